This is an optimization exercise on Yosys and OpenROAD, whose aim is a short achievable clock period and few clock cycles, not a production implementation. At most, simulation tests tie the RTL to the original design; equivalence was not proved. Order is by start time. A run may have started before the one above it ended, and the first run may already hold edits. Not every run is shown, and edits may drop behaviour that the tests do not exercise. Only the layout flow was run in runs 2 to 5; the RTL was not checked for function there. Power figures rest on the tool's default switching activity, not on a simulated workload.

[config.mk]
export PLATFORM = sky130hd
export DESIGN_NAME = riscvCore
export DESIGN_NICKNAME = riscvCore
export VERILOG_FILES = /design/flow/design.v
export SDC_FILE = /design/flow/constraint.sdc
export NUM_CORES = 4
export LEC_CHECK = 0
export CAP_MARGIN = 20
export CORE_MARGIN = 2
export CORE_UTILIZATION = 40
export SETUP_SLACK_MARGIN = 5
export SLEW_MARGIN = 20
[design.v]
`timescale 1ns/100ps
module regFile #(
    parameter int xlen = 32,
    parameter int regIdxBits = 5
) (
    input  logic                  clk,
    input  logic [regIdxBits-1:0] rdIdxA,
    input  logic [regIdxBits-1:0] rdIdxB,
    input  logic [regIdxBits-1:0] wrIdx,
    input  logic [xlen-1:0]       wrData,
    input  logic                  wrEn,
    output logic [xlen-1:0]       rdDataA,
    output logic [xlen-1:0]       rdDataB
);
    localparam logic [31:0] resetVector = 32'h0000_1000;
    localparam logic [31:0] nopInstr = 32'h0000_0013;
    localparam logic [2:0] f3Beq = 3'b000;
    localparam logic [2:0] f3Bne = 3'b001;
    localparam logic [2:0] f3AddSub = 3'b000;
    localparam logic [2:0] f3Sll = 3'b001;
    localparam logic [2:0] f3Slt = 3'b010;
    localparam logic [2:0] f3Sltu = 3'b011;
    localparam logic [2:0] f3Xor = 3'b100;
    localparam logic [2:0] f3Shr = 3'b101;
    localparam logic [2:0] f3Or = 3'b110;
    localparam logic [2:0] f3And = 3'b111;
    localparam logic [6:0] opReg = 7'b0110011;
    localparam logic [6:0] opImm = 7'b0010011;
    localparam logic [6:0] opLui = 7'b0110111;
    localparam logic [6:0] opLoad = 7'b0000011;
    localparam logic [6:0] opStore = 7'b0100011;
    localparam logic [6:0] opBranch = 7'b1100011;
    localparam logic [3:0] aluAdd = 4'd0;
    localparam logic [3:0] aluSub = 4'd1;
    localparam logic [3:0] aluSll = 4'd2;
    localparam logic [3:0] aluSlt = 4'd3;
    localparam logic [3:0] aluSltu = 4'd4;
    localparam logic [3:0] aluXor = 4'd5;
    localparam logic [3:0] aluSrl = 4'd6;
    localparam logic [3:0] aluSra = 4'd7;
    localparam logic [3:0] aluOr = 4'd8;
    localparam logic [3:0] aluAnd = 4'd9;
    localparam logic [3:0] aluPassB = 4'd10;
    localparam logic [1:0] fromReg = 2'd0;
    localparam logic [1:0] fromExec = 2'd1;
    localparam logic [1:0] fromMem = 2'd2;
    localparam logic [1:0] fromWb = 2'd3;
    function automatic logic writesReg(input logic [31:0] instr);
        logic isWriter;
        isWriter = (instr[6:0] == opReg) || (instr[6:0] == opImm) ||
                   (instr[6:0] == opLui) || (instr[6:0] == opLoad);
        writesReg = isWriter && (instr[11:7] != 5'd0);
    endfunction
    logic [xlen-1:0] regs [1:(2**regIdxBits)-1];
    always_ff @(posedge clk) begin
        if (wrEn && (wrIdx != '0)) begin
            regs[wrIdx] <= wrData;
        end
    end
    always_comb begin
        if (rdIdxA == '0) begin
            rdDataA = '0;
        end else begin
            rdDataA = regs[rdIdxA];
        end
        if (rdIdxB == '0) begin
            rdDataB = '0;
        end else begin
            rdDataB = regs[rdIdxB];
        end
    end
endmodule
`timescale 1ns/100ps
module fetchDecode #(
    parameter int xlen = 32,
    parameter int regIdxBits = 5
) (
    input  logic                  clk,
    input  logic                  reset,
    input  logic                  stall,
    input  logic [xlen-1:0]       icacheDout,
    input  logic                  flush,
    input  logic [xlen-1:0]       branchTarget,
    input  logic [xlen-1:0]       aluResultX,
    input  logic [xlen-1:0]       memForward,
    input  logic [xlen-1:0]       wbData,
    input  logic [xlen-1:0]       instrM,
    input  logic [regIdxBits-1:0] wbIdx,
    input  logic                  wbEn,
    input  logic [xlen-1:0]       rdDataA,
    input  logic [xlen-1:0]       rdDataB,
    output logic [regIdxBits-1:0] rdIdxA,
    output logic [regIdxBits-1:0] rdIdxB,
    output logic [xlen-1:0]       icacheAddr,
    output logic                  icacheRe,
    output logic [xlen-1:0]       instrX,
    output logic [xlen-1:0]       pcX,
    output logic [xlen-1:0]       immX,
    output logic [xlen-1:0]       opAX,
    output logic [xlen-1:0]       opBX
);
    localparam logic [31:0] resetVector = 32'h0000_1000;
    localparam logic [31:0] nopInstr = 32'h0000_0013;
    localparam logic [2:0] f3Beq = 3'b000;
    localparam logic [2:0] f3Bne = 3'b001;
    localparam logic [2:0] f3AddSub = 3'b000;
    localparam logic [2:0] f3Sll = 3'b001;
    localparam logic [2:0] f3Slt = 3'b010;
    localparam logic [2:0] f3Sltu = 3'b011;
    localparam logic [2:0] f3Xor = 3'b100;
    localparam logic [2:0] f3Shr = 3'b101;
    localparam logic [2:0] f3Or = 3'b110;
    localparam logic [2:0] f3And = 3'b111;
    localparam logic [6:0] opReg = 7'b0110011;
    localparam logic [6:0] opImm = 7'b0010011;
    localparam logic [6:0] opLui = 7'b0110111;
    localparam logic [6:0] opLoad = 7'b0000011;
    localparam logic [6:0] opStore = 7'b0100011;
    localparam logic [6:0] opBranch = 7'b1100011;
    localparam logic [3:0] aluAdd = 4'd0;
    localparam logic [3:0] aluSub = 4'd1;
    localparam logic [3:0] aluSll = 4'd2;
    localparam logic [3:0] aluSlt = 4'd3;
    localparam logic [3:0] aluSltu = 4'd4;
    localparam logic [3:0] aluXor = 4'd5;
    localparam logic [3:0] aluSrl = 4'd6;
    localparam logic [3:0] aluSra = 4'd7;
    localparam logic [3:0] aluOr = 4'd8;
    localparam logic [3:0] aluAnd = 4'd9;
    localparam logic [3:0] aluPassB = 4'd10;
    localparam logic [1:0] fromReg = 2'd0;
    localparam logic [1:0] fromExec = 2'd1;
    localparam logic [1:0] fromMem = 2'd2;
    localparam logic [1:0] fromWb = 2'd3;
    function automatic logic writesReg(input logic [31:0] instr);
        logic isWriter;
        isWriter = (instr[6:0] == opReg) || (instr[6:0] == opImm) ||
                   (instr[6:0] == opLui) || (instr[6:0] == opLoad);
        writesReg = isWriter && (instr[11:7] != 5'd0);
    endfunction
    logic [xlen-1:0] pc;
    logic [xlen-1:0] nextPc;
    logic fetchValid;
    logic [xlen-1:0] instrFd;
    logic [xlen-1:0] immFd;
    logic [1:0] selA;
    logic [1:0] selB;
    logic [xlen-1:0] opAFd;
    logic [xlen-1:0] opBFd;
    logic [xlen-1:0] opARegX;
    logic [xlen-1:0] opBRegX;
    logic lateLoadA;
    logic lateLoadB;
    logic loadInX;
    function automatic logic [1:0] pickSource(
        input logic [regIdxBits-1:0] src,
        input logic [xlen-1:0]       instrInX,
        input logic [xlen-1:0]       instrInM,
        input logic [regIdxBits-1:0] idxW,
        input logic                  enW
    );
        logic [1:0] sel;
        sel = fromReg;
        if (src != '0) begin
            if (writesReg(instrInX) && (instrInX[11:7] == src)) begin
                sel = fromExec;
            end else if (writesReg(instrInM) && (instrInM[11:7] == src)) begin
                sel = fromMem;
            end else if (enW && (idxW == src)) begin
                sel = fromWb;
            end
        end
        pickSource = sel;
    endfunction
    assign icacheRe = 1'b1;
    assign nextPc = flush ? branchTarget : pc + 32'd4;
    assign icacheAddr = nextPc;
    assign instrFd = fetchValid ? icacheDout : nopInstr;
    assign rdIdxA = instrFd[19:15];
    assign rdIdxB = instrFd[24:20];
    assign loadInX = (instrX[6:0] == opLoad);
    always_comb begin
        case (instrFd[6:0])
            opImm, opLoad: immFd = {{20{instrFd[31]}}, instrFd[31:20]};
            opStore: immFd = {{20{instrFd[31]}}, instrFd[31:25], instrFd[11:7]};
            opBranch: immFd = {{19{instrFd[31]}}, instrFd[31], instrFd[7],
                               instrFd[30:25], instrFd[11:8], 1'b0};
            opLui: immFd = {instrFd[31:12], 12'b0};
            default: immFd = '0;
        endcase
    end
    always_comb begin
        selA = pickSource(rdIdxA, instrX, instrM, wbIdx, wbEn);
        selB = pickSource(rdIdxB, instrX, instrM, wbIdx, wbEn);
        case (selA)
            fromExec: opAFd = aluResultX;
            fromMem: opAFd = memForward;
            fromWb: opAFd = wbData;
            default: opAFd = rdDataA;
        endcase
        case (selB)
            fromExec: opBFd = aluResultX;
            fromMem: opBFd = memForward;
            fromWb: opBFd = wbData;
            default: opBFd = rdDataB;
        endcase
    end
    assign opAX = lateLoadA ? memForward : opARegX;
    assign opBX = lateLoadB ? memForward : opBRegX;
    always_ff @(posedge clk) begin
        if (reset) begin
            pc <= resetVector - 32'd4;
            fetchValid <= 1'b0;
            instrX <= nopInstr;
            pcX <= '0;
            immX <= '0;
            opARegX <= '0;
            opBRegX <= '0;
            lateLoadA <= 1'b0;
            lateLoadB <= 1'b0;
        end else if (!stall) begin
            pc <= nextPc;
            fetchValid <= 1'b1;
            pcX <= pc;
            immX <= immFd;
            opARegX <= opAFd;
            opBRegX <= opBFd;
            if (flush) begin
                instrX <= nopInstr;
                lateLoadA <= 1'b0;
                lateLoadB <= 1'b0;
            end else begin
                instrX <= instrFd;
                lateLoadA <= loadInX && (selA == fromExec);
                lateLoadB <= loadInX && (selB == fromExec);
            end
        end
    end
endmodule
`timescale 1ns/100ps
module executeStage #(
    parameter int xlen = 32,
    parameter int regIdxBits = 5
) (
    input  logic            clk,
    input  logic            reset,
    input  logic            stall,
    input  logic [xlen-1:0] instrX,
    input  logic [xlen-1:0] pcX,
    input  logic [xlen-1:0] immX,
    input  logic [xlen-1:0] opAX,
    input  logic [xlen-1:0] opBX,
    output logic [xlen-1:0] aluResultX,
    output logic            flush,
    output logic [xlen-1:0] branchTarget,
    output logic [xlen-1:0] dcacheAddr,
    output logic [3:0]      dcacheWe,
    output logic            dcacheRe,
    output logic [xlen-1:0] dcacheDin,
    output logic [xlen-1:0] instrM,
    output logic [xlen-1:0] aluResultM,
    output logic            loadPendingM
);
    localparam logic [31:0] resetVector = 32'h0000_1000;
    localparam logic [31:0] nopInstr = 32'h0000_0013;
    localparam logic [2:0] f3Beq = 3'b000;
    localparam logic [2:0] f3Bne = 3'b001;
    localparam logic [2:0] f3AddSub = 3'b000;
    localparam logic [2:0] f3Sll = 3'b001;
    localparam logic [2:0] f3Slt = 3'b010;
    localparam logic [2:0] f3Sltu = 3'b011;
    localparam logic [2:0] f3Xor = 3'b100;
    localparam logic [2:0] f3Shr = 3'b101;
    localparam logic [2:0] f3Or = 3'b110;
    localparam logic [2:0] f3And = 3'b111;
    localparam logic [6:0] opReg = 7'b0110011;
    localparam logic [6:0] opImm = 7'b0010011;
    localparam logic [6:0] opLui = 7'b0110111;
    localparam logic [6:0] opLoad = 7'b0000011;
    localparam logic [6:0] opStore = 7'b0100011;
    localparam logic [6:0] opBranch = 7'b1100011;
    localparam logic [3:0] aluAdd = 4'd0;
    localparam logic [3:0] aluSub = 4'd1;
    localparam logic [3:0] aluSll = 4'd2;
    localparam logic [3:0] aluSlt = 4'd3;
    localparam logic [3:0] aluSltu = 4'd4;
    localparam logic [3:0] aluXor = 4'd5;
    localparam logic [3:0] aluSrl = 4'd6;
    localparam logic [3:0] aluSra = 4'd7;
    localparam logic [3:0] aluOr = 4'd8;
    localparam logic [3:0] aluAnd = 4'd9;
    localparam logic [3:0] aluPassB = 4'd10;
    localparam logic [1:0] fromReg = 2'd0;
    localparam logic [1:0] fromExec = 2'd1;
    localparam logic [1:0] fromMem = 2'd2;
    localparam logic [1:0] fromWb = 2'd3;
    function automatic logic writesReg(input logic [31:0] instr);
        logic isWriter;
        isWriter = (instr[6:0] == opReg) || (instr[6:0] == opImm) ||
                   (instr[6:0] == opLui) || (instr[6:0] == opLoad);
        writesReg = isWriter && (instr[11:7] != 5'd0);
    endfunction
    logic [6:0] opcode;
    logic [2:0] funct3;
    logic altBit;
    logic [3:0] aluOp;
    logic useImm;
    logic [xlen-1:0] aluB;
    logic [4:0] shamt;
    logic isLoad;
    logic isStore;
    function automatic logic [3:0] aluFromFunct(
        input logic [2:0] f3,
        input logic       alt,
        input logic       isReg
    );
        logic [3:0] op;
        case (f3)
            f3AddSub: op = (isReg && alt) ? aluSub : aluAdd;
            f3Sll: op = aluSll;
            f3Slt: op = aluSlt;
            f3Sltu: op = aluSltu;
            f3Xor: op = aluXor;
            f3Shr: op = alt ? aluSra : aluSrl;
            f3Or: op = aluOr;
            default: op = aluAnd;
        endcase
        aluFromFunct = op;
    endfunction
    assign opcode = instrX[6:0];
    assign funct3 = instrX[14:12];
    assign altBit = instrX[30];
    assign isLoad = (opcode == opLoad);
    assign isStore = (opcode == opStore);
    always_comb begin
        aluOp = aluAdd;
        useImm = 1'b1;
        case (opcode)
            opReg: begin
                aluOp = aluFromFunct(funct3, altBit, 1'b1);
                useImm = 1'b0;
            end
            opImm: aluOp = aluFromFunct(funct3, altBit, 1'b0);
            opLui: aluOp = aluPassB;
            default: ;
        endcase
    end
    assign aluB = useImm ? immX : opBX;
    assign shamt = aluB[4:0];
    always_comb begin
        case (aluOp)
            aluSub: aluResultX = opAX - aluB;
            aluSll: aluResultX = opAX << shamt;
            aluSlt: aluResultX = {{(xlen-1){1'b0}}, $signed(opAX) < $signed(aluB)};
            aluSltu: aluResultX = {{(xlen-1){1'b0}}, opAX < aluB};
            aluXor: aluResultX = opAX ^ aluB;
            aluSrl: aluResultX = opAX >> shamt;
            aluSra: aluResultX = $signed(opAX) >>> shamt;
            aluOr: aluResultX = opAX | aluB;
            aluAnd: aluResultX = opAX & aluB;
            aluPassB: aluResultX = aluB;
            default: aluResultX = opAX + aluB;
        endcase
    end
    assign flush = (opcode == opBranch) &&
                   (((funct3 == f3Beq) && (opAX == opBX)) ||
                    ((funct3 == f3Bne) && (opAX != opBX)));
    assign branchTarget = pcX + immX;
    assign dcacheAddr = aluResultX;
    assign dcacheRe = isLoad;
    assign dcacheWe = {4{isStore}};
    assign dcacheDin = opBX;
    always_ff @(posedge clk) begin
        if (reset) begin
            instrM <= nopInstr;
            loadPendingM <= 1'b0;
        end else if (!stall) begin
            instrM <= instrX;
            loadPendingM <= isLoad;
        end
    end
    always_ff @(posedge clk) begin
        if (!stall) begin
            aluResultM <= aluResultX;
        end
    end
endmodule
`timescale 1ns/100ps
module memWriteback #(
    parameter int xlen = 32,
    parameter int regIdxBits = 5
) (
    input  logic                  clk,
    input  logic                  reset,
    input  logic                  stall,
    input  logic [xlen-1:0]       instrM,
    input  logic [xlen-1:0]       aluResultM,
    input  logic [xlen-1:0]       dcacheDout,
    input  logic                  loadPendingM,
    output logic [xlen-1:0]       memForward,
    output logic [xlen-1:0]       wbData,
    output logic [regIdxBits-1:0] wbIdx,
    output logic                  wbEn
);
    localparam logic [31:0] resetVector = 32'h0000_1000;
    localparam logic [31:0] nopInstr = 32'h0000_0013;
    localparam logic [2:0] f3Beq = 3'b000;
    localparam logic [2:0] f3Bne = 3'b001;
    localparam logic [2:0] f3AddSub = 3'b000;
    localparam logic [2:0] f3Sll = 3'b001;
    localparam logic [2:0] f3Slt = 3'b010;
    localparam logic [2:0] f3Sltu = 3'b011;
    localparam logic [2:0] f3Xor = 3'b100;
    localparam logic [2:0] f3Shr = 3'b101;
    localparam logic [2:0] f3Or = 3'b110;
    localparam logic [2:0] f3And = 3'b111;
    localparam logic [6:0] opReg = 7'b0110011;
    localparam logic [6:0] opImm = 7'b0010011;
    localparam logic [6:0] opLui = 7'b0110111;
    localparam logic [6:0] opLoad = 7'b0000011;
    localparam logic [6:0] opStore = 7'b0100011;
    localparam logic [6:0] opBranch = 7'b1100011;
    localparam logic [3:0] aluAdd = 4'd0;
    localparam logic [3:0] aluSub = 4'd1;
    localparam logic [3:0] aluSll = 4'd2;
    localparam logic [3:0] aluSlt = 4'd3;
    localparam logic [3:0] aluSltu = 4'd4;
    localparam logic [3:0] aluXor = 4'd5;
    localparam logic [3:0] aluSrl = 4'd6;
    localparam logic [3:0] aluSra = 4'd7;
    localparam logic [3:0] aluOr = 4'd8;
    localparam logic [3:0] aluAnd = 4'd9;
    localparam logic [3:0] aluPassB = 4'd10;
    localparam logic [1:0] fromReg = 2'd0;
    localparam logic [1:0] fromExec = 2'd1;
    localparam logic [1:0] fromMem = 2'd2;
    localparam logic [1:0] fromWb = 2'd3;
    function automatic logic writesReg(input logic [31:0] instr);
        logic isWriter;
        isWriter = (instr[6:0] == opReg) || (instr[6:0] == opImm) ||
                   (instr[6:0] == opLui) || (instr[6:0] == opLoad);
        writesReg = isWriter && (instr[11:7] != 5'd0);
    endfunction
    assign memForward = loadPendingM ? dcacheDout : aluResultM;
    always_ff @(posedge clk) begin
        if (reset) begin
            wbIdx <= '0;
            wbEn <= 1'b0;
        end else if (!stall) begin
            wbIdx <= instrM[11:7];
            wbEn <= writesReg(instrM);
        end
    end
    always_ff @(posedge clk) begin
        if (!stall) begin
            wbData <= memForward;
        end
    end
endmodule
`timescale 1ns/100ps
module riscvCore (
    input  logic            clk,
    input  logic            reset,
    input  logic            stall,
    input  logic [31:0]     icacheDout,
    input  logic [31:0]     dcacheDout,
    output logic [31:0]     icacheAddr,
    output logic            icacheRe,
    output logic [31:0]     dcacheAddr,
    output logic [3:0]      dcacheWe,
    output logic            dcacheRe,
    output logic [31:0]     dcacheDin
);
    localparam int xlen = 32;
    localparam int regIdxBits = 5;
    localparam logic [31:0] resetVector = 32'h0000_1000;
    localparam logic [31:0] nopInstr = 32'h0000_0013;
    localparam logic [2:0] f3Beq = 3'b000;
    localparam logic [2:0] f3Bne = 3'b001;
    localparam logic [2:0] f3AddSub = 3'b000;
    localparam logic [2:0] f3Sll = 3'b001;
    localparam logic [2:0] f3Slt = 3'b010;
    localparam logic [2:0] f3Sltu = 3'b011;
    localparam logic [2:0] f3Xor = 3'b100;
    localparam logic [2:0] f3Shr = 3'b101;
    localparam logic [2:0] f3Or = 3'b110;
    localparam logic [2:0] f3And = 3'b111;
    localparam logic [6:0] opReg = 7'b0110011;
    localparam logic [6:0] opImm = 7'b0010011;
    localparam logic [6:0] opLui = 7'b0110111;
    localparam logic [6:0] opLoad = 7'b0000011;
    localparam logic [6:0] opStore = 7'b0100011;
    localparam logic [6:0] opBranch = 7'b1100011;
    localparam logic [3:0] aluAdd = 4'd0;
    localparam logic [3:0] aluSub = 4'd1;
    localparam logic [3:0] aluSll = 4'd2;
    localparam logic [3:0] aluSlt = 4'd3;
    localparam logic [3:0] aluSltu = 4'd4;
    localparam logic [3:0] aluXor = 4'd5;
    localparam logic [3:0] aluSrl = 4'd6;
    localparam logic [3:0] aluSra = 4'd7;
    localparam logic [3:0] aluOr = 4'd8;
    localparam logic [3:0] aluAnd = 4'd9;
    localparam logic [3:0] aluPassB = 4'd10;
    localparam logic [1:0] fromReg = 2'd0;
    localparam logic [1:0] fromExec = 2'd1;
    localparam logic [1:0] fromMem = 2'd2;
    localparam logic [1:0] fromWb = 2'd3;
    function automatic logic writesReg(input logic [31:0] instr);
        logic isWriter;
        isWriter = (instr[6:0] == opReg) || (instr[6:0] == opImm) ||
                   (instr[6:0] == opLui) || (instr[6:0] == opLoad);
        writesReg = isWriter && (instr[11:7] != 5'd0);
    endfunction
    logic [xlen-1:0] instrX;
    logic [xlen-1:0] pcX;
    logic [xlen-1:0] immX;
    logic [xlen-1:0] opAX;
    logic [xlen-1:0] opBX;
    logic flush;
    logic [xlen-1:0] branchTarget;
    logic [xlen-1:0] aluResultX;
    logic [xlen-1:0] memForward;
    logic [xlen-1:0] instrM;
    logic [xlen-1:0] aluResultM;
    logic loadPendingM;
    logic [xlen-1:0] wbData;
    logic [regIdxBits-1:0] wbIdx;
    logic wbEn;
    logic [regIdxBits-1:0] rdIdxA;
    logic [regIdxBits-1:0] rdIdxB;
    logic [xlen-1:0] rdDataA;
    logic [xlen-1:0] rdDataB;
    fetchDecode fetchDecode_i (
        .clk(clk),
        .reset(reset),
        .stall(stall),
        .icacheDout(icacheDout),
        .flush(flush),
        .branchTarget(branchTarget),
        .aluResultX(aluResultX),
        .memForward(memForward),
        .wbData(wbData),
        .instrM(instrM),
        .wbIdx(wbIdx),
        .wbEn(wbEn),
        .rdDataA(rdDataA),
        .rdDataB(rdDataB),
        .rdIdxA(rdIdxA),
        .rdIdxB(rdIdxB),
        .icacheAddr(icacheAddr),
        .icacheRe(icacheRe),
        .instrX(instrX),
        .pcX(pcX),
        .immX(immX),
        .opAX(opAX),
        .opBX(opBX)
    );
    regFile regFile_i (
        .clk(clk),
        .rdIdxA(rdIdxA),
        .rdIdxB(rdIdxB),
        .wrIdx(wbIdx),
        .wrData(wbData),
        .wrEn(wbEn),
        .rdDataA(rdDataA),
        .rdDataB(rdDataB)
    );
    executeStage executeStage_i (
        .clk(clk),
        .reset(reset),
        .stall(stall),
        .instrX(instrX),
        .pcX(pcX),
        .immX(immX),
        .opAX(opAX),
        .opBX(opBX),
        .aluResultX(aluResultX),
        .flush(flush),
        .branchTarget(branchTarget),
        .dcacheAddr(dcacheAddr),
        .dcacheWe(dcacheWe),
        .dcacheRe(dcacheRe),
        .dcacheDin(dcacheDin),
        .instrM(instrM),
        .aluResultM(aluResultM),
        .loadPendingM(loadPendingM)
    );
    memWriteback memWriteback_i (
        .clk(clk),
        .reset(reset),
        .stall(stall),
        .instrM(instrM),
        .aluResultM(aluResultM),
        .dcacheDout(dcacheDout),
        .loadPendingM(loadPendingM),
        .memForward(memForward),
        .wbData(wbData),
        .wbIdx(wbIdx),
        .wbEn(wbEn)
    );
endmodule
[constraint.sdc]
create_clock -name core_clock -period 9.0 [get_ports {clk}]
set_input_delay 1.8000 -clock core_clock [delete_from_list [all_inputs] [get_ports {clk}]]
set_output_delay 1.8000 -clock core_clock [all_outputs]
set_load 0.01 [all_outputs]
[run.sh]
#!/bin/bash
# synth_recipe.tcl (not shown) runs the flow's synth.tcl, then flattens the netlist and writes it again
# the make line also repeats each setting of config.mk as NAME=value (left out here)
make -C /OpenROAD-flow-scripts/flow DESIGN_CONFIG=/design/flow/config.mk WORK_HOME=/design/flow/orfs CLKGATE_MAP_FILE= SYNTH_SCRIPT=/design/flow/synth_recipe.tcl finish
==> results.ini, run 1 <==
[run_status]
status=complete, no violations

[power]
p_sw_share_pct=30.0
seqPwrFrac_pct=41.3
leakagePower_nw=32.7
p_switching_mw=4.78
intPower_mw=11.2
fin_total_pwr_mw=15.9
p_clk_share_pct=37.0
power_density_mw_per_mm2=176
vdd_drop_max_v=0.000195
power_frac_comb_pct=21.8

[layout]
multi_input_area_mm2=0.0380
final_cell_mix=edfxtp_1, mux2i_1, nand2_1, nor2_1, buf_4
fin_util_pct=50.7
drive_above_1_share_pct=25.3
syn_to_final_growth_pct=25.7
fin_nets=7330
layoutNonFillerInstCount=9607
final_common_cell=edfxtp_1
fillerInstances=15606
seq_area_mm2=0.0357

[floorplan]
die-area_mm2=0.183
std_cell_rows=155
start_util_pct=40.3
die_w_um=428
pin_count=169
core_area_mm2=0.179
fp.dieH_um=428

[worst_setup_path]
timing.reg2reg.setup_slack_ps=3840
worst-endpoint-required_ps=7200
critPathTopFamily=compound AO/OA/AOI/OAI gates
reg2reg_from=fetchDecode_i.instrX[6]
cp_max_fo=3
crit_slowest_cell=a311o_2
start_kind=input port
end_kind=primary output
r2r-end=fetchDecode_i.opBRegX[24]
critPathBufInv=5
critPathMaxStageDelay_ps=470
path_cells=buf_12 > mux2_4 > mux2i_4 > inv_2 > a21oi_4 > inv_2 > ha_4 > fa_2 > a211oi_2 > o311a_1 > nor3_2 > a221o_1 > a311o_2 > buf_6 > a21oi_4 > o21ai_2 > nor2_1 > a21oi_2 > o21ai_2 > nor2_4 > buf_2
crit_type=input port to primary output
ff2ff_path_depth=27
crit_arrival_ps=5640

[routing]
routedWlPerCell_um=35.7
first_pass_iters=9
via_per_inst=6.84
drt-initial-drc-count=9745
wirelength_mm=343
route.detailed.drc=0
drt.antenna.violating_nets=0
vias=65669

[timing]
final_max_slew_viol_count=0
tns_ps=0
setup_viol=0
layout_setup_ws_ps=1560
finalCriticalPeriod_ps=7440
max-slew-margin-rel_pct=19.4
finalClockSkew_ps=28.2
worst_pin_slew_ps=1210
fin_crit_sh_pct=82.7
hold_violations=0
grt_setup_unrepaired=yes
max_freq_mhz=134

[hold_path]
hold_path_class=flip-flop to flip-flop
min_delay_path_depth=2
min_from=executeStage_i.instrM[4]
hold_end=executeStage_i.instrM[4]

[place]
port_buffers=167
place_congestion=1.05
hpwlAfterDp_mm=212
dpl_worst_slack_ps=300
placedCellCount=8925

[synth]
ys_ff_latch=1254
synth_mux_area_share_pct=12.9
yosys.area_share.simple_pct=10.4
netlist_area_mm2=0.0720
synth-seq-area-share_pct=49.5
async_flop_share_pct=0
synthAdderAreaFrac_pct=2.32
synth_edf_count=1056
synth-compound-area-share_pct=19.2
synth_comb_area_leader=compound AO/OA/AOI/OAI gates
synth_top_flop_cell=edfxtp_1
synth_nets=6924
synthCells=6725
yosysUniqueCellTypes=101
avgSynthCellArea_um2=10.7
yosysWarnings=4
synth-xor-area-share_pct=1.61

[clock_tree]
insertion_delay_ps=800
root_buffer=clkbuf_16
cts_tree=built
cts_hold_buf=0
clockBufferDepth=3
htreeDepth=4
clock_sinks=1254
cts.clk_slew.worst_paths_ps=60
numCtsBuffers=143

[grt]
antenna_found_initial=12
grt_overflow=0
grt_max_degree=111
grt_pass1_wl_mm=472
grt_pass1_vias=61893
grt.total_usage_pct=35.6

[flow_run]
maxCapViolCount=0

## registers in the layout, summed over array words and instances (netlist names)
register / cells
executeStage_i.aluResultM: 32
fetchDecode_i.lateLoadB: 1
executeStage_i.instrM: 12
fetchDecode_i.lateLoadA: 1
memWriteback_i.wbEn: 1
regFile_i.regs: 992
executeStage_i.loadPendingM: 1
fetchDecode_i.pcX: 32
fetchDecode_i.fetchValid: 1
fetchDecode_i.opBRegX: 32
memWriteback_i.wbData: 32
fetchDecode_i.immX: 32
fetchDecode_i.pc: 32
fetchDecode_i.opARegX: 32
memWriteback_i.wbIdx: 5
fetchDecode_i.instrX: 16
## how the worst max path moves through the flow
stage,depth (start not counted),to,startpoint
CTS,18,dcacheAddr[16],dcacheDout[0]
global placement,20,dcacheAddr[22],dcacheDout[0]
global route,21,dcacheAddr[24],dcacheDout[0]
floorplan,18,dcacheAddr[30],dcacheDout[1]
detailed placement,19,dcacheAddr[22],dcacheDout[0]
finish,21,dcacheAddr[22],dcacheDout[0]
## metal layers
| metal | track usage, % | wire length [um] | up-vias |
|---|---|---|---|
| met4 | 22.1 | 25200 | 6 |
| met1 | 46.2 | 129000 | 32789 |
| met3 | 8.40 | 39300 | 1160 |
| li1 | - | - | 26967 |
| met2 | 53.8 | 149000 | 4747 |
| met5 | 0 | 45 | - |
## synth_stat cells (all sizes together) (76+ instances only)
cell type,instances,area [um2]
a211oi,196,1490
a21oi,442,2220
a221oi,191,1680
a31oi,140,876
buf,159,756
clkbuf,417,1570
dfxtp,198,3960
edfxtp,1056,31700
ha,129,1610
inv,160,601
mux2,95,1110
mux2i,643,6450
mux4,76,1710
nand2,593,2230
nand3,83,415
nor2,494,1860
nor2b,118,738
nor3,180,906
o21ai,288,1440
o221ai,83,727
o22ai,85,532
xnor2,90,788
## power groups by stage
stage                     clock network, mW  logic [mW]  registers [mW]
after floorplan                           0        1.48            6.67
after global placement                    0        2.60            6.74
after detailed placement                  0        2.59            6.75
after CTS                              5.92        3.11            6.63
after global routing                   6.16        3.55            6.59
final                                  5.89        3.47            6.58
## metrics by stage
stage                     hold slack, ps  instance area [um2]
after global routing                 513                90500
after floorplan                      445                73400
after CTS                            483                88500
final                                483                90600
after detailed placement             466                78000
after global placement               459                78000
## worst min-delay path, delay by kind of cell, from the launching register on
kind / cells / cell delay, ps
flip-flops: 1 / 330
multiplexers: 1 / 70
AND/OR/NAND/NOR: 1 / 60
## cells by family (layout without fill, tap and decap cells)
logic type	count (synthesis)	after routing
AO/OA/AOI/OAI	1990	1990
AND/OR/NAND/NOR	1662	1673
flip-flops	1254	1254
multiplexers	814	814
buffers and inverters	740	1249
adder cells (fa/ha/maj)	132	132
XOR/XNOR	132	132
other	1	8
## layout make-up
cell class,instances,share of cell area [%]
diodes,7,0.0193
multi-input cells,4742,42.0
flip-flops and latches,1254,39.4
well taps,2355,3.25
inverters,164,0.901
repair buffers,826,9.30
clock buffers,194,4.38
clock inverters,65,0.717
## timing repair
item / in CTS / in global routing
setup buffers: 302 / 74
resized for setup: 1219 / 305
pin swaps: 245 / 147
gates cloned: 17 / 7
setup endpoints to repair: 245 / 264
Testbench counts, summed over its fixed seeds: cycles 57,270.
==> inputs of run 2 (changes only) <==
==> design.v (replaced) <==
`timescale 1ns/100ps
module regFile (
    input  logic        clk,
    input  logic [4:0]  rdIdxA,
    input  logic [4:0]  rdIdxB,
    input  logic [4:0]  wrIdx,
    input  logic [31:0] wrData,
    input  logic        wrEn,
    output logic [31:0] rdDataA,
    output logic [31:0] rdDataB
);
    logic [31:0] regs [1:31];
    always_ff @(posedge clk) begin
        if (wrEn && (wrIdx != 5'd0)) begin
            regs[wrIdx] <= wrData;
        end
    end
    assign rdDataA = (rdIdxA == 5'd0) ? 32'd0 : regs[rdIdxA];
    assign rdDataB = (rdIdxB == 5'd0) ? 32'd0 : regs[rdIdxB];
endmodule
`timescale 1ns/100ps
module fetchDecode (
    input  logic [31:0] instr,
    input  logic [31:0] pc,
    output logic        predTaken,
    output logic [31:0] target
);
    logic isBranch;
    logic sameRegs;
    logic [31:0] immB;
    assign isBranch = (instr[6:0] == 7'b1100011);
    assign sameRegs = (instr[19:15] == instr[24:20]);
    assign immB = {{19{instr[31]}}, instr[31], instr[7], instr[30:25], instr[11:8], 1'b0};
    assign predTaken = isBranch && (immB != 32'd4) &&
                       (((instr[14:12] == 3'b000) && sameRegs) ||
                        ((instr[14:12] == 3'b001) && !sameRegs));
    assign target = pc + immB;
endmodule
`timescale 1ns/100ps
module executeStage (
    input  logic [31:0] a,
    input  logic [31:0] b,
    input  logic        doSub,      
    input  logic        selSum,     
    input  logic        selSlt,
    input  logic        selSltu,
    input  logic        selXor,
    input  logic        selOr,
    input  logic        selAnd,
    input  logic        selSll,
    input  logic        selSr,      
    input  logic        arith,      
    output logic [31:0] sum,
    output logic [31:0] result,
    output logic        eq
);
    logic [31:0] bx;
    logic lt;
    logic ltu;
    logic [31:0] sll;
    logic [31:0] sr;
    logic signed [32:0] srIn;
    assign bx = doSub ? ~b : b;
    assign sum = a + bx + {31'd0, doSub};
    assign lt = (a[31] ^ b[31]) ? a[31] : sum[31];
    assign ltu = (a[31] ^ b[31]) ? b[31] : sum[31];
    assign sll = a << b[4:0];
    assign srIn = {arith & a[31], a};
    assign sr = 32'(srIn >>> b[4:0]);
    assign eq = (a == b);
    assign result = ({32{selSum}} & sum) |
                    ({32{selXor}} & (a ^ b)) |
                    ({32{selOr}} & (a | b)) |
                    ({32{selAnd}} & (a & b)) |
                    ({32{selSll}} & sll) |
                    ({32{selSr}} & sr) |
                    {31'd0, (selSlt & lt) | (selSltu & ltu)};
endmodule
`timescale 1ns/100ps
module memWriteback (
    input  logic        isLoadW,
    input  logic [31:0] resW,
    input  logic [31:0] dcacheDout,
    output logic [31:0] wrData
);
    assign wrData = isLoadW ? dcacheDout : resW;
endmodule
`timescale 1ns/100ps
module riscvCore (
    input  logic            clk,
    input  logic            reset,
    input  logic            stall,
    input  logic [31:0]     icacheDout,
    input  logic [31:0]     dcacheDout,
    output logic [31:0]     icacheAddr,
    output logic            icacheRe,
    output logic [31:0]     dcacheAddr,
    output logic [3:0]      dcacheWe,
    output logic            dcacheRe,
    output logic [31:0]     dcacheDin
);
    localparam logic [31:0] resetVector = 32'h0000_1000;
    localparam logic [6:0] opReg = 7'b0110011;
    localparam logic [6:0] opImm = 7'b0010011;
    localparam logic [6:0] opLui = 7'b0110111;
    localparam logic [6:0] opLoad = 7'b0000011;
    localparam logic [6:0] opStore = 7'b0100011;
    localparam logic [6:0] opBranch = 7'b1100011;
    logic [31:0] pcF;
    logic [31:0] pcF2;
    logic        vF2;
    logic        holdV;
    logic [31:0] holdI;
    logic        vD;
    logic [31:0] instrD;
    logic [31:0] pcD;
    logic        predD;
    logic        vE;
    logic        isLoadE;
    logic        isStoreE;
    logic        isBrE;
    logic        brNeE;
    logic        brEqE;
    logic        writesE;
    logic [4:0]  rdE;
    logic [31:0] opAE;
    logic [31:0] opBE;
    logic [31:0] opCE;
    logic        fwdAE;
    logic        fwdBE;
    logic        fwdCE;
    logic        ldCE;
    logic        doSubE;
    logic        selSumE;
    logic        selSltE;
    logic        selSltuE;
    logic        selXorE;
    logic        selOrE;
    logic        selAndE;
    logic        selSllE;
    logic        selSrE;
    logic        arithE;
    logic        predE;
    logic        off4E;
    logic [31:0] redirE;
    logic        writesM;
    logic        isLoadM;
    logic [4:0]  rdM;
    logic [31:0] resM;
    logic [31:0] addrM;
    logic [31:0] dinM;
    logic        weM;
    logic        reM;
    logic        writesW;
    logic        isLoadW;
    logic [4:0]  rdW;
    logic [31:0] resW;
    logic [31:0] instrF2;
    logic        predF2;
    logic [31:0] targetF2;
    assign instrF2 = holdV ? holdI : icacheDout;
    fetchDecode fetchDecode_i (
        .instr(instrF2),
        .pc(pcF2),
        .predTaken(predF2),
        .target(targetF2)
    );
    assign icacheAddr = pcF;
    assign icacheRe = 1'b1;
    logic [6:0] opD;
    logic [2:0] f3D;
    logic [4:0] rs1D;
    logic [4:0] rs2D;
    logic [4:0] rdD;
    logic isRegD;
    logic isImmD;
    logic isLuiD;
    logic isLoadD;
    logic isStoreD;
    logic isBrD;
    logic writesD;
    logic useAD;
    logic useBD;
    logic [31:0] immID;
    logic [31:0] immSD;
    logic [31:0] immUD;
    logic [31:0] immBD;
    assign opD = instrD[6:0];
    assign f3D = instrD[14:12];
    assign rs1D = instrD[19:15];
    assign rs2D = instrD[24:20];
    assign rdD = instrD[11:7];
    assign isRegD = (opD == opReg);
    assign isImmD = (opD == opImm);
    assign isLuiD = (opD == opLui);
    assign isLoadD = (opD == opLoad);
    assign isStoreD = (opD == opStore);
    assign isBrD = (opD == opBranch);
    assign writesD = (isRegD || isImmD || isLuiD || isLoadD) && (rdD != 5'd0);
    assign useAD = isRegD || isImmD || isLoadD || isStoreD || isBrD;
    assign useBD = isRegD || isBrD;
    assign immID = {{20{instrD[31]}}, instrD[31:20]};
    assign immSD = {{20{instrD[31]}}, instrD[31:25], instrD[11:7]};
    assign immUD = {instrD[31:12], 12'b0};
    assign immBD = {{19{instrD[31]}}, instrD[31], instrD[7], instrD[30:25], instrD[11:8], 1'b0};
    logic [31:0] rfA;
    logic [31:0] rfB;
    logic [31:0] wrData;
    logic        rfWe;
    regFile regFile_i (
        .clk(clk),
        .rdIdxA(rs1D),
        .rdIdxB(rs2D),
        .wrIdx(rdW),
        .wrData(wrData),
        .wrEn(rfWe),
        .rdDataA(rfA),
        .rdDataB(rfB)
    );
    memWriteback memWriteback_i (
        .isLoadW(isLoadW),
        .resW(resW),
        .dcacheDout(dcacheDout),
        .wrData(wrData)
    );
    assign rfWe = writesW && !stall;
    logic aInE, aInM, aInW;
    logic bInE, bInM, bInW;
    assign aInE = vE && writesE && (rdE == rs1D);
    assign aInM = writesM && (rdM == rs1D);
    assign aInW = writesW && (rdW == rs1D);
    assign bInE = vE && writesE && (rdE == rs2D);
    assign bInM = writesM && (rdM == rs2D);
    assign bInW = writesW && (rdW == rs2D);
    logic [31:0] valA;
    logic [31:0] valB;
    assign valA = aInM ? resM : (aInW ? wrData : rfA);
    assign valB = bInM ? resM : (bInW ? wrData : rfB);
    logic hazD;
    assign hazD = vD && (
        (useAD && ((aInE && isLoadE) || (!aInE && aInM && isLoadM))) ||
        (useBD && ((bInE && isLoadE) || (!bInE && bInM && isLoadM))) ||
        (isStoreD && bInE && isLoadE));
    logic [31:0] aX;
    logic [31:0] bX;
    logic [31:0] cX;
    logic [31:0] sumX;
    logic [31:0] resX;
    logic        eqX;
    logic        takenX;
    logic        mispX;
    assign aX = fwdAE ? resM : opAE;
    assign bX = fwdBE ? resM : opBE;
    assign cX = ldCE ? dcacheDout : (fwdCE ? resM : opCE);
    executeStage executeStage_i (
        .a(aX),
        .b(bX),
        .doSub(doSubE),
        .selSum(selSumE),
        .selSlt(selSltE),
        .selSltu(selSltuE),
        .selXor(selXorE),
        .selOr(selOrE),
        .selAnd(selAndE),
        .selSll(selSllE),
        .selSr(selSrE),
        .arith(arithE),
        .sum(sumX),
        .result(resX),
        .eq(eqX)
    );
    assign takenX = (brEqE && eqX) || (brNeE && !eqX);
    assign mispX = vE && isBrE && (takenX != predE) && !off4E;
    always_ff @(posedge clk) begin
        if (reset) begin
            pcF <= resetVector;
            vF2 <= 1'b0;
            holdV <= 1'b0;
            vD <= 1'b0;
            vE <= 1'b0;
            writesM <= 1'b0;
            weM <= 1'b0;
            reM <= 1'b0;
            writesW <= 1'b0;
        end else if (!stall) begin
            if (mispX) begin
                pcF <= redirE;
                vF2 <= 1'b0;
                holdV <= 1'b0;
                vD <= 1'b0;
            end else if (hazD) begin
                holdV <= 1'b1;
            end else begin
                holdV <= 1'b0;
                vD <= vF2;
                if (vF2 && predF2) begin
                    pcF <= targetF2;
                    vF2 <= 1'b0;
                end else begin
                    pcF <= pcF + 32'd4;
                    vF2 <= 1'b1;
                end
            end
            vE <= vD && !hazD && !mispX;
            writesM <= vE && writesE;
            weM <= vE && isStoreE;
            reM <= vE && isLoadE;
            writesW <= writesM;
        end
    end
    always_ff @(posedge clk) begin
        if (!stall) begin
            holdI <= instrF2;
            if (!hazD && !mispX) begin
                pcF2 <= pcF;
                instrD <= instrF2;
                pcD <= pcF2;
                predD <= vF2 && predF2;
            end
            isLoadE <= isLoadD;
            isStoreE <= isStoreD;
            isBrE <= isBrD;
            brEqE <= (f3D == 3'b000);
            brNeE <= (f3D == 3'b001);
            writesE <= writesD;
            rdE <= rdD;
            opAE <= (!useAD || rs1D == 5'd0) ? 32'd0 : valA;
            fwdAE <= useAD && (rs1D != 5'd0) && aInE;
            opBE <= isRegD || isBrD ? ((rs2D == 5'd0) ? 32'd0 : valB) :
                    isStoreD ? immSD :
                    isLuiD ? immUD : immID;
            fwdBE <= useBD && (rs2D != 5'd0) && bInE;
            opCE <= (rs2D == 5'd0) ? 32'd0 : valB;
            fwdCE <= (rs2D != 5'd0) && bInE;
            ldCE <= (rs2D != 5'd0) && !bInE && bInM && isLoadM;
            doSubE <= (isRegD && (f3D == 3'b000) && instrD[30]) ||
                      ((isRegD || isImmD) && (f3D == 3'b010 || f3D == 3'b011));
            selSumE <= !(isRegD || isImmD) || (f3D == 3'b000);
            selSltE <= (isRegD || isImmD) && (f3D == 3'b010);
            selSltuE <= (isRegD || isImmD) && (f3D == 3'b011);
            selXorE <= (isRegD || isImmD) && (f3D == 3'b100);
            selOrE <= (isRegD || isImmD) && (f3D == 3'b110);
            selAndE <= (isRegD || isImmD) && (f3D == 3'b111);
            selSllE <= (isRegD || isImmD) && (f3D == 3'b001);
            selSrE <= (isRegD || isImmD) && (f3D == 3'b101);
            arithE <= instrD[30];
            predE <= predD;
            off4E <= (immBD == 32'd4);
            redirE <= predD ? pcD + 32'd4 : pcD + immBD;
            isLoadM <= isLoadE;
            rdM <= rdE;
            resM <= resX;
            addrM <= sumX;
            dinM <= cX;
            isLoadW <= isLoadM;
            rdW <= rdM;
            resW <= resM;
        end
    end
    assign dcacheAddr = addrM;
    assign dcacheWe = {4{weM}};
    assign dcacheRe = reM;
    assign dcacheDin = dinM;
endmodule
--- a/config.mk
+++ b/config.mk
@@ -6,4 +6,5 @@
 export NUM_CORES = 4
 export LEC_CHECK = 0
+export ABC_CLOCK_PERIOD_IN_PS = 2500
 export CAP_MARGIN = 20
 export CORE_MARGIN = 2
==> run 2 against run 1 <==
Against the previous run:
- first-iteration DRC count is 25% lower
- cell count decreased by 13%
- via count fell by 19%
- synthesized cell count fell by 19%
- die area up 7.6%
- total power grew 15%
- sequential power grew 24%
- combinational power rose by 11%
- maximum frequency grew 83%
- critical path type is now input port to flip-flop
- largest power group unchanged
==> results.ini, run 2 <==
[worst_setup_path]
critPathMaxStageDelay_ps=400
critPathTopFamily=compound AO/OA/AOI/OAI gates
crit_type=input port to flip-flop
crit_start=icacheDout[10]
end_kind=flip-flop
path_cells=clkdlybuf4s15_2 > mux2_4 > ha_4 > a21o_4 > a2111oi_4 > buf_4 > nor3_4 > or2_4 > a311oi_4 > o21bai_4 > a21oi_4 > buf_6 > xnor2_2 > a221oi_2 > nor2_1
crit_arrival_ps=4730
worst-endpoint-required_ps=9670
start_kind=input port
crit_slowest_cell=a311oi_4
cp_max_fo=3
critPathBufInv=3

[hold_path]
min_from=pcD[0]
hold_path_class=flip-flop to flip-flop

[grt]
grt_pass1_vias=50090
grt.total_usage_pct=26.0
grt_pass1_wl_mm=371
grt_overflow=0
antenna_found_initial=13
grt_max_degree=158

[clock_tree]
insertion_delay_ps=840
cts.clk_slew.worst_paths_ps=60
clockBufferDepth=3
htreeDepth=4
cts_tree=built
clock_sinks=1466
numCtsBuffers=157
root_buffer=clkbuf_16

[routing]
drt.antenna.violating_nets=0
first_pass_iters=6
wirelength_mm=265
vias=53116
drt-initial-drc-count=7335
route.detailed.drc=0
routedWlPerCell_um=31.9
via_per_inst=6.39

[floorplan]
fp.dieH_um=444
core_area_mm2=0.193
std_cell_rows=161
die-area_mm2=0.197
pin_count=169
die_w_um=444
start_util_pct=40.3

[timing]
hold_violations=0
grt_setup_unrepaired=yes
tns_ps=0
setup_viol=0
final_max_slew_viol_count=0
worst_pin_slew_ps=1180
max_freq_mhz=246
finalCriticalPeriod_ps=4060
fin_crit_sh_pct=45.2
finalClockSkew_ps=47.7
max-slew-margin-rel_pct=21.0

[synth]
synth_edf_count=1416
synth_nets=5697
yosysWarnings=2
avgSynthCellArea_um2=14.2
synth_top_area_share_pct=54.8
yosysTopAreaCell=edfxtp_1
yosysUniqueCellTypes=89
async_flop_share_pct=0
yosys-top-cells-area=edfxtp_1, mux4_2, mux2i_1
synth-seq-area-share_pct=56.1
synthCells=5478
yosysMostFrequentCell=edfxtp_1
netlist_top_cells_count=edfxtp_1, mux4_2, nor2_1
ys_ff_latch=1466
netlist_area_mm2=0.0776
synth_top_flop_cell=edfxtp_1

[place]
place_congestion=0.961
placedCellCount=7896
port_buffers=167
hpwlAfterDp_mm=177

[layout]
final_cell_mix=edfxtp_1, mux4_2, nor2_1, a21oi_1, nand2_1
final_common_cell=edfxtp_1
layoutNonFillerInstCount=8316
fin_util_pct=46.9
largest_reg_flops=992
fillerInstances=16542
syn_to_final_growth_pct=16.4
drive_above_1_share_pct=23.7
regMostFlops=regFile_i.regs
fin_nets=5876

[power]
vdd_drop_max_v=0.000235
fin_total_pwr_mw=18.3
leakagePower_nw=30.4
power_density_mw_per_mm2=203

[run_status]
status=complete, no violations

[flow_run]
maxCapViolCount=0

run 2: what timing repair did:
| item | in CTS | in global routing |
|---|---|---|
| gates resized for setup | 190 | 112 |
| setup endpoints to repair | 1020 | 218 |
| cloned | 15 | 9 |
| pin swaps | 45 | 57 |
| hold buffers | 0 | 0 |
| setup buffers | 67 | 37 |
run 2: layout make-up:
cell class              count  area [um2]  share of cell area, %
multi-input cells        3472       33500                   37.1
diodes                      3        7.51                0.00831
clock buffers             198        4190                   4.64
inverters                 155         619                  0.686
clock inverters            91         751                  0.831
well taps                2526        3160                   3.50
repair inverters            3        23.8                 0.0263
flip-flops and latches   1466       43600                   48.2
repair buffers            402        4500                   4.99
run 2: path summary, 6_finish.rpt:
kind	end	cells past startpoint	slack [ps]
setup reg to reg	opAE[24]	8	4960
hold reg to reg	redirE[0]	0	420
setup / recovery	pcF[26]	15	4940
hold / removal	redirE[0]	0	420
run 2: where the power goes:
part,internal (mW),switching (mW)
logic,1.53,2.33
clock network,3.52,2.83
registers,7.86,0.283
run 2: cell families (layout without fill, tap and decap cells):
kind of cell | count (synthesis) | after routing | synth area share [%]
xor gates and xnor gates | 223 | 223 | 2.52
buffers and inverters | 542 | 849 | 2.79
DFF | 1466 | 1466 | 56.1
muxes | 907 | 907 | 20.9
adders and majority gates | 154 | 154 | 2.51
other | 1 | 4 | 0.00483
and+or+nand+nor | 1163 | 1165 | 6.71
AOI/OAI and AO/OA | 1022 | 1022 | 8.43
run 2: worst reg2reg max path: stages, from the launching register on:
cell	delay (ps)
dfxtp_4	660
buf_16	360
buf_4	720
mux4_2	450
mux4_2	520
a21oi_1	660
o22ai_1	140
nor2_1	210
nor3_1	90
run 2: metrics by stage:
stage / worst slack [ps] / hold WS (ps) / cell area (um2)
finish: 4940 / 423 / 90300
global route: 4880 / 424 / 90300
CTS: 4770 / 423 / 89300
detailed placement: 3190 / 408 / 82600
global placement: 3160 / 404 / 82300
floorplan: 4080 / 400 / 77900
run 2: metal layers:
layer  vias to the layer above  track usage, %  wire [um]
li1                      22096               -          -
met1                     27568            37.4     108000
met2                      3019            38.6     118000
met3                       427            5.57      28000
met4                         6            9.77      11400
met5                         -               0         40
==> inputs of run 3 (changes only) <==
--- a/design.v
+++ b/design.v
@@ -35,5 +35,19 @@
                        (((instr[14:12] == 3'b000) && sameRegs) ||
                         ((instr[14:12] == 3'b001) && !sameRegs));
-    assign target = pc + immB;
+    logic [13:0] lo;
+    logic [18:0] hi;
+    logic [18:0] hiUp;
+    logic [18:0] hiDown;
+    ksAdd #(.W(13)) lowAdd_i (
+        .a(pc[12:0]),
+        .b(immB[12:0]),
+        .cin(1'b0),
+        .sum(lo[12:0]),
+        .cout(lo[13])
+    );
+    incDec #(.W(19), .down(1'b0)) up_i (.a(pc[31:13]), .y(hiUp));
+    incDec #(.W(19), .down(1'b1)) down_i (.a(pc[31:13]), .y(hiDown));
+    assign hi = (lo[13] == immB[12]) ? pc[31:13] : (lo[13] ? hiUp : hiDown);
+    assign target = {hi, lo[12:0]};
 endmodule
 `timescale 1ns/100ps
@@ -41,4 +55,6 @@
     input  logic [31:0] a,
     input  logic [31:0] b,
+    input  logic [31:0] shA,        
+    input  logic [4:0]  shamt,
     input  logic        doSub,      
     input  logic        selSum,     
@@ -62,10 +78,16 @@
     logic signed [32:0] srIn;
     assign bx = doSub ? ~b : b;
-    assign sum = a + bx + {31'd0, doSub};
+    ksAdd #(.W(32)) adder_i (
+        .a(a),
+        .b(bx),
+        .cin(doSub),
+        .sum(sum),
+        .cout()
+    );
     assign lt = (a[31] ^ b[31]) ? a[31] : sum[31];
     assign ltu = (a[31] ^ b[31]) ? b[31] : sum[31];
-    assign sll = a << b[4:0];
-    assign srIn = {arith & a[31], a};
-    assign sr = 32'(srIn >>> b[4:0]);
+    assign sll = shA << shamt;
+    assign srIn = {arith & shA[31], shA};
+    assign sr = 32'(srIn >>> shamt);
     assign eq = (a == b);
     assign result = ({32{selSum}} & sum) |
@@ -77,4 +99,53 @@
                     {31'd0, (selSlt & lt) | (selSltu & ltu)};
 endmodule
+module ksAdd #(
+    parameter int W = 32
+) (
+    input  logic [W-1:0] a,
+    input  logic [W-1:0] b,
+    input  logic         cin,
+    output logic [W-1:0] sum,
+    output logic         cout
+);
+    localparam int L = $clog2(W);
+    logic [W-1:0] gen [L+1];
+    logic [W-1:0] prop [L+1];
+    logic [W-1:0] p0;
+    always_comb begin
+        p0 = a ^ b;
+        gen[0] = a & b;
+        prop[0] = p0;
+        gen[0][0] = (a[0] & b[0]) | (p0[0] & cin);
+        for (int l = 0; l < L; l++) begin
+            for (int i = 0; i < W; i++) begin
+                if (i >= (1 << l)) begin
+                    gen[l+1][i] = gen[l][i] | (prop[l][i] & gen[l][i - (1 << l)]);
+                    prop[l+1][i] = prop[l][i] & prop[l][i - (1 << l)];
+                end else begin
+                    gen[l+1][i] = gen[l][i];
+                    prop[l+1][i] = prop[l][i];
+                end
+            end
+        end
+    end
+    assign sum = p0 ^ {gen[L][W-2:0], cin};
+    assign cout = gen[L][W-1];
+endmodule
+module incDec #(
+    parameter int W = 30,
+    parameter bit down = 1'b0
+) (
+    input  logic [W-1:0] a,
+    output logic [W-1:0] y
+);
+    assign y[0] = ~a[0];
+    for (genvar i = 1; i < W; i++) begin : bitG
+        if (down) begin : dnG
+            assign y[i] = a[i] ^ ~(|a[i-1:0]);
+        end else begin : upG
+            assign y[i] = a[i] ^ (&a[i-1:0]);
+        end
+    end
+endmodule
 `timescale 1ns/100ps
 module memWriteback (
@@ -110,4 +181,5 @@
     logic [31:0] pcF2;
     logic        vF2;
+    logic        hitF2;
     logic        holdV;
     logic [31:0] holdI;
@@ -115,5 +187,5 @@
     logic [31:0] instrD;
     logic [31:0] pcD;
-    logic        predD;
+    logic        hitD;
     logic        vE;
     logic        isLoadE;
@@ -127,7 +199,6 @@
     logic [31:0] opBE;
     logic [31:0] opCE;
-    logic        fwdAE;
-    logic        fwdBE;
-    logic        fwdCE;
+    logic [31:0] shAE;
+    logic [4:0]  shamtE;
     logic        ldCE;
     logic        doSubE;
@@ -156,16 +227,28 @@
     logic [4:0]  rdW;
     logic [31:0] resW;
-    logic [31:0] instrF2;
-    logic        predF2;
-    logic [31:0] targetF2;
-    assign instrF2 = holdV ? holdI : icacheDout;
-    fetchDecode fetchDecode_i (
-        .instr(instrF2),
-        .pc(pcF2),
-        .predTaken(predF2),
-        .target(targetF2)
-    );
+    localparam int btbN = 8;
+    logic [btbN-1:0] btbV;
+    logic [29:0] btbTag [btbN];
+    logic [29:0] btbTgt [btbN];
+    logic [2:0]  btbPtr;
+    logic        btbWr;
+    logic [29:0] btbWrTag;
+    logic [29:0] btbWrTgt;
+    logic        hitF1;
+    logic [29:0] hitTgtF1;
+    always_comb begin
+        hitF1 = 1'b0;
+        hitTgtF1 = '0;
+        for (int i = 0; i < btbN; i++) begin
+            if (btbV[i] && (btbTag[i] == pcF[31:2])) begin
+                hitF1 = 1'b1;
+                hitTgtF1 = hitTgtF1 | btbTgt[i];
+            end
+        end
+    end
     assign icacheAddr = pcF;
     assign icacheRe = 1'b1;
+    logic [31:0] instrF2;
+    assign instrF2 = holdV ? holdI : icacheDout;
     logic [6:0] opD;
     logic [2:0] f3D;
@@ -200,8 +283,22 @@
     assign useAD = isRegD || isImmD || isLoadD || isStoreD || isBrD;
     assign useBD = isRegD || isBrD;
+    logic isShiftD;
+    assign isShiftD = (isRegD || isImmD) && (f3D[1:0] == 2'b01);
     assign immID = {{20{instrD[31]}}, instrD[31:20]};
     assign immSD = {{20{instrD[31]}}, instrD[31:25], instrD[11:7]};
     assign immUD = {instrD[31:12], 12'b0};
     assign immBD = {{19{instrD[31]}}, instrD[31], instrD[7], instrD[30:25], instrD[11:8], 1'b0};
+    logic        predD;
+    logic [31:0] takenPcD;
+    logic [31:0] seqPcD;
+    logic [29:0] pcDInc;
+    fetchDecode fetchDecode_i (
+        .instr(instrD),
+        .pc(pcD),
+        .predTaken(predD),
+        .target(takenPcD)
+    );
+    incDec #(.W(30)) pcDInc_i (.a(pcD[31:2]), .y(pcDInc));
+    assign seqPcD = {pcDInc, pcD[1:0]};
     logic [31:0] rfA;
     logic [31:0] rfB;
@@ -250,10 +347,12 @@
     logic        takenX;
     logic        mispX;
-    assign aX = fwdAE ? resM : opAE;
-    assign bX = fwdBE ? resM : opBE;
-    assign cX = ldCE ? dcacheDout : (fwdCE ? resM : opCE);
+    assign aX = opAE;
+    assign bX = opBE;
+    assign cX = ldCE ? dcacheDout : opCE;
     executeStage executeStage_i (
         .a(aX),
         .b(bX),
+        .shA(shAE),
+        .shamt(shamtE),
         .doSub(doSubE),
         .selSum(selSumE),
@@ -272,11 +371,36 @@
     assign takenX = (brEqE && eqX) || (brNeE && !eqX);
     assign mispX = vE && isBrE && (takenX != predE) && !off4E;
+    logic dGo;
+    logic dRedir;
+    logic [31:0] dTgt;
+    assign dGo = vD && !hazD;
+    assign dRedir = dGo && (predD != hitD);
+    assign dTgt = predD ? takenPcD : seqPcD;
+    logic [31:0] pcSeq;
+    logic [29:0] pcFInc;
+    incDec #(.W(30)) pcFInc_i (.a(pcF[31:2]), .y(pcFInc));
+    assign pcSeq = hitF1 ? {hitTgtF1, 2'b00} : {pcFInc, pcF[1:0]};
     always_ff @(posedge clk) begin
         if (reset) begin
             pcF <= resetVector;
+        end else if (!stall) begin
+            if (mispX) begin
+                pcF <= redirE;
+            end else if (dRedir) begin
+                pcF <= dTgt;
+            end else if (!hazD) begin
+                pcF <= pcSeq;
+            end
+        end
+    end
+    always_ff @(posedge clk) begin
+        if (reset) begin
             vF2 <= 1'b0;
             holdV <= 1'b0;
             vD <= 1'b0;
             vE <= 1'b0;
+            btbV <= '0;
+            btbPtr <= '0;
+            btbWr <= 1'b0;
             writesM <= 1'b0;
             weM <= 1'b0;
@@ -284,6 +408,10 @@
             writesW <= 1'b0;
         end else if (!stall) begin
-            if (mispX) begin
-                pcF <= redirE;
+            if (btbWr) begin
+                btbV[btbPtr] <= 1'b1;
+                btbPtr <= btbPtr + 3'd1;
+            end
+            btbWr <= !mispX && dRedir && predD;
+            if (mispX || dRedir) begin
                 vF2 <= 1'b0;
                 holdV <= 1'b0;
@@ -294,13 +422,7 @@
                 holdV <= 1'b0;
                 vD <= vF2;
-                if (vF2 && predF2) begin
-                    pcF <= targetF2;
-                    vF2 <= 1'b0;
-                end else begin
-                    pcF <= pcF + 32'd4;
-                    vF2 <= 1'b1;
-                end
+                vF2 <= 1'b1;
             end
-            vE <= vD && !hazD && !mispX;
+            vE <= dGo && !mispX;
             writesM <= vE && writesE;
             weM <= vE && isStoreE;
@@ -311,10 +433,17 @@
     always_ff @(posedge clk) begin
         if (!stall) begin
+            if (btbWr) begin
+                btbTag[btbPtr] <= btbWrTag;
+                btbTgt[btbPtr] <= btbWrTgt;
+            end
+            btbWrTag <= pcD[31:2];
+            btbWrTgt <= takenPcD[31:2];
             holdI <= instrF2;
-            if (!hazD && !mispX) begin
+            if (!hazD) begin
                 pcF2 <= pcF;
+                hitF2 <= hitF1;
                 instrD <= instrF2;
                 pcD <= pcF2;
-                predD <= vF2 && predF2;
+                hitD <= hitF2;
             end
             isLoadE <= isLoadD;
@@ -325,12 +454,19 @@
             writesE <= writesD;
             rdE <= rdD;
-            opAE <= (!useAD || rs1D == 5'd0) ? 32'd0 : valA;
-            fwdAE <= useAD && (rs1D != 5'd0) && aInE;
-            opBE <= isRegD || isBrD ? ((rs2D == 5'd0) ? 32'd0 : valB) :
+            opAE <= (useAD && (rs1D != 5'd0) && aInE) ? resX :
+                    (!useAD || rs1D == 5'd0) ? 32'd0 : valA;
+            opBE <= (useBD && (rs2D != 5'd0) && bInE) ? resX :
+                    isRegD || isBrD ? ((rs2D == 5'd0) ? 32'd0 : valB) :
                     isStoreD ? immSD :
                     isLuiD ? immUD : immID;
-            fwdBE <= useBD && (rs2D != 5'd0) && bInE;
-            opCE <= (rs2D == 5'd0) ? 32'd0 : valB;
-            fwdCE <= (rs2D != 5'd0) && bInE;
+            shAE <= !isShiftD ? 32'd0 :
+                    ((rs1D != 5'd0) && aInE) ? resX :
+                    (rs1D == 5'd0) ? 32'd0 : valA;
+            shamtE <= !isShiftD ? 5'd0 :
+                      isImmD ? rs2D :
+                      ((rs2D != 5'd0) && bInE) ? resX[4:0] :
+                      (rs2D == 5'd0) ? 5'd0 : valB[4:0];
+            opCE <= ((rs2D != 5'd0) && bInE) ? resX :
+                    (rs2D == 5'd0) ? 32'd0 : valB;
             ldCE <= (rs2D != 5'd0) && !bInE && bInM && isLoadM;
             doSubE <= (isRegD && (f3D == 3'b000) && instrD[30]) ||
@@ -347,5 +483,5 @@
             predE <= predD;
             off4E <= (immBD == 32'd4);
-            redirE <= predD ? pcD + 32'd4 : pcD + immBD;
+            redirE <= predD ? seqPcD : takenPcD;
             isLoadM <= isLoadE;
             rdM <= rdE;
==> flow/run.sh (new file) <==
#!/bin/bash
set -euo pipefail
bash standard.sh SETUP_SLACK_MARGIN=6 finish > make.log 2>&1
==> standard.sh (new file) <==
#!/bin/bash
# synth_recipe.tcl (not shown) runs the flow's synth.tcl, then flattens the netlist and writes it again
# the make line also repeats each setting of config.mk as NAME=value (left out here)
make -C /OpenROAD-flow-scripts/flow DESIGN_CONFIG=/design/flow/config.mk WORK_HOME=/design/flow/orfs CLKGATE_MAP_FILE= SYNTH_SCRIPT=/design/flow/synth_recipe.tcl "${@:-finish}"
removed: run.sh
==> run 3 against run 2 <==
Against the previous run:
- clock skew rose by 60 ps
- hold slack worse by 38 ps
- clock-buffer cell count grew 56
- cell count is 27% higher
- still clean
- first-iteration DRC count grew 44%
- synthesized cell count increased by 16%
- register-to-register slack better by 320 ps
- die area grew 27%
- setup slack improved by 340 ps
- clock power up 42%
- sequential share of layout area is 0.59 points higher
==> results.ini, run 3 <==
[run_status]
status=complete, no violations

[layout]
regMostFlops=regFile_i.regs
final_cell_mix=edfxtp_1, mux4_2, buf_4, nor2_1, xnor2_1
drive_above_1_share_pct=37.6
largest_reg_flops=992
seq_area_mm2=0.0611
fillerInstances=19723
reg_top3=regFile_i.regs (992), btbTag (240), btbTgt (240)
syn_to_final_growth_pct=26.7
final_common_cell=edfxtp_1
multi_input_area_mm2=0.0404
fin_nets=7301

[synth]
netlist_top_cells_count=edfxtp_1, mux4_2, nor2_1
yosysUniqueCellTypes=91
synth_edf_count=1991
synthCells=6373
synth_nets=6562
yosysMostFrequentCell=edfxtp_1
synth_top_area_share_pct=60.5
yosysWarnings=8
yosys-top-cells-area=edfxtp_1, mux4_2, xnor2_1
ys_ff_latch=2053
avgSynthCellArea_um2=15.5
async_flop_share_pct=0
synth_top_flop_cell=edfxtp_1
yosysTopAreaCell=edfxtp_1
netlist_area_mm2=0.0988
synth-seq-area-share_pct=61.7

[clock_tree]
insertion_delay_ps=900
clockBufferDepth=3
cts.clk_slew.worst_paths_ps=60
numCtsBuffers=209
cts_tree=built
clock_sinks=2053
root_buffer=clkbuf_16
htreeDepth=4

[power]
power_density_mw_per_mm2=189
intPower_mw=17.5
p_clk_share_pct=38.0
power_frac_comb_pct=15.2
p_sw_share_pct=26.2
vdd_drop_max_v=0.000224
p_switching_mw=6.23
leakagePower_nw=41.7
fin_total_pwr_mw=23.7
seqPwrFrac_pct=46.8

[worst_setup_path]
cp_max_fo=7
timing.reg2reg.setup_slack_ps=5280
worst-endpoint-required_ps=9640
start_kind=flip-flop
critPathMaxStageDelay_ps=410
crit_slowest_cell=a221o_2
critPathBufInv=3
critPathTopFamily=compound AO/OA/AOI/OAI gates
crit_arrival_ps=4360
path_cells=buf_6 > buf_6 > buf_16 > xor2_1 > ha_2 > a211oi_2 > o21ai_2 > a221oi_2 > o21bai_2 > a21oi_2 > mux2i_2 > a221o_2 > nor2_2 > a211oi_2
end_kind=flip-flop
crit_type=flip-flop to flip-flop

[routing]
drt.antenna.violating_nets=0
route.detailed.drc=0
vias=67687
via_per_inst=6.43
first_pass_iters=8
wirelength_mm=366
routedWlPerCell_um=34.8
drt-initial-drc-count=10588

[timing]
hold_violations=0
finalClockSkew_ps=108
layout_setup_ws_ps=5280
finalCriticalPeriod_ps=3720
grt_setup_unrepaired=yes
fin_crit_sh_pct=41.4
final_max_slew_viol_count=0
max-slew-margin-rel_pct=18.0
setup_viol=0
worst_pin_slew_ps=1230
max_freq_mhz=269
hold_slack_ps=384

[floorplan]
std_cell_rows=182
pin_count=169
start_util_pct=40.2
die-area_mm2=0.251
die_w_um=501
fp.dieH_um=501
core_area_mm2=0.246

[place]
place_congestion=0.973
hpwlAfterDp_mm=203
dpl_worst_slack_ps=3960
port_buffers=167

[grt]
grt_pass1_vias=64424
grt_pass1_wl_mm=505
grt_overflow=0
antenna_found_initial=21
grt.total_usage_pct=28.3
grt_max_degree=86

[flow_run]
maxCapViolCount=0

[hold_path]
hold_path_class=flip-flop to flip-flop

run 3: cell count changes after synthesis, sizes merged, moves of 62 or more:
cell	previous run	this run
mux2i	269	205
xnor2	132	294
buf	135	205
a21oi	327	242
edfxtp	1416	1991
mux4	558	624
a222oi	0	62
nand4	29	94
nor2	471	378
run 3: cell type report:
class                      instances  area share, %
multi-input combinational       3691           32.2
clock buffer                     254           4.38
tap                             3220           3.22
sequential                      2053           48.8
antenna                            8         0.0160
timing repair inverter             5         0.0300
inverter                         168          0.540
timing repair buffer             984           9.46
clock inverter                   139           1.28
run 3: final timing paths:
check | from | to | cells past startpoint
min reg2reg | pcF2[20] | pcD[20] | 0
max | doSubE | opCE[13] | 14
min | pcF2[20] | pcD[20] | 0
max reg2reg | doSubE | opCE[13] | 14
run 3: cells by family (layout without fill, tap and decap cells):
family	count (synthesis)	in the layout	synth area share, %
simple gates	1139	1147	5.61
fa+ha+maj	122	122	1.56
flops	2053	2053	61.7
xor+xnor	414	414	3.67
other cells	1	9	0.00379
compound gates	1060	1062	7.12
mux	943	945	17.6
buf+inv	641	1550	2.71
run 3: metrics by stage:
step	setup TNS, ps	utilization (%)	std cells	instance area, um2
2_1_floorplan	-90480	-	6373	99000
3_3_place_gp	0	42.4	9438	104000
3_5_place_dp	0	42.4	9438	104000
4_1_cts	0	49.8	10378	122000
5_1_grt	0	50.9	10518	125000
6_report	0	50.9	10522	125000
run 3: what timing repair did:
action,in CTS,in global routing
resized for setup,1725,338
endpoints found under the hold margin,0,0
pin swaps,315,209
endpoints found under the setup margin,2502,1169
gates cloned,76,8
hold buffers,0,0
setup buffers,471,127
run 3: routing by layer:
| metal | share of wire [%] | vias to the layer above | global-route usage (%) |
|---|---|---|---|
| met1 | 38 | 35012 | 38.9 |
| met5 | 0.015 | - | 0 |
| met3 | 12 | 926 | 6.38 |
| met2 | 44 | 4630 | 42.4 |
| li1 | - | 27111 | - |
| met4 | 6.4 | 8 | 14.2 |
run 3: power by group through the flow:
stage | registers [mW] | logic (mW) | clock network [mW]
floorplan | 11.1 | 1.58 | 0
global placement | 11.3 | 2.42 | 0
detailed placement | 11.3 | 2.44 | 0
CTS | 11.1 | 3.32 | 9.08
global route | 11.1 | 3.74 | 9.46
finish | 11.1 | 3.62 | 9.01
==> inputs of run 4 (changes only) <==
--- a/design.v
+++ b/design.v
@@ -57,6 +57,6 @@
     input  logic [31:0] shA,        
     input  logic [4:0]  shamt,
-    input  logic        doSub,      
-    input  logic        selSum,     
+    input  logic        selAdd,     
+    input  logic        selSub,
     input  logic        selSlt,
     input  logic        selSltu,
@@ -71,5 +71,5 @@
     output logic        eq
 );
-    logic [31:0] bx;
+    logic [31:0] diff;
     logic lt;
     logic ltu;
@@ -77,19 +77,26 @@
     logic [31:0] sr;
     logic signed [32:0] srIn;
-    assign bx = doSub ? ~b : b;
     ksAdd #(.W(32)) adder_i (
         .a(a),
-        .b(bx),
-        .cin(doSub),
+        .b(b),
+        .cin(1'b0),
         .sum(sum),
         .cout()
     );
-    assign lt = (a[31] ^ b[31]) ? a[31] : sum[31];
-    assign ltu = (a[31] ^ b[31]) ? b[31] : sum[31];
+    ksAdd #(.W(32)) subtractor_i (
+        .a(a),
+        .b(~b),
+        .cin(1'b1),
+        .sum(diff),
+        .cout()
+    );
+    assign lt = (a[31] ^ b[31]) ? a[31] : diff[31];
+    assign ltu = (a[31] ^ b[31]) ? b[31] : diff[31];
     assign sll = shA << shamt;
     assign srIn = {arith & shA[31], shA};
     assign sr = 32'(srIn >>> shamt);
     assign eq = (a == b);
-    assign result = ({32{selSum}} & sum) |
+    assign result = ({32{selAdd}} & sum) |
+                    ({32{selSub}} & diff) |
                     ({32{selXor}} & (a ^ b)) |
                     ({32{selOr}} & (a | b)) |
@@ -182,4 +189,6 @@
     logic        vF2;
     logic        hitF2;
+    logic        takF2;
+    logic [2:0]  idxF2;
     logic        holdV;
     logic [31:0] holdI;
@@ -188,4 +197,6 @@
     logic [31:0] pcD;
     logic        hitD;
+    logic        takD;
+    logic [2:0]  idxD;
     logic        vE;
     logic        isLoadE;
@@ -202,6 +213,6 @@
     logic [4:0]  shamtE;
     logic        ldCE;
-    logic        doSubE;
-    logic        selSumE;
+    logic        selAddE;
+    logic        selSubE;
     logic        selSltE;
     logic        selSltuE;
@@ -213,4 +224,6 @@
     logic        arithE;
     logic        predE;
+    logic        hitE;
+    logic [2:0]  idxE;
     logic        off4E;
     logic [31:0] redirE;
@@ -235,12 +248,21 @@
     logic [29:0] btbWrTag;
     logic [29:0] btbWrTgt;
+    logic [3:0]  btbCnt [btbN];
+    logic [3:0]  btbTrip [btbN];
+    logic [btbN-1:0] btbTripV;
     logic        hitF1;
+    logic        takF1;
+    logic [2:0]  idxF1;
     logic [29:0] hitTgtF1;
     always_comb begin
         hitF1 = 1'b0;
+        takF1 = 1'b0;
+        idxF1 = '0;
         hitTgtF1 = '0;
         for (int i = 0; i < btbN; i++) begin
             if (btbV[i] && (btbTag[i] == pcF[31:2])) begin
                 hitF1 = 1'b1;
+                takF1 = takF1 | !(btbTripV[i] && (btbCnt[i] == btbTrip[i]));
+                idxF1 = idxF1 | 3'(i);
                 hitTgtF1 = hitTgtF1 | btbTgt[i];
             end
@@ -355,6 +377,6 @@
         .shA(shAE),
         .shamt(shamtE),
-        .doSub(doSubE),
-        .selSum(selSumE),
+        .selAdd(selAddE),
+        .selSub(selSubE),
         .selSlt(selSltE),
         .selSltu(selSltuE),
@@ -375,10 +397,12 @@
     logic [31:0] dTgt;
     assign dGo = vD && !hazD;
-    assign dRedir = dGo && (predD != hitD);
-    assign dTgt = predD ? takenPcD : seqPcD;
+    logic fpD;
+    assign fpD = (hitD && predD) ? takD : predD;
+    assign dRedir = dGo && (fpD != (hitD && takD));
+    assign dTgt = fpD ? takenPcD : seqPcD;
     logic [31:0] pcSeq;
     logic [29:0] pcFInc;
     incDec #(.W(30)) pcFInc_i (.a(pcF[31:2]), .y(pcFInc));
-    assign pcSeq = hitF1 ? {hitTgtF1, 2'b00} : {pcFInc, pcF[1:0]};
+    assign pcSeq = takF1 ? {hitTgtF1, 2'b00} : {pcFInc, pcF[1:0]};
     always_ff @(posedge clk) begin
         if (reset) begin
@@ -412,5 +436,5 @@
                 btbPtr <= btbPtr + 3'd1;
             end
-            btbWr <= !mispX && dRedir && predD;
+            btbWr <= !mispX && dRedir && predD && !hitD;
             if (mispX || dRedir) begin
                 vF2 <= 1'b0;
@@ -433,7 +457,20 @@
     always_ff @(posedge clk) begin
         if (!stall) begin
+            if (vE && isBrE && hitE) begin
+                if (takenX) begin
+                    if (btbCnt[idxE] != 4'hF) begin
+                        btbCnt[idxE] <= btbCnt[idxE] + 4'd1;
+                    end
+                end else begin
+                    btbTrip[idxE] <= btbCnt[idxE];
+                    btbTripV[idxE] <= 1'b1;
+                    btbCnt[idxE] <= 4'd0;
+                end
+            end
             if (btbWr) begin
                 btbTag[btbPtr] <= btbWrTag;
                 btbTgt[btbPtr] <= btbWrTgt;
+                btbCnt[btbPtr] <= 4'd1;
+                btbTripV[btbPtr] <= 1'b0;
             end
             btbWrTag <= pcD[31:2];
@@ -443,7 +480,11 @@
                 pcF2 <= pcF;
                 hitF2 <= hitF1;
+                takF2 <= takF1;
+                idxF2 <= idxF1;
                 instrD <= instrF2;
                 pcD <= pcF2;
                 hitD <= hitF2;
+                takD <= takF2;
+                idxD <= idxF2;
             end
             isLoadE <= isLoadD;
@@ -470,7 +511,6 @@
                     (rs2D == 5'd0) ? 32'd0 : valB;
             ldCE <= (rs2D != 5'd0) && !bInE && bInM && isLoadM;
-            doSubE <= (isRegD && (f3D == 3'b000) && instrD[30]) ||
-                      ((isRegD || isImmD) && (f3D == 3'b010 || f3D == 3'b011));
-            selSumE <= !(isRegD || isImmD) || (f3D == 3'b000);
+            selSubE <= isRegD && (f3D == 3'b000) && instrD[30];
+            selAddE <= !(isRegD || isImmD) || ((f3D == 3'b000) && !(isRegD && instrD[30]));
             selSltE <= (isRegD || isImmD) && (f3D == 3'b010);
             selSltuE <= (isRegD || isImmD) && (f3D == 3'b011);
@@ -481,7 +521,9 @@
             selSrE <= (isRegD || isImmD) && (f3D == 3'b101);
             arithE <= instrD[30];
-            predE <= predD;
+            predE <= fpD;
+            hitE <= hitD && predD;
+            idxE <= idxD;
             off4E <= (immBD == 32'd4);
-            redirE <= predD ? seqPcD : takenPcD;
+            redirE <= fpD ? seqPcD : takenPcD;
             isLoadM <= isLoadE;
             rdM <= rdE;
==> flow/run.sh (replaced) <==
#!/bin/bash
set -euo pipefail
bash standard.sh ADDER_MAP_FILE= SETUP_SLACK_MARGIN=6.2 finish > make.log 2>&1
==> run 4 against run 3 <==
Against the previous run:
- sequential power is 5% higher
- flip-flop and latch count is 87 higher
- register-to-register slack worse by 140 ps
- synthesized area is 4.4% higher
- total power is 7.1% higher
- combinational power is 17% higher
- maximum frequency is 3.6% lower
- first-iteration DRC count is 3.5% higher
- still clean
- highest routed layer unchanged
- largest cell class unchanged
- critical path type unchanged
==> results.ini, run 4 <==
[worst_setup_path]
worst-endpoint-required_ps=9790
reg2reg_from=opAE[26]
critPathMaxStageDelay_ps=540
start_kind=flip-flop
crit_start=opAE[26]
crit_arrival_ps=4650
critPathTopFamily=simple AND/OR/NAND/NOR gates
critPathBufInv=4
end_kind=flip-flop
crit_type=flip-flop to flip-flop
path_cells=xor2_1 > nor3_4 > nand3_1 > o31a_1 > o21a_4 > or4_4 > buf_6 > a21oi_4 > buf_12 > buf_12 > buf_16 > nor2_1 > a311oi_1
crit_path_frequent_cell=buf_12
worst-path-stages=13
timing.reg2reg.setup_slack_ps=5140
endpoint=pcF[7]
cp_max_fo=8
ff2ff_path_depth=13
crit_slowest_cell=edfxtp_1
r2r-end=pcF[7]

[floorplan]
core_area_mm2=0.257
std_cell_rows=186
pin_count=169
die_w_um=512
start_util_pct=40.2
die-area_mm2=0.262
fp.dieH_um=512

[timing]
fin_crit_sh_pct=42.9
finalCriticalPeriod_ps=3860
max-slew-margin-rel_pct=22.4
grt_setup_unrepaired=yes
tns_ps=0
finalClockSkew_ps=89.3
hold_violations=0
final_max_slew_viol_count=0
worst_pin_slew_ps=1160
hold_slack_ps=394
max_freq_mhz=259
setup_viol=0

[synth]
yosysMostFrequentCell=edfxtp_1
synth_nets=6984
synth-compound-area-share_pct=7.61
synth_top_flop_cell=edfxtp_1
avgSynthCellArea_um2=14.9
yosysTopAreaCell=edfxtp_1
yosys.area_share.simple_pct=6.71
netlist_top_cells_count=edfxtp_1, mux4_2, nor2_1
synth-seq-area-share_pct=61.3
synthCells=6917
synth_edf_count=2043
synth_top_area_share_pct=59.4
yosysUniqueCellTypes=98
synth_mux_area_share_pct=17.2
synth_comb_area_leader=multiplexers
yosys-top-cells-area=edfxtp_1, mux4_2, xnor2_1
synthAdderAreaFrac_pct=0.412
ys_ff_latch=2140
yosysWarnings=8
netlist_area_mm2=0.103
async_flop_share_pct=0
synth-xor-area-share_pct=4.36

[grt]
antenna_found_initial=22
grt_pass1_wl_mm=548
grt_max_degree=123
grt_overflow=0
grt_pass1_vias=69998
grt.total_usage_pct=29.4

[clock_tree]
cts_tree=built
clock_sinks=2140
numCtsBuffers=223
root_buffer=clkbuf_16
cts.clk_slew.worst_paths_ps=60
clockBufferDepth=3
htreeDepth=4
insertion_delay_ps=920

[place]
place_congestion=0.946
dpl_cell_area_mm2=0.109
hpwlAfterDp_mm=224
port_buffers=167

[routing]
via_per_inst=6.46
vias=73535
drt-initial-drc-count=10961
routedWlPerCell_um=34.9
wirelength_mm=397
route.detailed.drc=0
first_pass_iters=5
drt.antenna.violating_nets=0

[layout]
regMostFlops=regFile_i.regs
syn_to_final_growth_pct=28.8
final_common_cell=edfxtp_1
reg_top3=regFile_i.regs (992), btbTag (240), btbTgt (240)
largest_reg_flops=992
fillerInstances=20676
fin_nets=7868
final_cell_mix=edfxtp_1, mux4_2, buf_4, nor2_1, xnor2_1
drive_above_1_share_pct=38.0
final_area_mm2=0.133

[power]
power_density_mw_per_mm2=191
leakagePower_nw=44.1
vdd_drop_max_v=0.000222

[hold_path]
min_delay_path_depth=0
min_from=pcF2[23]
hold_path_class=flip-flop to flip-flop

[flow_run]
maxCapViolCount=0

[run_status]
status=complete, no violations

run 4: kinds of logic after synthesis:
group | after synthesis
flip-flops | 2140
buffers and inverters | 610
adder cells (fa/ha/maj) | 42
other | 1
XOR/XNOR | 508
AND/OR/NAND/NOR | 1466
multiplexers | 978
AO/OA/AOI/OAI | 1172
run 4: power by group:
group	leakage [nW]	total (mW)	switching (mW)	internal (mW)
Combinational	20.8	4.22	2.36	1.86
Sequential	19.6	11.6	0.310	11.2
Clock	3.65	9.62	4.13	5.49
Total	44.1	25.4	6.80	18.6
run 4: worst reg2reg max path, cell delays in order (launching register included):
cell	delay, ps
edfxtp_1	540
xor2_1	320
nor3_4	430
nand3_1	260
o31a_1	430
o21a_4	240
or4_4	480
buf_6	160
a21oi_4	150
buf_12	180
buf_12	120
buf_16	130
nor2_1	60
a311oi_1	280
run 4: through the flow:
step                      setup slack, ps  power (mW)  utilization, %  instances
after floorplan                      3990        13.4               -       6917
after global placement               3860        14.6            42.4      10096
after detailed placement             3870        14.6            42.4      10096
after CTS                            5210        25.1            50.5      11201
after global routing                 5090        26.0            51.8      11378
final                                5140        25.4            51.8      11384
run 4: worst min-delay path by stage:
stage,endpoint,slack [ps]
after floorplan,hitD,400
after detailed placement,pcD[15],400
after global routing,pcD[23],400
after global placement,pcD[28],400
after CTS,pcD[15],370
final,pcD[23],390
run 4: layout make-up:
cell class | instances | area (um2) | share of cell area [%]
timing repair buffer | 1164 | 13700 | 10.3
antenna | 7 | 17.5 | 0.0132
sequential | 2140 | 63400 | 47.7
inverter | 86 | 372 | 0.280
tap | 3384 | 4230 | 3.19
multi-input combinational | 4181 | 43500 | 32.8
clock inverter | 132 | 1620 | 1.22
clock buffer | 285 | 5940 | 4.47
timing repair inverter | 5 | 72.6 | 0.0546
run 4: timing repair:
action / 4_1_cts / 5_1_grt
gates resized for setup: 1907 / 325
setup endpoints to repair: 2282 / 1311
hold buffers: 0 / 0
setup buffers: 603 / 165
hold endpoints to repair: 0 / 0
gates cloned: 85 / 11
pin swaps: 284 / 182
run 4: layer usage:
layer / track usage, % / vias up / share of wire, %
li1: - / 29397 / -
met1: 41.1 / 38238 / 39
met2: 44.3 / 5053 / 44
met3: 7.01 / 843 / 12
met4: 11.4 / 4 / 4.9
met5: 0 / - / 0.0058
==> inputs of run 5 (changes only) <==
--- a/design.v
+++ b/design.v
@@ -312,11 +312,18 @@
     assign immBD = {{19{instrD[31]}}, instrD[31], instrD[7], instrD[30:25], instrD[11:8], 1'b0};
     logic        predD;
+    logic        predF2;
     logic [31:0] takenPcD;
     logic [31:0] seqPcD;
     logic [29:0] pcDInc;
+    fetchDecode fetchDecodeF2_i (
+        .instr(instrF2),
+        .pc(pcF2),
+        .predTaken(predF2),
+        .target()
+    );
     fetchDecode fetchDecode_i (
         .instr(instrD),
         .pc(pcD),
-        .predTaken(predD),
+        .predTaken(),
         .target(takenPcD)
     );
@@ -356,9 +363,37 @@
     assign valA = aInM ? resM : (aInW ? wrData : rfA);
     assign valB = bInM ? resM : (bInW ? wrData : rfB);
+    logic hazReg;
     logic hazD;
-    assign hazD = vD && (
-        (useAD && ((aInE && isLoadE) || (!aInE && aInM && isLoadM))) ||
-        (useBD && ((bInE && isLoadE) || (!bInE && bInM && isLoadM))) ||
-        (isStoreD && bInE && isLoadE));
+    assign hazD = vD && hazReg;
+    logic [31:0] nxI;
+    logic [4:0]  nxRs1;
+    logic [4:0]  nxRs2;
+    logic        nxUseA;
+    logic        nxUseB;
+    logic        nxStore;
+    logic        nxEWr;
+    logic        nxELd;
+    logic        nxMWr;
+    logic        nxMLd;
+    logic        nxAE, nxAM, nxBE, nxBM;
+    logic        hazNext;
+    assign nxI = hazD ? instrD : instrF2;
+    assign nxRs1 = nxI[19:15];
+    assign nxRs2 = nxI[24:20];
+    assign nxUseA = (nxI[6:0] == opReg) || (nxI[6:0] == opImm) || (nxI[6:0] == opLoad) ||
+                    (nxI[6:0] == opStore) || (nxI[6:0] == opBranch);
+    assign nxUseB = (nxI[6:0] == opReg) || (nxI[6:0] == opBranch);
+    assign nxStore = (nxI[6:0] == opStore);
+    assign nxEWr = !hazD && vD && writesD;
+    assign nxELd = nxEWr && isLoadD;
+    assign nxMWr = vE && writesE;
+    assign nxMLd = nxMWr && isLoadE;
+    assign nxAE = nxEWr && (rdD == nxRs1);
+    assign nxAM = nxMWr && (rdE == nxRs1);
+    assign nxBE = nxEWr && (rdD == nxRs2);
+    assign nxBM = nxMWr && (rdE == nxRs2);
+    assign hazNext = (nxUseA && ((nxAE && nxELd) || (!nxAE && nxAM && nxMLd))) ||
+                     (nxUseB && ((nxBE && nxELd) || (!nxBE && nxBM && nxMLd))) ||
+                     (nxStore && nxBE && nxELd);
     logic [31:0] aX;
     logic [31:0] bX;
@@ -485,7 +520,9 @@
                 pcD <= pcF2;
                 hitD <= hitF2;
+                predD <= predF2;
                 takD <= takF2;
                 idxD <= idxF2;
             end
+            hazReg <= hazNext;
             isLoadE <= isLoadD;
             isStoreE <= isStoreD;
==> run 5 against run 4 <==
Against the previous run:
- sequential share of layout area fell by 1.0 points
- critical path depth did not move
- clock power fell by 2%
- largest cell class unchanged
- non-clock buffer count rose by 222
- global-route usage fell by 0.52 points
- sequential power barely moved
- final area rose by 2.3%
- via count rose by 1.4%
- critical path type unchanged
- clock skew rose by 9.2 ps
- register-to-register slack improved by 180 ps
- still clean on timing, DRC and antenna
==> results.ini, run 5 <==
[clock_tree]
insertion_delay_ps=950
clockBufferDepth=3
clock_sinks=2142
numCtsBuffers=223
htreeDepth=4
cts_hold_buf=0
cts.clk_slew.worst_paths_ps=60
root_buffer=clkbuf_16
cts_tree=built

[layout]
syn_to_final_growth_pct=31.3
regMostFlops=regFile_i.regs
final_common_cell=edfxtp_1
largest_reg_flops=992
drive_above_1_share_pct=40.6
final_area_mm2=0.136
reg_top3=regFile_i.regs (992), btbTag (240), btbTgt (240)
final_cell_mix=edfxtp_1, buf_4, mux4_2, nor2_1, buf_6
fin_nets=8133

[worst_setup_path]
critPathBufInv=2
end_kind=flip-flop
critPathTopFamily=compound AO/OA/AOI/OAI gates
crit_path_frequent_cell=buf_4
crit_arrival_ps=4280
timing.reg2reg.setup_slack_ps=5320
critPathMaxStageDelay_ps=500
crit_slowest_cell=a221o_2
crit_type=flip-flop to flip-flop
start_kind=flip-flop
path_cells=buf_4 > buf_4 > nand2b_1 > maj3_1 > a21oi_1 > o21ai_1 > nand3_4 > nor2_4 > maj3_2 > xnor2_2 > a221o_2 > o211a_4 > a21o_1
cp_max_fo=6
worst-endpoint-required_ps=9610

[timing]
hold_violations=0
finalCriticalPeriod_ps=3680
worst_pin_slew_ps=1140
final_max_slew_viol_count=0
fin_crit_sh_pct=40.9
grt_setup_unrepaired=yes
max_freq_mhz=272
max-slew-margin-rel_pct=24.2
setup_viol=0
tns_ps=0
finalClockSkew_ps=98.5

[synth]
synth_edf_count=2045
netlist_area_mm2=0.104
synthCells=6978
yosysUniqueCellTypes=104
synth_nets=7045
synth-seq-area-share_pct=61.2
async_flop_share_pct=0
avgSynthCellArea_um2=14.8
synth_top_flop_cell=edfxtp_1
yosysMostFrequentCell=edfxtp_1
netlist_top_cells_count=edfxtp_1, mux4_2, nor2_1
yosys-top-cells-area=edfxtp_1, mux4_2, xnor2_1
yosysTopAreaCell=edfxtp_1
ys_ff_latch=2142
yosysWarnings=8
synth_top_area_share_pct=59.3

[power]
power_density_mw_per_mm2=189
vdd_drop_max_v=0.000227
leakagePower_nw=46.0

[floorplan]
std_cell_rows=186
start_util_pct=40.3
pin_count=169
fp.dieH_um=513
die-area_mm2=0.263
die_w_um=513
core_area_mm2=0.257

[routing]
first_pass_iters=6
routedWlPerCell_um=33.8
wirelength_mm=394
via_per_inst=6.40
vias=74600
route.detailed.drc=0
drt-initial-drc-count=11353
drt.antenna.violating_nets=0

[grt]
grt_use_met2_pct=43.3
grt_overflow=0
grt_max_degree=173
grtUsageMet1_pct=40.3
grt_pass1_wl_mm=540
top_usage_layer=met2
grt.total_usage_pct=28.8
antenna_found_initial=23
use_met3_pct=6.27
grt_pass1_vias=70550

[run_status]
status=complete, no violations

[place]
place_congestion=0.951
hpwlAfterDp_mm=214
dpl_cell_area_mm2=0.109
port_buffers=167

[flow_run]
maxCapViolCount=0

[hold_path]
hold_path_class=flip-flop to flip-flop

run 5: cell types whose count changed in the layout (fill, tap and decap cells not counted), moves of 29 or more:
cell and delta:
nand4_1 -38, buf_6 +68, xnor2_1 -29, buf_4 +125, a211oi_1 -30, inv_1 +31
run 5: worst register-to-register path, stage by stage (launching register included):
cell and delay (ps):
edfxtp_1 390, buf_4 170, buf_4 150, nand2b_1 90
maj3_1 380, a21oi_1 310, o21ai_1 170, nand3_4 160
nor2_4 70, maj3_2 360, xnor2_2 140, a221o_2 500
o211a_4 300, a21o_1 220
run 5: area by class of cell:
class / count / area, um2
antenna: 5 / 12.5
clock buffer: 279 / 5870
clock inverter: 141 / 1610
fill: 20194 / 121000
inverter: 122 / 524
multi-input combinational: 4184 / 44400
sequential: 2142 / 63500
tap: 3384 / 4230
timing repair buffer: 1386 / 15900
timing repair inverter: 7 / 67.6
run 5: final timing paths:
check	start	depth (start not counted)	end
max	opAE[16]	13	opBE[21]
min	pcF2[29]	0	pcD[29]
max reg2reg	opAE[16]	13	opBE[21]
min reg2reg	pcF2[29]	0	pcD[29]
run 5: power by group:
part	internal (mW)	switching, mW	leakage, nW
combinational	2.15	2.54	22.8
clock	5.27	4.18	3.60
sequential	11.3	0.333	19.6
run 5: per-stage QoR:
step / utilization, % / power [mW] / hold WS [ps] / setup slack [ps] / cells
CTS: 50.9 / 25.3 / 365 / 5420 / 11387
global placement: 42.4 / 14.8 / 401 / 3680 / 10147
finish: 52.9 / 25.7 / 362 / 5320 / 11650
floorplan: - / 13.6 / 400 / 3640 / 6978
detailed placement: 42.4 / 14.8 / 405 / 3610 / 10147
global route: 52.9 / 26.4 / 387 / 5290 / 11647
run 5: kinds of logic (layout without fill, tap and decap cells):
kind of cell / count (synthesis) / in the layout / share of synthesized area [%]
flip-flops: 2142 / 2142 / 61.2
AND/OR/NAND/NOR: 1437 / 1440 / 6.57
AO/OA/AOI/OAI: 1177 / 1177 / 7.53
multiplexers: 973 / 980 / 17.1
buffers and inverters: 662 / 1935 / 2.59
XOR/XNOR: 536 / 536 / 4.55
adder cells (fa/ha/maj): 50 / 50 / 0.484
other: 1 / 6 / 0.00362
run 5: metal layers:
layer	vias to the layer above	part of all wire (%)
li1	29855	-
met1	38516	38
met2	5286	44
met3	927	12
met4	16	5.6
met5	-	0.036
run 5: what timing repair did:
item | in CTS | in global routing
resized for setup | 1927 | 567
setup endpoints to repair | 2297 | 827
pin swaps | 306 | 319
gates cloned | 86 | 12
setup buffers | 734 | 246
hold endpoints to repair | 0 | 0
==> inputs of run 6 (changes only) <==
--- a/design.v
+++ b/design.v
@@ -39,5 +39,5 @@
     logic [18:0] hiUp;
     logic [18:0] hiDown;
-    ksAdd #(.W(13)) lowAdd_i (
+    ksAdd #(.W(13), .L(4)) lowAdd_i (
         .a(pc[12:0]),
         .b(immB[12:0]),
@@ -77,5 +77,5 @@
     logic [31:0] sr;
     logic signed [32:0] srIn;
-    ksAdd #(.W(32)) adder_i (
+    ksAdd #(.W(32), .L(5)) adder_i (
         .a(a),
         .b(b),
@@ -84,5 +84,5 @@
         .cout()
     );
-    ksAdd #(.W(32)) subtractor_i (
+    ksAdd #(.W(32), .L(5)) subtractor_i (
         .a(a),
         .b(~b),
@@ -107,5 +107,6 @@
 endmodule
 module ksAdd #(
-    parameter int W = 32
+    parameter int W = 32,
+    parameter int L = 5         
 ) (
     input  logic [W-1:0] a,
@@ -115,5 +116,4 @@
     output logic         cout
 );
-    localparam int L = $clog2(W);
     logic [W-1:0] gen [L+1];
     logic [W-1:0] prop [L+1];
@@ -141,4 +141,5 @@
 module incDec #(
     parameter int W = 30,
+    parameter int L = 5,        
     parameter bit down = 1'b0
 ) (
@@ -146,12 +147,18 @@
     output logic [W-1:0] y
 );
-    assign y[0] = ~a[0];
-    for (genvar i = 1; i < W; i++) begin : bitG
-        if (down) begin : dnG
-            assign y[i] = a[i] ^ ~(|a[i-1:0]);
-        end else begin : upG
-            assign y[i] = a[i] ^ (&a[i-1:0]);
+    logic [W-1:0] pre [L+1];
+    always_comb begin
+        pre[0] = down ? ~a : a;
+        for (int l = 0; l < L; l++) begin
+            for (int i = 0; i < W; i++) begin
+                if (i >= (1 << l)) begin
+                    pre[l+1][i] = pre[l][i] & pre[l][i - (1 << l)];
+                end else begin
+                    pre[l+1][i] = pre[l][i];
+                end
+            end
         end
     end
+    assign y = a ^ {pre[L][W-2:0], 1'b1};
 endmodule
 `timescale 1ns/100ps
@@ -227,4 +234,6 @@
     logic [2:0]  idxE;
     logic        off4E;
+    logic        mEqE;
+    logic        mNeE;
     logic [31:0] redirE;
     logic        writesM;
@@ -269,5 +278,6 @@
         end
     end
-    assign icacheAddr = pcF;
+    logic [31:0] pcOut;
+    assign icacheAddr = pcOut;
     assign icacheRe = 1'b1;
     logic [31:0] instrF2;
@@ -315,5 +325,5 @@
     logic [31:0] takenPcD;
     logic [31:0] seqPcD;
-    logic [29:0] pcDInc;
+    logic [29:0] pcF2Inc;
     fetchDecode fetchDecodeF2_i (
         .instr(instrF2),
@@ -328,6 +338,5 @@
         .target(takenPcD)
     );
-    incDec #(.W(30)) pcDInc_i (.a(pcD[31:2]), .y(pcDInc));
-    assign seqPcD = {pcDInc, pcD[1:0]};
+    incDec #(.W(30)) pcF2Inc_i (.a(pcF2[31:2]), .y(pcF2Inc));
     logic [31:0] rfA;
     logic [31:0] rfB;
@@ -427,5 +436,38 @@
     );
     assign takenX = (brEqE && eqX) || (brNeE && !eqX);
-    assign mispX = vE && isBrE && (takenX != predE) && !off4E;
+    assign mispX = eqX ? mEqE : mNeE;
+    logic [31:0] opAEn, opAEh;
+    logic [31:0] opBEn, opBEh;
+    logic [31:0] shAEn, shAEh;
+    logic [4:0]  shamtEn, shamtEh;
+    assign opAEn = (useAD && (rs1D != 5'd0) && aInE) ? resX :
+                   (!useAD || rs1D == 5'd0) ? 32'd0 : valA;
+    assign opBEn = (useBD && (rs2D != 5'd0) && bInE) ? resX :
+                   isRegD || isBrD ? ((rs2D == 5'd0) ? 32'd0 : valB) :
+                   isStoreD ? immSD :
+                   isLuiD ? immUD : immID;
+    assign shAEn = !isShiftD ? 32'd0 :
+                   ((rs1D != 5'd0) && aInE) ? resX :
+                   (rs1D == 5'd0) ? 32'd0 : valA;
+    assign shamtEn = !isShiftD ? 5'd0 :
+                     isImmD ? rs2D :
+                     ((rs2D != 5'd0) && bInE) ? resX[4:0] :
+                     (rs2D == 5'd0) ? 5'd0 : valB[4:0];
+    logic [31:0] pcDh;
+    logic        holdD;
+    assign holdD = stall || hazD;
+    logic [31:0] instrDh;
+    logic [31:0] addrMh;
+    logic [31:0] dinMh;
+    always_ff @(posedge clk) begin
+        instrD <= ({32{holdD}} & instrDh) | ({32{!holdD}} & instrF2);
+        addrM <= ({32{stall}} & addrMh) | ({32{!stall}} & sumX);
+        dinM <= ({32{stall}} & dinMh) | ({32{!stall}} & cX);
+        pcD <= ({32{holdD}} & pcDh) | ({32{!holdD}} & pcF2);
+        opAE <= ({32{stall}} & opAEh) | ({32{!stall}} & opAEn);
+        opBE <= ({32{stall}} & opBEh) | ({32{!stall}} & opBEn);
+        shAE <= ({32{stall}} & shAEh) | ({32{!stall}} & shAEn);
+        shamtE <= ({5{stall}} & shamtEh) | ({5{!stall}} & shamtEn);
+    end
     logic dGo;
     logic dRedir;
@@ -453,4 +495,17 @@
         end
     end
+    logic        pcLoad;
+    logic [31:0] pcOutNext;
+    assign pcLoad = mispX || dRedir || !hazD;
+    assign pcOutNext = ({32{mispX}} & redirE) |
+                       ({32{!mispX && dRedir}} & dTgt) |
+                       ({32{!mispX && !dRedir}} & pcSeq);
+    always_ff @(posedge clk) begin
+        if (reset) begin
+            pcOut <= resetVector;
+        end else if (!stall && pcLoad) begin
+            pcOut <= pcOutNext;
+        end
+    end
     always_ff @(posedge clk) begin
         if (reset) begin
@@ -459,4 +514,6 @@
             vD <= 1'b0;
             vE <= 1'b0;
+            mEqE <= 1'b0;
+            mNeE <= 1'b0;
             btbV <= '0;
             btbPtr <= '0;
@@ -484,4 +541,8 @@
             end
             vE <= dGo && !mispX;
+            mEqE <= dGo && !mispX && isBrD && (immBD != 32'd4) &&
+                    ((f3D == 3'b000) ? !fpD : fpD);
+            mNeE <= dGo && !mispX && isBrD && (immBD != 32'd4) &&
+                    ((f3D == 3'b001) ? !fpD : fpD);
             writesM <= vE && writesE;
             weM <= vE && isStoreE;
@@ -517,6 +578,7 @@
                 takF2 <= takF1;
                 idxF2 <= idxF1;
-                instrD <= instrF2;
-                pcD <= pcF2;
+                instrDh <= instrF2;
+                pcDh <= pcF2;
+                seqPcD <= {pcF2Inc, pcF2[1:0]};
                 hitD <= hitF2;
                 predD <= predF2;
@@ -532,17 +594,8 @@
             writesE <= writesD;
             rdE <= rdD;
-            opAE <= (useAD && (rs1D != 5'd0) && aInE) ? resX :
-                    (!useAD || rs1D == 5'd0) ? 32'd0 : valA;
-            opBE <= (useBD && (rs2D != 5'd0) && bInE) ? resX :
-                    isRegD || isBrD ? ((rs2D == 5'd0) ? 32'd0 : valB) :
-                    isStoreD ? immSD :
-                    isLuiD ? immUD : immID;
-            shAE <= !isShiftD ? 32'd0 :
-                    ((rs1D != 5'd0) && aInE) ? resX :
-                    (rs1D == 5'd0) ? 32'd0 : valA;
-            shamtE <= !isShiftD ? 5'd0 :
-                      isImmD ? rs2D :
-                      ((rs2D != 5'd0) && bInE) ? resX[4:0] :
-                      (rs2D == 5'd0) ? 5'd0 : valB[4:0];
+            opAEh <= opAEn;
+            opBEh <= opBEn;
+            shAEh <= shAEn;
+            shamtEh <= shamtEn;
             opCE <= ((rs2D != 5'd0) && bInE) ? resX :
                     (rs2D == 5'd0) ? 32'd0 : valB;
@@ -566,6 +619,6 @@
             rdM <= rdE;
             resM <= resX;
-            addrM <= sumX;
-            dinM <= cX;
+            addrMh <= sumX;
+            dinMh <= cX;
             isLoadW <= isLoadM;
             rdW <= rdM;
==> run.sh (new file) <==
#!/bin/bash
# synth_recipe.tcl (not shown) runs the flow's synth.tcl, then flattens the netlist and writes it again
# the make line also repeats each setting of config.mk as NAME=value (left out here)
make -C /OpenROAD-flow-scripts/flow DESIGN_CONFIG=/design/flow/config.mk WORK_HOME=/design/flow/orfs CLKGATE_MAP_FILE= SYNTH_SCRIPT=/design/flow/synth_recipe.tcl finish
removed: flow/run.sh
removed: standard.sh
==> run 6 against run 5 <==
Against the previous run:
- still clean on timing, DRC and antenna
- setup slack worse by 490 ps
- sequential power up 12%
- non-clock buffer count down 917
- critical path depth down 3
- highest routed layer unchanged
==> results.ini, run 6 <==
[place]
place_congestion=0.944
dpl_cell_area_mm2=0.119
hpwlAfterDp_mm=248
port_buffers=167

[layout]
fin_util_pct=46.3
syn_to_final_growth_pct=15.3
final_area_mm2=0.131
fillerInstances=24400
regMostFlops=regFile_i.regs
largest_reg_flops=992
multi_input_area_mm2=0.0422
reg_top3=regFile_i.regs (992), btbTag (240), btbTgt (240)
final_cell_mix=edfxtp_1, mux4_2, nand2_1, nor2_1, dfxtp_1
drive_above_1_share_pct=22.2
final_common_cell=edfxtp_1
fin_nets=8179
seq_area_mm2=0.0693

[synth]
async_flop_share_pct=0
yosysUniqueCellTypes=106
synth_edf_count=2073
netlist_top_cells_count=edfxtp_1, mux4_2, nand2_1
avgSynthCellArea_um2=14.6
synth_top_area_share_pct=55.0
yosysWarnings=14
synth_top_flop_cell=edfxtp_1
synth_nets=7954
yosysMostFrequentCell=edfxtp_1
synthCells=7764
synth-seq-area-share_pct=61.2
yosysTopAreaCell=edfxtp_1
netlist_area_mm2=0.113
ys_ff_latch=2423
yosys-top-cells-area=edfxtp_1, mux4_2, dfxtp_1

[run_status]
status=complete, no violations

[floorplan]
fp.dieH_um=536
die_w_um=536
start_util_pct=40.2
die-area_mm2=0.287
pin_count=169
core_area_mm2=0.282
std_cell_rows=195

[hold_path]
hold_path_class=flip-flop to flip-flop
min_from=shAEh[6]
min_delay_path_depth=2
hold_end=shAE[6]

[routing]
via_per_inst=6.25
wirelength_mm=385
first_pass_iters=6
drt-initial-drc-count=10760
vias=74755
route.detailed.drc=0
routedWlPerCell_um=32.2
drt.antenna.violating_nets=0

[clock_tree]
numCtsBuffers=267
cts_hold_buf=0
insertion_delay_ps=900
root_buffer=clkbuf_16
clockBufferDepth=4
htreeDepth=5
clock_sinks=2423
cts.clk_slew.worst_paths_ps=60
cts_tree=built

[grt]
grt_pass1_vias=71762
grt.total_usage_pct=26.0
grt_pass1_wl_mm=540
grt_max_degree=89
grt_overflow=0
antenna_found_initial=25

[worst_setup_path]
start_kind=flip-flop
cp_max_fo=56
ff2ff_path_depth=10
worst-endpoint-required_ps=9840
reg2reg_from=shamtE[3]
crit_arrival_ps=5010
r2r-end=opBE[3]
end_kind=flip-flop
crit_type=flip-flop to flip-flop
timing.reg2reg.setup_slack_ps=4830

[timing]
final_max_slew_viol_count=0
worst_pin_slew_ps=1290
max_freq_mhz=240
finalClockSkew_ps=73.8
hold_violations=0
max-slew-margin-rel_pct=12.0
fin_crit_sh_pct=46.3
finalCriticalPeriod_ps=4170
setup_viol=0
tns_ps=0
grt_setup_unrepaired=yes

[power]
power_density_mw_per_mm2=213
leakagePower_nw=44.0
vdd_drop_max_v=0.000162
fin_total_pwr_mw=27.8

[flow_run]
maxCapViolCount=0

## run 6: cell types whose count changed after synthesis, sizes merged, moves of 46 or more
cell and change:
xnor2 -63, mux4 -46, ha +118, dfxtp +253, nand2 +221, nor2 -73
maj3 -50, inv +79, a222oi +76, mux2 +140
## run 6: cell type report
| class | instances | area share (%) |
|---|---|---|
| diodes | 10 | 0.0192 |
| clock buffers | 354 | 5.54 |
| clock inverters | 125 | 1.07 |
| inverters | 202 | 0.620 |
| multi-input cells | 4626 | 32.4 |
| flip-flops and latches | 2423 | 53.1 |
| well taps | 3743 | 3.59 |
| repair buffers | 469 | 3.68 |
## run 6: worst max path at each step
| stage | startpoint | slack [ps] | depth (start not counted) | end |
|---|---|---|---|---|
| final | shamtE[3] | 4830 | 10 | opBE[3] |
| after floorplan | stall | 4370 | 4 | btbTag[0][0] |
| after CTS | opAE[21] | 4920 | 12 | pcF[12] |
| after global placement | instrD[20] | 2960 | 8 | opBE[28] |
| after detailed placement | opAE[18] | 3850 | 17 | shAEh[31] |
| after global routing | opBE[6] | 4780 | 20 | opBE[0] |
## run 6: critical path, cell delays in order, from the launching register on
cell      delay, ps
dfxtp_1         320
buf_4           310
inv_2           670
a21oi_1         130
o21ai_0         180
a21boi_0        550
mux2i_1         220
o21ai_0         790
a211oi_1        200
a31oi_1         470
mux2_2          280
## run 6: cells by family after synthesis
logic type      share of synthesized area, %
flops                                   61.2
simple gates                            6.64
compound gates                          8.17
mux                                     16.3
buf+inv                                 2.78
xor+xnor                                3.51
fa+ha+maj                               1.39
other cells                          0.00331
## run 6: routing by layer
metal  global-route usage, %  wire [um]  part of all wire (%)
met5                       0         26                0.0067
met4                    9.65      15800                   4.1
met3                    4.68      37200                   9.7
met2                    40.4     177000                    46
met1                    36.5     155000                    40
## run 6: where the power goes
part,total (mW),internal (mW),switching [mW]
logic,3.85,1.46,2.39
registers,13.0,12.7,0.348
clock network,10.9,6.25,4.68
## run 6: per-stage QoR
step,hold WS (ps),setup WS (ps),cells
2_1_floorplan,400,4370,7764
3_3_place_gp,408,2960,11350
3_5_place_dp,407,3850,11351
4_1_cts,414,4920,11899
5_1_grt,438,4780,11946
6_report,413,4830,11952
## run 6: timing repair
item | 4_1_cts | 5_1_grt
gates cloned | 8 | 4
setup endpoints to repair | 547 | 508
setup buffers | 61 | 39
gates resized for setup | 207 | 117
pin swaps | 31 | 22
Testbench counts for the RTL of run 6, summed over its fixed seeds: cycles 59,124.
==> inputs of run 7 (changes only) <==
--- a/design.v
+++ b/design.v
@@ -197,5 +197,5 @@
     logic        hitF2;
     logic        takF2;
-    logic [2:0]  idxF2;
+    logic [7:0]  idxF2;
     logic        holdV;
     logic [31:0] holdI;
@@ -205,5 +205,5 @@
     logic        hitD;
     logic        takD;
-    logic [2:0]  idxD;
+    logic [7:0]  idxD;
     logic        vE;
     logic        isLoadE;
@@ -232,5 +232,5 @@
     logic        predE;
     logic        hitE;
-    logic [2:0]  idxE;
+    logic [7:0]  idxE;
     logic        off4E;
     logic        mEqE;
@@ -262,5 +262,5 @@
     logic        hitF1;
     logic        takF1;
-    logic [2:0]  idxF1;
+    logic [7:0]  idxF1;      
     logic [29:0] hitTgtF1;
     always_comb begin
@@ -273,5 +273,5 @@
                 hitF1 = 1'b1;
                 takF1 = takF1 | !(btbTripV[i] && (btbCnt[i] == btbTrip[i]));
-                idxF1 = idxF1 | 3'(i);
+                idxF1[i] = 1'b1;
                 hitTgtF1 = hitTgtF1 | btbTgt[i];
             end
@@ -553,21 +553,22 @@
     always_ff @(posedge clk) begin
         if (!stall) begin
-            if (vE && isBrE && hitE) begin
-                if (takenX) begin
-                    if (btbCnt[idxE] != 4'hF) begin
-                        btbCnt[idxE] <= btbCnt[idxE] + 4'd1;
+            for (int i = 0; i < btbN; i++) begin
+                if (btbWr && (btbPtr == 3'(i))) begin
+                    btbTag[i] <= btbWrTag;
+                    btbTgt[i] <= btbWrTgt;
+                    btbCnt[i] <= 4'd1;
+                    btbTripV[i] <= 1'b0;
+                end else if (vE && isBrE && hitE && idxE[i]) begin
+                    if (takenX) begin
+                        if (btbCnt[i] != 4'hF) begin
+                            btbCnt[i] <= btbCnt[i] + 4'd1;
+                        end
+                    end else begin
+                        btbTrip[i] <= btbCnt[i];
+                        btbTripV[i] <= 1'b1;
+                        btbCnt[i] <= 4'd0;
                     end
-                end else begin
-                    btbTrip[idxE] <= btbCnt[idxE];
-                    btbTripV[idxE] <= 1'b1;
-                    btbCnt[idxE] <= 4'd0;
                 end
             end
-            if (btbWr) begin
-                btbTag[btbPtr] <= btbWrTag;
-                btbTgt[btbPtr] <= btbWrTgt;
-                btbCnt[btbPtr] <= 4'd1;
-                btbTripV[btbPtr] <= 1'b0;
-            end
             btbWrTag <= pcD[31:2];
             btbWrTgt <= takenPcD[31:2];
==> flow/run.sh (new file) <==
#!/bin/bash
set -euo pipefail
bash standard.sh ADDER_MAP_FILE= SETUP_SLACK_MARGIN=6.2 finish > make.log 2>&1
==> standard.sh (new file) <==
#!/bin/bash
# synth_recipe.tcl (not shown) runs the flow's synth.tcl, then flattens the netlist and writes it again
# the make line also repeats each setting of config.mk as NAME=value (left out here)
make -C /OpenROAD-flow-scripts/flow DESIGN_CONFIG=/design/flow/config.mk WORK_HOME=/design/flow/orfs CLKGATE_MAP_FILE= SYNTH_SCRIPT=/design/flow/synth_recipe.tcl "${@:-finish}"
removed: run.sh
==> run 7 against run 6 <==
Against the previous run:
- register-to-register slack improved by 660 ps
- highest routed layer unchanged
- synthesized area about the same
- via count increased by 8.7%
- total power increased by 6.8%
- global-route usage increased by 2.9 points
- sequential share of layout area decreased by 5.1 points
- wire length increased by 12%
- maximum frequency increased by 19%
- still clean
- clock power about the same
- die area about the same
- largest power group unchanged
==> results.ini, run 7 <==
[routing]
drt.antenna.violating_nets=0
route.detailed.drc=0
wirelength_mm=432
drt-initial-drc-count=12335
first_pass_iters=7
vias=81227
via_per_inst=6.39
routedWlPerCell_um=34.0

[timing]
max_freq_mhz=285
grt_setup_unrepaired=yes
setup_viol=0
final_max_slew_viol_count=0
max-slew-margin-rel_pct=20.9
worst_pin_slew_ps=1180
finalClockSkew_ps=81.9
fin_crit_sh_pct=39.0
tns_ps=0
finalCriticalPeriod_ps=3510
hold_violations=0

[floorplan]
core_area_mm2=0.282
die-area_mm2=0.287
fp.dieH_um=536
start_util_pct=40.2
std_cell_rows=195
pin_count=169
die_w_um=536

[run_status]
status=complete, no violations

[power]
fin_total_pwr_mw=29.7
leakagePower_nw=50.0
power_density_mw_per_mm2=202
seqPwrFrac_pct=44.5
p_sw_share_pct=27.4
vdd_drop_max_v=0.000146
power_frac_comb_pct=17.7
intPower_mw=21.6
p_clk_share_pct=37.7
p_switching_mw=8.16

[synth]
synth_mux_area_share_pct=16.1
yosysWarnings=18
yosysTopAreaCell=edfxtp_1
synth-seq-area-share_pct=61.8
synth-xor-area-share_pct=4.25
yosysMostFrequentCell=edfxtp_1
synth_edf_count=2120
yosys-top-cells-area=edfxtp_1, mux4_2, dfxtp_1
synthCells=7804
async_flop_share_pct=0
synth_top_flop_cell=edfxtp_1
ys_ff_latch=2435
netlist_area_mm2=0.113
synth_comb_area_leader=multiplexers
avgSynthCellArea_um2=14.5
synth_top_area_share_pct=56.2
yosysUniqueCellTypes=103
yosys.area_share.simple_pct=6.93
netlist_top_cells_count=edfxtp_1, mux4_2, nor2_1
synth-compound-area-share_pct=7.93
synthAdderAreaFrac_pct=0.380
synth_nets=7871

[flow_run]
maxCapViolCount=0

[layout]
final_common_cell=edfxtp_1
seq_area_mm2=0.0705
syn_to_final_growth_pct=29.8
largest_reg_flops=992
fin_util_pct=52.1
drive_above_1_share_pct=39.8
multi_input_area_mm2=0.0477
layoutNonFillerInstCount=12718
regMostFlops=regFile_i.regs
reg_top3=regFile_i.regs (992), btbTag (240), btbTgt (240)
fillerInstances=22725
final_cell_mix=edfxtp_1, mux4_2, buf_4, nand2_1, nor2_1
fin_nets=8812

[worst_setup_path]
worst-endpoint-required_ps=9770
crit_start=pcF[12]
start_kind=flip-flop
reg2reg_from=pcF[12]
critPathMaxStageDelay_ps=430
end_kind=flip-flop
crit_type=flip-flop to flip-flop
crit_slowest_cell=nor4_2
cp_max_fo=15
crit_arrival_ps=4290
timing.reg2reg.setup_slack_ps=5490
path_cells=buf_12 > buf_4 > xnor2_1 > nand4_1 > nor4_2 > and3_1 > buf_4 > a22oi_1 > nand4_1 > buf_4 > buf_12 > nand4_1 > and3b_1 > a221oi_2 > o21ai_1

[grt]
grt_pass1_vias=76686
grt_max_degree=109
antenna_found_initial=33
grt_pass1_wl_mm=591
grt.total_usage_pct=28.9
grt_overflow=0

[clock_tree]
htreeDepth=5
cts_tree=built
root_buffer=clkbuf_16
clockBufferDepth=4
cts.clk_slew.worst_paths_ps=60
numCtsBuffers=273
insertion_delay_ps=930
clock_sinks=2435

[place]
hpwlAfterDp_mm=241
port_buffers=167
place_congestion=0.925
placedCellCount=11340

[hold_path]
min_from=idxF2[4]
hold_path_class=flip-flop to flip-flop

-- run 7: changes by cell type after synthesis, sizes merged, moves of 26 or more --
| cell | delta |
|---|---|
| mux2i | -33 |
| nor2 | +66 |
| dfxtp | -35 |
| xor2 | +38 |
| mux2 | -26 |
| inv | -53 |
| ha | -118 |
| clkbuf | +47 |
| xnor2 | +58 |
| maj3 | +43 |
| edfxtp | +47 |
-- run 7: final timing paths --
path | endpoint | cells after the start
hold reg to reg | idxD[4] | 0
hold / removal | idxD[4] | 0
setup / recovery | pcF[19] | 15
setup reg to reg | pcF[19] | 15
-- run 7: metal layers --
layer	vias to the layer above	track usage, %	wire [um]
li1	32633	-	-
met1	41865	39.7	166000
met2	5634	43.6	193000
met3	1075	6.61	50600
met4	20	13.3	22600
met5	-	0	130
-- run 7: area by class of cell --
type	count	area share, %
Timing Repair Buffer	1196	9.89
Inverter	145	0.429
Clock buffer	359	5.11
Timing Repair inverter	8	0.0417
Clock inverter	129	0.896
Sequential cell	2435	48.0
Multi-Input combinational cell	4686	32.4
Antenna cell	17	0.0290
Tap cell	3743	3.19
-- run 7: kinds of logic after synthesis --
| kind of cell | Yosys count |
|---|---|
| flip-flops | 2435 |
| AND/OR/NAND/NOR | 1699 |
| AO/OA/AOI/OAI | 1330 |
| multiplexers | 1044 |
| buffers and inverters | 703 |
| XOR/XNOR | 549 |
| adder cells (fa/ha/maj) | 43 |
| other | 1 |
-- run 7: what timing repair did --
item	4_1_cts	5_1_grt
setup endpoints to repair	2492	1515
setup buffers	510	248
gates cloned	95	20
pin swaps	316	341
hold buffers	0	0
gates resized for setup	2161	706
-- run 7: power groups by stage --
stage	combinational, mW	sequential (mW)	clock [mW]
after floorplan	2.22	13.2	0
after global placement	3.41	13.5	0
after detailed placement	3.42	13.5	0
after CTS	4.62	13.2	11.3
after global routing	5.45	13.3	11.8
final	5.27	13.2	11.2
-- run 7: critical path: cells and delay by family, from the launching register on --
| kind | cells | cell delay [ps] |
|---|---|---|
| flops | 1 | 330 |
| buf+inv | 5 | 900 |
| compound gates | 3 | 440 |
| xor+xnor | 1 | 140 |
| simple gates | 6 | 1520 |
-- run 7: metrics by stage --
| stage | setup slack, ps | area (um2) | hold WS, ps |
|---|---|---|---|
| 2_1_floorplan | 5040 | 114000 | 400 |
| 3_3_place_gp | 3690 | 119000 | 402 |
| 3_5_place_dp | 3700 | 119000 | 405 |
| 4_1_cts | 5580 | 141000 | 420 |
| 5_1_grt | 5420 | 147000 | 428 |
| 6_report | 5490 | 147000 | 420 |
Testbench counts for the RTL of run 7, summed over its fixed seeds: cycles 59,124.
==> inputs of run 8 (changes only) <==
--- a/design.v
+++ b/design.v
@@ -204,4 +204,5 @@
     logic [31:0] pcD;
     logic        hitD;
+    logic        wentD;      
     logic        takD;
     logic [7:0]  idxD;
@@ -323,4 +324,5 @@
     logic        predD;
     logic        predF2;
+    logic [31:0] takenPcF2;
     logic [31:0] takenPcD;
     logic [31:0] seqPcD;
@@ -330,5 +332,5 @@
         .pc(pcF2),
         .predTaken(predF2),
-        .target()
+        .target(takenPcF2)
     );
     fetchDecode fetchDecode_i (
@@ -476,5 +478,9 @@
     logic fpD;
     assign fpD = (hitD && predD) ? takD : predD;
-    assign dRedir = dGo && (fpD != (hitD && takD));
+    assign dRedir = dGo && (fpD != wentD);
+    logic f2Redir;
+    logic f2Go;
+    assign f2Redir = vF2 && !hazD && predF2 && !hitF2;
+    assign f2Go = f2Redir && !mispX && !dRedir;
     assign dTgt = fpD ? takenPcD : seqPcD;
     logic [31:0] pcSeq;
@@ -490,4 +496,6 @@
             end else if (dRedir) begin
                 pcF <= dTgt;
+            end else if (f2Redir) begin
+                pcF <= takenPcF2;
             end else if (!hazD) begin
                 pcF <= pcSeq;
@@ -500,5 +508,6 @@
     assign pcOutNext = ({32{mispX}} & redirE) |
                        ({32{!mispX && dRedir}} & dTgt) |
-                       ({32{!mispX && !dRedir}} & pcSeq);
+                       ({32{!mispX && !dRedir && f2Redir}} & takenPcF2) |
+                       ({32{!mispX && !dRedir && !f2Redir}} & pcSeq);
     always_ff @(posedge clk) begin
         if (reset) begin
@@ -528,5 +537,5 @@
                 btbPtr <= btbPtr + 3'd1;
             end
-            btbWr <= !mispX && dRedir && predD && !hitD;
+            btbWr <= f2Go;
             if (mispX || dRedir) begin
                 vF2 <= 1'b0;
@@ -538,5 +547,5 @@
                 holdV <= 1'b0;
                 vD <= vF2;
-                vF2 <= 1'b1;
+                vF2 <= !f2Redir;
             end
             vE <= dGo && !mispX;
@@ -571,6 +580,6 @@
                 end
             end
-            btbWrTag <= pcD[31:2];
-            btbWrTgt <= takenPcD[31:2];
+            btbWrTag <= pcF2[31:2];
+            btbWrTgt <= takenPcF2[31:2];
             holdI <= instrF2;
             if (!hazD) begin
@@ -583,4 +592,5 @@
                 seqPcD <= {pcF2Inc, pcF2[1:0]};
                 hitD <= hitF2;
+                wentD <= f2Redir || (hitF2 && takF2);
                 predD <= predF2;
                 takD <= takF2;
==> run 8 against run 7 <==
Against the previous run:
- still clean
- sequential power about the same
- synthesized area grew 0.30%
- clock skew down 16 ps
- maximum frequency fell by 3.6%
- first-iteration DRC count decreased by 9.6%
- final area rose by 0.60%
- critical path depth decreased by 4
- flip-flop and latch count increased by 1
- setup slack got worse by 130 ps
==> results.ini, run 8 <==
[run_status]
status=complete, no violations

[timing]
max-slew-margin-rel_pct=20.7
grt_setup_unrepaired=yes
tns_ps=0
hold_violations=0
final_max_slew_viol_count=0
max_freq_mhz=274
layout_setup_ws_ps=5350
fin_crit_sh_pct=40.5
worst_pin_slew_ps=1190
setup_viol=0
finalClockSkew_ps=65.9
finalCriticalPeriod_ps=3650

[worst_setup_path]
crit_slowest_cell=edfxtp_1
r2r-end=pcF[31]
reg2reg_from=pcF2[14]
path_cells=or4_4 > or2_4 > or4b_4 > or4_4 > nor3_4 > nand2_4 > nor4_4 > mux2i_2 > xnor2_2 > a221oi_2 > nor2_1
crit_type=flip-flop to flip-flop
start_kind=flip-flop
worst-path-stages=11
crit_arrival_ps=4420
end_kind=flip-flop
critPathBufInv=0
timing.reg2reg.setup_slack_ps=5350
cp_max_fo=3
crit_start=pcF2[14]
ff2ff_path_depth=11
critPathMaxStageDelay_ps=550
worst-endpoint-required_ps=9770
critPathTopFamily=simple AND/OR/NAND/NOR gates
crit_path_frequent_cell=or4_4
endpoint=pcF[31]

[synth]
synthCells=7866
synth_comb_area_leader=multiplexers
avgSynthCellArea_um2=14.4
yosys-top-cells-area=edfxtp_1, mux4_2, dfxtp_1
synth-xor-area-share_pct=4.58
synth_top_area_share_pct=56.1
synth-seq-area-share_pct=61.7
synth_mux_area_share_pct=15.9
netlist_top_cells_count=edfxtp_1, nor2_1, mux4_2
synth_edf_count=2121
yosysMostFrequentCell=edfxtp_1
yosysWarnings=18
yosys.area_share.simple_pct=7.24
yosysUniqueCellTypes=107
yosysTopAreaCell=edfxtp_1
ys_ff_latch=2436
async_flop_share_pct=0
synth_nets=7933
netlist_area_mm2=0.114
synth_top_flop_cell=edfxtp_1
synth-compound-area-share_pct=7.68
synthAdderAreaFrac_pct=0.538

[routing]
first_pass_iters=6
via_per_inst=6.34
vias=81007
drt-initial-drc-count=11149
routedWlPerCell_um=33.9
wirelength_mm=432
route.detailed.drc=0
drt.antenna.violating_nets=0

[power]
vdd_drop_max_v=0.000154
fin_total_pwr_mw=29.7
leakagePower_nw=50.0
power_density_mw_per_mm2=201

[flow_run]
maxCapViolCount=0

[layout]
final_common_cell=edfxtp_1
fin_nets=8867
regMostFlops=regFile_i.regs
multi_input_area_mm2=0.0485
largest_reg_flops=992
syn_to_final_growth_pct=30.2
seq_area_mm2=0.0705
final_cell_mix=edfxtp_1, mux4_2, buf_4, nor2_1, nand2_1
fillerInstances=22497
reg_top3=regFile_i.regs (992), btbTag (240), btbTgt (240)
drive_above_1_share_pct=40.1

[clock_tree]
root_buffer=clkbuf_16
cts.clk_slew.worst_paths_ps=60
numCtsBuffers=273
insertion_delay_ps=910
cts_tree=built
clock_sinks=2436
cts_hold_buf=0
clockBufferDepth=4
htreeDepth=5

[grt]
grt.total_usage_pct=28.5
grt_max_degree=159
grt_pass1_wl_mm=587
antenna_found_initial=29
grt_pass1_vias=76724
grt_overflow=0

[floorplan]
die_w_um=537
core_area_mm2=0.282
fp.dieH_um=537
std_cell_rows=195
start_util_pct=40.2
die-area_mm2=0.288
pin_count=169

[place]
dpl_worst_slack_ps=3710
port_buffers=167
hpwlAfterDp_mm=244
place_congestion=0.966

[hold_path]
hold_path_class=flip-flop to flip-flop

run 8: cell types whose count changed after synthesis, sizes merged, moves of 12 or more:
cell and change:
xnor2 +37, maj3 +17, mux2i -25, nand2b +20, o211ai +33, o21ai +36, nand4 +12, o221ai -12
inv -56, buf +30, nand3 -15, o22ai -39, nor2 +63
run 8: what timing repair did:
item / in CTS / in global routing
gates cloned: 85 / 30
pin swaps: 284 / 368
setup buffers: 475 / 290
setup endpoints to repair: 2363 / 1716
resized for setup: 2208 / 796
run 8: per-layer routing:
metal / GRT usage, % / routed length [um]
met3: 6.32 / 46700
met4: 15.8 / 29100
met1: 36.7 / 156000
met2: 44.9 / 200000
met5: 0 / 173
run 8: worst reg2reg max path: cells and delay by family, from the launching register on:
kind,cells,cell delay [ps]
AOI/OAI and AO/OA,1,310
xor gates and xnor gates,1,170
DFF,1,550
muxes,1,140
and+or+nand+nor,8,2360
run 8: cell families after synthesis:
family	count (synthesis)
flops	2436
simple gates	1782
compound gates	1306
mux	1024
buf+inv	667
xor+xnor	590
fa+ha+maj	60
other cells	1
run 8: area by class of cell:
class	instances	share of cell area, %
repair inverters	2	0.0186
repair buffers	1218	10.2
well taps	3743	3.17
inverters	90	0.266
clock inverters	135	0.777
flip-flops and latches	2436	47.7
diodes	10	0.0169
clock buffers	355	5.03
multi-input cells	4779	32.8
run 8: metrics by stage:
step	util, %	instances	instance area [um2]	hold WS [ps]
after floorplan	-	7866	114000	400
after global placement	42.4	11385	120000	401
after detailed placement	42.4	11387	120000	405
after CTS	50.0	12437	141000	415
after global routing	52.3	12762	148000	419
final	52.4	12768	148000	418
run 8: where the power goes:
part           internal (mW)  switching (mW)
sequential              12.8           0.476
combinational           2.49            3.02
clock                   6.14            4.74
total                   21.4            8.24
run 8: worst min path at each step:
stage               cells after the start  slack (ps)     start  endpoint
CTS                                     0         420   idxD[3]   idxE[3]
global placement                        0         400  idxF2[5]   idxD[5]
detailed placement                      0         410  idxF2[5]   idxD[5]
global route                            0         420  idxF2[5]   idxD[5]
finish                                  0         420   idxD[3]   idxE[3]
floorplan                               0         400  idxF2[0]   idxD[0]
Testbench counts for the RTL of run 8, summed over its fixed seeds: cycles 58,362.

## port drivers added, routing unchanged
The flow's constraints put no driver on any port. The routed layouts listed below were extracted and timed again, unchanged, in two steps. Step 1 sets driving cells, clkbuf_16 on the clock port and buf_2 on the other inputs (assumed; they add their load-dependent delay and slew). Step 2 moves the port delays by t, midway between the first and last clock arrival at a register: inputs arrive t later, outputs are due t later. That takes back most of the time a late clock gives input paths. a / b / c = ideal ports / drivers / drivers and shift; a / b = the first two.
| run | t, ns | setup WS [ns] | latest minus earliest clock arrival (ns) | worst slew at a driven data input, ns | pins driven straight from the clock port |
|---|---|---|---|---|---|
| run 1 | 0.887 | 1.557 / 1.510 / 1.510 | 0.036 / 0.036 | 0.17 | 1 |
| run 2 | 0.904 | 4.936 / 4.959 / 4.081 | 0.050 / 0.050 | 0.13 | 1 |
| run 3 | 0.942 | 5.278 / 5.278 / 4.571 | 0.112 / 0.112 | 0.16 | 1 |
| run 4 | 0.968 | 5.140 / 5.140 / 4.523 | 0.093 / 0.093 | 0.05 | 1 |
| run 5 | 0.986 | 5.322 / 5.322 / 4.463 | 0.129 / 0.129 | 0.23 | 1 |
| run 6 | 0.962 | 4.829 / 4.829 / 4.189 | 0.097 / 0.098 | 0.19 | 1 |
| run 7 | 0.984 | 5.486 / 5.486 / 4.746 | 0.091 / 0.090 | 0.24 | 1 |
| run 8 | 0.971 | 5.353 / 5.353 / 4.501 | 0.068 / 0.067 | 0.06 | 1 |
After both steps setup and hold are still met in every run listed. For run 5, which loses most, drivers alone change the setup slack by 0.000 ns; drivers and shift together by -0.859 ns.
